Source: an optimization exercise on an open RTL-to-GDS flow (aim: small area and a short achievable clock period). Production flows keep margins and buffers that such runs may drop. In this exercise RTL edits were held to simulation tests only and were not proved equivalent to the original. The runs stand in the order in which they began. Some may have run side by side, so a run need not build on the results above it, and the first need not be the original design. Some runs may be left out. An edit can pass the tests and still lose a function that they never use. Power figures rest on the tool's default switching activity, not on a simulated workload.

File: flow/design.v
`timescale 1ns/1ps
package mipsPkg;
    localparam int dataWidth     = 32;
    localparam int regAddrWidth  = 5;
    localparam int regCount      = 32;
    localparam int memWords      = 64;
    localparam int memIndexWidth = 6;
    localparam int aluOpWidth    = 4;
    localparam logic [regAddrWidth-1:0] linkReg = 5'd31;   
    localparam logic [5:0] opRType = 6'b000000;
    localparam logic [5:0] opLw    = 6'b100011;
    localparam logic [5:0] opSw    = 6'b101011;
    localparam logic [5:0] opBeq   = 6'b000100;
    localparam logic [5:0] opAddi  = 6'b001000;
    localparam logic [5:0] opJal   = 6'b000011;
    localparam logic [5:0] fnAdd = 6'b100000;
    localparam logic [5:0] fnSub = 6'b100010;
    localparam logic [5:0] fnAnd = 6'b100100;
    localparam logic [5:0] fnOr  = 6'b100101;
    localparam logic [5:0] fnXor = 6'b100110;
    localparam logic [5:0] fnSll = 6'b000000;
    localparam logic [5:0] fnSrl = 6'b000010;
    localparam logic [5:0] fnMul = 6'b011000;
    localparam logic [5:0] fnJr  = 6'b001000;
    localparam logic [aluOpWidth-1:0] aluAdd = 4'd0;
    localparam logic [aluOpWidth-1:0] aluSub = 4'd1;
    localparam logic [aluOpWidth-1:0] aluAnd = 4'd2;
    localparam logic [aluOpWidth-1:0] aluOr  = 4'd3;
    localparam logic [aluOpWidth-1:0] aluXor = 4'd4;
    localparam logic [aluOpWidth-1:0] aluSll = 4'd5;
    localparam logic [aluOpWidth-1:0] aluSrl = 4'd6;
    localparam logic [aluOpWidth-1:0] aluMul = 4'd7;
endpackage
`timescale 1ns/1ps
import mipsPkg::*;
module regFile (
    input  logic                    Clk,
    input  logic [regAddrWidth-1:0] readAddrA,
    input  logic [regAddrWidth-1:0] readAddrB,
    input  logic [regAddrWidth-1:0] writeAddr,
    input  logic                    writeEn,
    input  logic [dataWidth-1:0]    writeData,
    output logic [dataWidth-1:0]    readDataA,
    output logic [dataWidth-1:0]    readDataB
);
    logic [dataWidth-1:0] regs [regCount];
    always_ff @(posedge Clk) begin
        if (writeEn && (writeAddr != '0)) begin   
            regs[writeAddr] <= writeData;
        end
    end
    assign readDataA = (readAddrA == '0) ? '0 : regs[readAddrA];
    assign readDataB = (readAddrB == '0) ? '0 : regs[readAddrB];
endmodule
`timescale 1ns/1ps
import mipsPkg::*;
module alu (
    input  logic [aluOpWidth-1:0] aluOp,
    input  logic [dataWidth-1:0]  a,
    input  logic [dataWidth-1:0]  b,
    output logic [dataWidth-1:0]  result,
    output logic                  zero
);
    always_comb begin
        case (aluOp)
            aluAdd:  result = a + b;
            aluSub:  result = a - b;
            aluAnd:  result = a & b;
            aluOr:   result = a | b;
            aluXor:  result = a ^ b;
            aluSll:  result = a << b[4:0];   
            aluSrl:  result = a >> b[4:0];
            aluMul:  result = a * b;         
            default: result = '0;
        endcase
    end
    assign zero = (result == '0);
endmodule
`timescale 1ns/1ps
import mipsPkg::*;
module dataMemory (
    input  logic                 Clk,
    input  logic                 writeEn,
    input  logic [dataWidth-1:0] addr,
    input  logic [dataWidth-1:0] writeData,
    output logic [dataWidth-1:0] readData
);
    logic [dataWidth-1:0]     mem [memWords];
    logic [memIndexWidth-1:0] index;
    assign index = addr[memIndexWidth+1:2];   
    always_ff @(posedge Clk) begin
        if (writeEn) begin
            mem[index] <= writeData;
        end
    end
    assign readData = mem[index];
endmodule
`timescale 1ns/1ps
import mipsPkg::*;
module executeUnit (
    input  logic                 Clk,
    input  logic [dataWidth-1:0]  instr,
    input  logic                  ctrl_regWrite,
    input  logic                  ctrl_regDst,
    input  logic                  ctrl_aluSrc,
    input  logic                  ctrl_memToReg,
    input  logic                  ctrl_memWrite,
    input  logic                  ctrl_jump,
    input  logic [aluOpWidth-1:0] ctrl_aluOp,
    input  logic [dataWidth-1:0] pcPlus4,
    input  logic [dataWidth-1:0] memRdata,
    output logic                 aluZero,
    output logic [dataWidth-1:0] rsValue,
    output logic                 memWe,
    output logic [dataWidth-1:0] memAddr,
    output logic [dataWidth-1:0] memWdata
);
    logic [dataWidth-1:0]    rtValue;
    logic [dataWidth-1:0]    immExt;
    logic [dataWidth-1:0]    aluB;
    logic [dataWidth-1:0]    aluResult;
    logic [dataWidth-1:0]    writeBack;
    logic [regAddrWidth-1:0] destReg;
    assign immExt = {{16{instr[15:0][15]}}, instr[15:0]};
    assign aluB   = ctrl_aluSrc ? immExt : rtValue;
    assign destReg   = ctrl_jump ? linkReg : (ctrl_regDst ? instr[15:11] : instr[20:16]);
    assign writeBack = ctrl_jump ? pcPlus4 : (ctrl_memToReg ? memRdata : aluResult);
    regFile regs (
        .Clk      (Clk),
        .readAddrA(instr[25:21]),
        .readAddrB(instr[20:16]),
        .writeAddr(destReg),
        .writeEn  (ctrl_regWrite),
        .writeData(writeBack),
        .readDataA(rsValue),
        .readDataB(rtValue)
    );
    alu aluInst (
        .aluOp (ctrl_aluOp),
        .a     (rsValue),
        .b     (aluB),
        .result(aluResult),
        .zero  (aluZero)
    );
    assign memWe    = ctrl_memWrite;
    assign memAddr  = aluResult;   
    assign memWdata = rtValue;
endmodule
`timescale 1ns/1ps
import mipsPkg::*;
module controlDecoder (
    input  logic [dataWidth-1:0]  instr,
    input  logic                  enable,
    input  logic                  reset,
    output logic                  ctrl_regWrite,
    output logic                  ctrl_regDst,     
    output logic                  ctrl_aluSrc,     
    output logic                  ctrl_memToReg,
    output logic                  ctrl_memWrite,
    output logic                  ctrl_branch,
    output logic                  ctrl_jump,       
    output logic                  ctrl_jumpReg,    
    output logic [aluOpWidth-1:0] ctrl_aluOp
);
    logic regWriteRaw;
    logic memWriteRaw;
    always_comb begin
        regWriteRaw   = 1'b0;
        memWriteRaw   = 1'b0;
        ctrl_regDst   = 1'b0;
        ctrl_aluSrc   = 1'b0;
        ctrl_memToReg = 1'b0;
        ctrl_branch   = 1'b0;
        ctrl_jump     = 1'b0;
        ctrl_jumpReg  = 1'b0;
        ctrl_aluOp    = aluAdd;
        case (instr[31:26])
            opRType: begin
                ctrl_regDst = 1'b1;
                regWriteRaw = 1'b1;
                case (instr[5:0])
                    fnAdd: ctrl_aluOp = aluAdd;
                    fnSub: ctrl_aluOp = aluSub;
                    fnAnd: ctrl_aluOp = aluAnd;
                    fnOr:  ctrl_aluOp = aluOr;
                    fnXor: ctrl_aluOp = aluXor;
                    fnSll: ctrl_aluOp = aluSll;
                    fnSrl: ctrl_aluOp = aluSrl;
                    fnMul: ctrl_aluOp = aluMul;
                    fnJr: begin
                        regWriteRaw  = 1'b0;
                        ctrl_jumpReg = 1'b1;
                    end
                    default: regWriteRaw = 1'b0;   
                endcase
            end
            opLw: begin
                regWriteRaw   = 1'b1;
                ctrl_aluSrc   = 1'b1;
                ctrl_memToReg = 1'b1;
            end
            opSw: begin
                memWriteRaw = 1'b1;
                ctrl_aluSrc = 1'b1;
            end
            opBeq: begin
                ctrl_branch = 1'b1;
                ctrl_aluOp  = aluSub;   
            end
            opAddi: begin
                regWriteRaw = 1'b1;
                ctrl_aluSrc = 1'b1;
            end
            opJal: begin
                regWriteRaw = 1'b1;
                ctrl_jump   = 1'b1;
            end
            default: ;
        endcase
    end
    assign ctrl_regWrite = regWriteRaw && enable && !reset;
    assign ctrl_memWrite = memWriteRaw && enable && !reset;
endmodule
`timescale 1ns/1ps
import mipsPkg::*;
module fetchUnit (
    input  logic                 Clk,
    input  logic                 reset,
    input  logic                 enable,
    input  logic [dataWidth-1:0] instr,
    input  logic                 ctrl_branch,
    input  logic                 ctrl_jump,
    input  logic                 ctrl_jumpReg,
    input  logic                 aluZero,
    input  logic [dataWidth-1:0] rsValue,
    output logic [dataWidth-1:0] pc,
    output logic [dataWidth-1:0] pcPlus4
);
    logic [dataWidth-1:0] branchOffset;
    logic [dataWidth-1:0] branchTarget;
    logic [dataWidth-1:0] jalTarget;
    logic [dataWidth-1:0] nextPc;
    assign pcPlus4 = pc + 32'd4;
    assign branchOffset = {{14{instr[15:0][15]}}, instr[15:0], 2'b00};
    assign branchTarget = pcPlus4 + branchOffset;
    assign jalTarget    = {pcPlus4[31:28], instr[25:0], 2'b00};   
    always_comb begin
        if (ctrl_jumpReg) begin
            nextPc = rsValue;
        end else if (ctrl_jump) begin
            nextPc = jalTarget;
        end else if (ctrl_branch && aluZero) begin
            nextPc = branchTarget;
        end else begin
            nextPc = pcPlus4;
        end
    end
    always_ff @(posedge Clk) begin
        if (reset) begin
            pc <= '0;
        end else if (enable) begin   
            pc <= nextPc;
        end
    end
endmodule
`timescale 1ns/1ps
import mipsPkg::*;
module cpuTop (
    input  logic                 Clk,
    input  logic                 reset,
    input  logic                 enable,
    input  logic [dataWidth-1:0] instr,
    output logic [dataWidth-1:0] pcAddr,
    output logic                 memWe,
    output logic [dataWidth-1:0] memAddr,
    output logic [dataWidth-1:0] memWdata
);
    logic [dataWidth-1:0] pc;
    logic [dataWidth-1:0] pcPlus4;
    logic                 aluZero;
    logic [dataWidth-1:0] rsValue;
    logic                 dmemWe;
    logic [dataWidth-1:0] dmemAddr;
    logic [dataWidth-1:0] dmemWdata;
    logic [dataWidth-1:0] dmemRdata;
    logic                  ctrl_regWrite;
    logic                  ctrl_regDst;
    logic                  ctrl_aluSrc;
    logic                  ctrl_memToReg;
    logic                  ctrl_memWrite;
    logic                  ctrl_branch;
    logic                  ctrl_jump;
    logic                  ctrl_jumpReg;
    logic [aluOpWidth-1:0] ctrl_aluOp;
    controlDecoder decoder (
        .instr (instr),
        .enable(enable),
        .reset (reset),
        .ctrl_regWrite(ctrl_regWrite),
        .ctrl_regDst  (ctrl_regDst),
        .ctrl_aluSrc  (ctrl_aluSrc),
        .ctrl_memToReg(ctrl_memToReg),
        .ctrl_memWrite(ctrl_memWrite),
        .ctrl_branch  (ctrl_branch),
        .ctrl_jump    (ctrl_jump),
        .ctrl_jumpReg (ctrl_jumpReg),
        .ctrl_aluOp   (ctrl_aluOp)
    );
    fetchUnit fetch (
        .Clk    (Clk),
        .reset  (reset),
        .enable (enable),
        .instr  (instr),
        .ctrl_branch (ctrl_branch),
        .ctrl_jump   (ctrl_jump),
        .ctrl_jumpReg(ctrl_jumpReg),
        .aluZero(aluZero),
        .rsValue(rsValue),
        .pc     (pc),
        .pcPlus4(pcPlus4)
    );
    executeUnit execute (
        .Clk     (Clk),
        .instr   (instr),
        .ctrl_regWrite(ctrl_regWrite),
        .ctrl_regDst  (ctrl_regDst),
        .ctrl_aluSrc  (ctrl_aluSrc),
        .ctrl_memToReg(ctrl_memToReg),
        .ctrl_memWrite(ctrl_memWrite),
        .ctrl_jump    (ctrl_jump),
        .ctrl_aluOp   (ctrl_aluOp),
        .pcPlus4 (pcPlus4),
        .memRdata(dmemRdata),
        .aluZero (aluZero),
        .rsValue (rsValue),
        .memWe   (dmemWe),
        .memAddr (dmemAddr),
        .memWdata(dmemWdata)
    );
    dataMemory dmem (
        .Clk      (Clk),
        .writeEn  (dmemWe),
        .addr     (dmemAddr),
        .writeData(dmemWdata),
        .readData (dmemRdata)
    );
    assign pcAddr   = pc;
    assign memWe    = dmemWe;
    assign memAddr  = dmemAddr;
    assign memWdata = dmemWdata;
endmodule
File: flow/run.sh
#!/bin/bash
# synth_recipe.tcl (not shown) runs the flow's synth.tcl, then flattens the netlist and writes it again
# the make line also repeats each setting of config.mk as NAME=value (left out here)
make -C /OpenROAD-flow-scripts/flow DESIGN_CONFIG=/design/flow/config.mk WORK_HOME=/design/flow/orfs CLKGATE_MAP_FILE= SYNTH_SCRIPT=/design/flow/synth_recipe.tcl finish
File: flow/config.mk
export PLATFORM = sky130hd
export DESIGN_NAME = cpuTop
export DESIGN_NICKNAME = cpuTop
export VERILOG_FILES = /design/flow/design.v
export SDC_FILE = /design/flow/constraint.sdc
export NUM_CORES = 4
export LEC_CHECK = 0
export CAP_MARGIN = 20
export CORE_MARGIN = 2
export CORE_UTILIZATION = 40
export SLEW_MARGIN = 20
File: flow/constraint.sdc
create_clock -name core_clock -period 20.0 [get_ports {Clk}]
set_input_delay 4.0000 -clock core_clock [delete_from_list [all_inputs] [get_ports {Clk}]]
set_output_delay 4.0000 -clock core_clock [all_outputs]
set_load 0.01 [all_outputs]
==> impl_metrics.toml, run 1 <==
[synthesis]
yosys.area.top_type = "edfxtp_1"
synth_edf_count = 3072
synthTopCellsByArea = "edfxtp_1 (59%), mux4_2 (5.4%), fa_1 (5.2%)"
avgSynthCellArea_um2 = 13.6
synthFlopType = "edfxtp_1"
ys_seq_elements = 3104
yosysUniqueCellTypes = 122
synth_top_area_frac = 0.589
netlist_area_um2 = 157000
ys_seq_area_frac = 0.593
async_flop_share = 0
synth_cells = 11521
yosysWarnings = 5

[die]
rows = 229
die_area_um2 = 397000
dieHeight_um = 630
core_area_um2 = 389000
io_pins = 132
initial_core_util = 0.402
die_w_um = 630

[critical_path]
path_buf_inv = 8
setup.worst_path.start_class = "input pin"
slowest_stage = "nor2b_4"
path_class = "in2out"
cp.required_ps = 16000
cp-end-kind = "primary output"
worstPathArrival_ps = 15640
cp_top_family = "adder cells"
max_stage_delay_ps = 910
cp_max_fo = 24

[global_routing]
grt_max_degree = 125
grt-ovfl-total = 0
grt_usage = 0.351
antenna_found_initial = 42
grt_pass1_wl_um = 958000
grt_pass1_vias = 111142

[cells_and_area]
final_area_um2 = 179000
layout_common_cells = "edfxtp_1 (3,072), nand2_1 (1,310), buf_4 (644)"
mostFrequentLayoutCell = "edfxtp_1"
drive_gt1_frac = 0.173
nets = 12626
syn_to_final_growth_pct = 14.3

[placed_design]
dp_hpwl_um = 477000
port_buffers = 131
place_area_um2 = 168000
place_congestion = 1.03

[route]
final_antenna_net_count = 0
routed_wl_um = 712000
drc = 0
via_count = 114784
post_drt_wl_per_cell_um = 40.9
drtPass1Iterations = 14
drtIter0Drc = 18321
drt-vias-per-instance = 6.60

[clocking]
cts_tree = "built"
root_buffer = "clkbuf_16"
path_clk_slew_ps = 60
numCtsBuffers = 331
cts_hold_buf = 0
htreeDepth = 5
cts.sinks = 3104
clk_path_buf_depth = 4
clock_latency_ps = 1000
postCtsSetupRepairBufs = 0

[sta]
finalCriticalPeriod_ps = 19640
finalCritPeriodShare = 0.982
holdWs_ps = 555
max_freq_mhz = 50.9
rsz0062_at_grt = "no"
setup_tns_ps = 0
tightest_slew_ps = 1330
slew_viol_final = 0
slew_headroom = 0.0903
hold_viol = 0
finClkSkew_ps = 120
setup_viol = 0

[min_path]
hold_class = "reg2reg"

[status]
status = "timing/DRC/antenna clean"

[run]
drv_cap = 0
cell type report:
| type | count | area (µm²) |
|---|---|---|
| clock buffer | 389 | 8560 |
| fill | 34069 | 210000 |
| antenna | 14 | 35.0 |
| timing repair buffer | 817 | 6950 |
| inverter | 550 | 2090 |
| tap | 5197 | 6500 |
| clock inverter | 200 | 2150 |
| multi-input combinational | 7127 | 59900 |
| sequential | 3104 | 92900 |
logic make-up after synthesis:
| family | share of synthesized area |
|---|---|
| buffers and inverters | 0.0367 |
| AND/OR/NAND/NOR | 0.0815 |
| other | 0.0000239 |
| adder cells (fa/ha/maj) | 0.0723 |
| XOR/XNOR | 0.0117 |
| flip-flops | 0.593 |
| AO/OA/AOI/OAI | 0.101 |
| multiplexers | 0.104 |
path summary, 6_finish.rpt:
kind / from / to / slack, ps / cells past startpoint
worst max-delay path: instr[18] / memAddr[31] / 360 / 34
worst max register to register: execute.regs.regs[13][17]$_DFFE_PP_ / fetch.pc[26]$_SDFFE_PP0P_ / 7300 / 33
worst min register to register: fetch.pc[30]$_SDFFE_PP0P_ / fetch.pc[30]$_SDFFE_PP0P_ / 550 / 1
worst min-delay path: fetch.pc[30]$_SDFFE_PP0P_ / fetch.pc[30]$_SDFFE_PP0P_ / 550 / 1
routing by layer:
metal	part of all wire	track usage	wire length, µm	vias up
met4	0.075	0.212	53100	22
li1	-	-	-	44923
met2	0.43	0.519	305000	8733
met1	0.36	0.452	259000	59263
met5	0.00023	0	161	-
met3	0.13	0.109	94000	1843
state kept, by name, indices dropped and copies added, names as in the netlist:
name	flops
execute.regs.regs	1024
dmem.mem	2048
fetch.pc	32
synthesized netlist by cell type (61+ instances only):
cell      count
a211oi_1    112
a21oi_1     433
a221oi_1    167
a22o_1       61
a22oi_1     194
a31oi_1     120
and3_1       82
buf_1        82
buf_2       249
clkbuf_1    350
edfxtp_1   3072
fa_1        410
ha_1        250
inv_1       513
mux2_2      201
mux2i_1     541
mux4_2      378
nand2_1    1319
nand3_1     338
nor2_1      671
nor3_1      169
o21ai_0     249
o221ai_1     71
o22ai_1     132
xnor2_1     144
timing repair:
action / in CTS / in global routing
resized for setup: 0 / 1
setup endpoints to repair: 0 / 1
hold endpoints to repair: 0 / 0
stage by stage:
step | std cells | setup slack [ps] | util
final | 17398 | 355 | 0.460
after global routing | 17386 | 128 | 0.460
after CTS | 17376 | 386 | 0.459
after detailed placement | 16787 | 426 | 0.432
after global placement | 16779 | 88.2 | 0.431
after floorplan | 11552 | 317 | -
Power of run 1 is not shown: the default activity estimate is doubtful for this run.
==> run 2: changes to the inputs <==
==> flow/design.v (replaced) <==
`timescale 1ns/1ps
package mipsPkg;
    localparam int dataWidth     = 32;
    localparam int regAddrWidth  = 5;
    localparam int regCount      = 32;
    localparam int memWords      = 64;
    localparam int memIndexWidth = 6;
    localparam int aluOpWidth    = 4;
    localparam logic [regAddrWidth-1:0] linkReg = 5'd31;   
    localparam logic [5:0] opRType = 6'b000000;
    localparam logic [5:0] opLw    = 6'b100011;
    localparam logic [5:0] opSw    = 6'b101011;
    localparam logic [5:0] opBeq   = 6'b000100;
    localparam logic [5:0] opAddi  = 6'b001000;
    localparam logic [5:0] opJal   = 6'b000011;
    localparam logic [5:0] fnAdd = 6'b100000;
    localparam logic [5:0] fnSub = 6'b100010;
    localparam logic [5:0] fnAnd = 6'b100100;
    localparam logic [5:0] fnOr  = 6'b100101;
    localparam logic [5:0] fnXor = 6'b100110;
    localparam logic [5:0] fnSll = 6'b000000;
    localparam logic [5:0] fnSrl = 6'b000010;
    localparam logic [5:0] fnMul = 6'b011000;
    localparam logic [5:0] fnJr  = 6'b001000;
    localparam logic [aluOpWidth-1:0] aluAdd = 4'd0;
    localparam logic [aluOpWidth-1:0] aluSub = 4'd1;
    localparam logic [aluOpWidth-1:0] aluAnd = 4'd2;
    localparam logic [aluOpWidth-1:0] aluOr  = 4'd3;
    localparam logic [aluOpWidth-1:0] aluXor = 4'd4;
    localparam logic [aluOpWidth-1:0] aluSll = 4'd5;
    localparam logic [aluOpWidth-1:0] aluSrl = 4'd6;
    localparam logic [aluOpWidth-1:0] aluMul = 4'd7;
endpackage
`timescale 1ns/1ps
import mipsPkg::*;
module regFile (
    input  logic                    Clk,
    input  logic [regAddrWidth-1:0] readAddrA,
    input  logic [regAddrWidth-1:0] readAddrB,
    input  logic                    pValid,
    input  logic [regAddrWidth-1:0] pAddr,
    input  logic [dataWidth-1:0]    wbData,
    output logic [dataWidth-1:0]    readDataA,
    output logic [dataWidth-1:0]    readDataB
);
    logic [regCount-1:0]           pend;    
    logic [dataWidth*regCount-1:0] words;
    assign words[dataWidth-1:0] = '0;
    assign pend[0] = 1'b0;
    genvar i;
    generate
        for (i = 1; i < regCount; i++) begin : w
            logic [dataWidth-1:0] q;
            assign pend[i] = pValid && (pAddr == i);
            always_ff @(posedge Clk) begin
                if (pend[i]) begin
                    q <= wbData;
                end
            end
            assign words[i*dataWidth +: dataWidth] = q;
        end
    endgenerate
    logic hitA, hitB;
    assign hitA = pValid && (pAddr == readAddrA);
    assign hitB = pValid && (pAddr == readAddrB);
    always_comb begin
        readDataA = {dataWidth{hitA}} & wbData;
        readDataB = {dataWidth{hitB}} & wbData;
        for (int k = 1; k < regCount; k++) begin
            readDataA = readDataA |
                ({dataWidth{(readAddrA == k) && !pend[k]}} & words[k*dataWidth +: dataWidth]);
            readDataB = readDataB |
                ({dataWidth{(readAddrB == k) && !pend[k]}} & words[k*dataWidth +: dataWidth]);
        end
    end
endmodule
`timescale 1ns/1ps
module alu (
    input  logic [31:0] a,
    input  logic [31:0] b,
    output logic [31:0] sum,
    output logic [31:0] carry
);
    logic one0, two0, neg0;
    logic pp0_0;
    logic pp0_1;
    logic pp0_2;
    logic pp0_3;
    logic pp0_4;
    logic pp0_5;
    logic pp0_6;
    logic pp0_7;
    logic pp0_8;
    logic pp0_9;
    logic pp0_10;
    logic pp0_11;
    logic pp0_12;
    logic pp0_13;
    logic pp0_14;
    logic pp0_15;
    logic pp0_16;
    logic pp0_17;
    logic pp0_18;
    logic pp0_19;
    logic pp0_20;
    logic pp0_21;
    logic pp0_22;
    logic pp0_23;
    logic pp0_24;
    logic pp0_25;
    logic pp0_26;
    logic pp0_27;
    logic pp0_28;
    logic pp0_29;
    logic pp0_30;
    logic pp0_31;
    logic one1, two1, neg1;
    logic pp1_0;
    logic pp1_1;
    logic pp1_2;
    logic pp1_3;
    logic pp1_4;
    logic pp1_5;
    logic pp1_6;
    logic pp1_7;
    logic pp1_8;
    logic pp1_9;
    logic pp1_10;
    logic pp1_11;
    logic pp1_12;
    logic pp1_13;
    logic pp1_14;
    logic pp1_15;
    logic pp1_16;
    logic pp1_17;
    logic pp1_18;
    logic pp1_19;
    logic pp1_20;
    logic pp1_21;
    logic pp1_22;
    logic pp1_23;
    logic pp1_24;
    logic pp1_25;
    logic pp1_26;
    logic pp1_27;
    logic pp1_28;
    logic pp1_29;
    logic one2, two2, neg2;
    logic pp2_0;
    logic pp2_1;
    logic pp2_2;
    logic pp2_3;
    logic pp2_4;
    logic pp2_5;
    logic pp2_6;
    logic pp2_7;
    logic pp2_8;
    logic pp2_9;
    logic pp2_10;
    logic pp2_11;
    logic pp2_12;
    logic pp2_13;
    logic pp2_14;
    logic pp2_15;
    logic pp2_16;
    logic pp2_17;
    logic pp2_18;
    logic pp2_19;
    logic pp2_20;
    logic pp2_21;
    logic pp2_22;
    logic pp2_23;
    logic pp2_24;
    logic pp2_25;
    logic pp2_26;
    logic pp2_27;
    logic one3, two3, neg3;
    logic pp3_0;
    logic pp3_1;
    logic pp3_2;
    logic pp3_3;
    logic pp3_4;
    logic pp3_5;
    logic pp3_6;
    logic pp3_7;
    logic pp3_8;
    logic pp3_9;
    logic pp3_10;
    logic pp3_11;
    logic pp3_12;
    logic pp3_13;
    logic pp3_14;
    logic pp3_15;
    logic pp3_16;
    logic pp3_17;
    logic pp3_18;
    logic pp3_19;
    logic pp3_20;
    logic pp3_21;
    logic pp3_22;
    logic pp3_23;
    logic pp3_24;
    logic pp3_25;
    logic one4, two4, neg4;
    logic pp4_0;
    logic pp4_1;
    logic pp4_2;
    logic pp4_3;
    logic pp4_4;
    logic pp4_5;
    logic pp4_6;
    logic pp4_7;
    logic pp4_8;
    logic pp4_9;
    logic pp4_10;
    logic pp4_11;
    logic pp4_12;
    logic pp4_13;
    logic pp4_14;
    logic pp4_15;
    logic pp4_16;
    logic pp4_17;
    logic pp4_18;
    logic pp4_19;
    logic pp4_20;
    logic pp4_21;
    logic pp4_22;
    logic pp4_23;
    logic one5, two5, neg5;
    logic pp5_0;
    logic pp5_1;
    logic pp5_2;
    logic pp5_3;
    logic pp5_4;
    logic pp5_5;
    logic pp5_6;
    logic pp5_7;
    logic pp5_8;
    logic pp5_9;
    logic pp5_10;
    logic pp5_11;
    logic pp5_12;
    logic pp5_13;
    logic pp5_14;
    logic pp5_15;
    logic pp5_16;
    logic pp5_17;
    logic pp5_18;
    logic pp5_19;
    logic pp5_20;
    logic pp5_21;
    logic one6, two6, neg6;
    logic pp6_0;
    logic pp6_1;
    logic pp6_2;
    logic pp6_3;
    logic pp6_4;
    logic pp6_5;
    logic pp6_6;
    logic pp6_7;
    logic pp6_8;
    logic pp6_9;
    logic pp6_10;
    logic pp6_11;
    logic pp6_12;
    logic pp6_13;
    logic pp6_14;
    logic pp6_15;
    logic pp6_16;
    logic pp6_17;
    logic pp6_18;
    logic pp6_19;
    logic one7, two7, neg7;
    logic pp7_0;
    logic pp7_1;
    logic pp7_2;
    logic pp7_3;
    logic pp7_4;
    logic pp7_5;
    logic pp7_6;
    logic pp7_7;
    logic pp7_8;
    logic pp7_9;
    logic pp7_10;
    logic pp7_11;
    logic pp7_12;
    logic pp7_13;
    logic pp7_14;
    logic pp7_15;
    logic pp7_16;
    logic pp7_17;
    logic one8, two8, neg8;
    logic pp8_0;
    logic pp8_1;
    logic pp8_2;
    logic pp8_3;
    logic pp8_4;
    logic pp8_5;
    logic pp8_6;
    logic pp8_7;
    logic pp8_8;
    logic pp8_9;
    logic pp8_10;
    logic pp8_11;
    logic pp8_12;
    logic pp8_13;
    logic pp8_14;
    logic pp8_15;
    logic one9, two9, neg9;
    logic pp9_0;
    logic pp9_1;
    logic pp9_2;
    logic pp9_3;
    logic pp9_4;
    logic pp9_5;
    logic pp9_6;
    logic pp9_7;
    logic pp9_8;
    logic pp9_9;
    logic pp9_10;
    logic pp9_11;
    logic pp9_12;
    logic pp9_13;
    logic one10, two10, neg10;
    logic pp10_0;
    logic pp10_1;
    logic pp10_2;
    logic pp10_3;
    logic pp10_4;
    logic pp10_5;
    logic pp10_6;
    logic pp10_7;
    logic pp10_8;
    logic pp10_9;
    logic pp10_10;
    logic pp10_11;
    logic one11, two11, neg11;
    logic pp11_0;
    logic pp11_1;
    logic pp11_2;
    logic pp11_3;
    logic pp11_4;
    logic pp11_5;
    logic pp11_6;
    logic pp11_7;
    logic pp11_8;
    logic pp11_9;
    logic one12, two12, neg12;
    logic pp12_0;
    logic pp12_1;
    logic pp12_2;
    logic pp12_3;
    logic pp12_4;
    logic pp12_5;
    logic pp12_6;
    logic pp12_7;
    logic one13, two13, neg13;
    logic pp13_0;
    logic pp13_1;
    logic pp13_2;
    logic pp13_3;
    logic pp13_4;
    logic pp13_5;
    logic one14, two14, neg14;
    logic pp14_0;
    logic pp14_1;
    logic pp14_2;
    logic pp14_3;
    logic one15, two15, neg15;
    logic pp15_0;
    logic pp15_1;
    logic s1, c2;
    logic s3, c4;
    logic s5, c6;
    logic s7, c8;
    logic s9, c10;
    logic s11, c12;
    logic s13, c14;
    logic s15, c16;
    logic s17, c18;
    logic s19, c20;
    logic s21, c22;
    logic s23, c24;
    logic s25, c26;
    logic s27, c28;
    logic s29, c30;
    logic s31, c32;
    logic s33;
    logic s35;
    logic s37;
    logic s39;
    logic s41, c42;
    logic s43, c44;
    logic s45, c46;
    logic s47, c48;
    logic s49, c50;
    logic s51, c52;
    logic s53, c54;
    logic s55, c56;
    logic s57, c58;
    logic s59, c60;
    logic s61, c62;
    logic s63, c64;
    logic s65, c66;
    logic s67, c68;
    logic s69, c70;
    logic s71, c72;
    logic s73, c74;
    logic s75, c76;
    logic s77, c78;
    logic s79, c80;
    logic s81, c82;
    logic s83, c84;
    logic s85, c86;
    logic s87, c88;
    logic s89, c90;
    logic s91, c92;
    logic s93, c94;
    logic s95, c96;
    logic s97, c98;
    logic s99, c100;
    logic s101, c102;
    logic s103, c104;
    logic s105, c106;
    logic s107, c108;
    logic s109, c110;
    logic s111, c112;
    logic s113, c114;
    logic s115, c116;
    logic s117, c118;
    logic s119, c120;
    logic s121, c122;
    logic s123, c124;
    logic s125, c126;
    logic s127, c128;
    logic s129, c130;
    logic s131, c132;
    logic s133, c134;
    logic s135, c136;
    logic s137;
    logic s139;
    logic s141;
    logic s143;
    logic s145, c146;
    logic s147, c148;
    logic s149, c150;
    logic s151, c152;
    logic s153, c154;
    logic s155, c156;
    logic s157, c158;
    logic s159, c160;
    logic s161, c162;
    logic s163, c164;
    logic s165, c166;
    logic s167, c168;
    logic s169, c170;
    logic s171, c172;
    logic s173, c174;
    logic s175, c176;
    logic s177, c178;
    logic s179, c180;
    logic s181, c182;
    logic s183, c184;
    logic s185, c186;
    logic s187, c188;
    logic s189, c190;
    logic s191, c192;
    logic s193, c194;
    logic s195, c196;
    logic s197, c198;
    logic s199, c200;
    logic s201, c202;
    logic s203, c204;
    logic s205, c206;
    logic s207, c208;
    logic s209, c210;
    logic s211, c212;
    logic s213, c214;
    logic s215, c216;
    logic s217, c218;
    logic s219, c220;
    logic s221, c222;
    logic s223, c224;
    logic s225, c226;
    logic s227, c228;
    logic s229, c230;
    logic s231, c232;
    logic s233, c234;
    logic s235, c236;
    logic s237, c238;
    logic s239, c240;
    logic s241, c242;
    logic s243, c244;
    logic s245, c246;
    logic s247, c248;
    logic s249, c250;
    logic s251, c252;
    logic s253, c254;
    logic s255, c256;
    logic s257, c258;
    logic s259;
    logic s261;
    logic s263;
    logic s265, c266;
    logic s267, c268;
    logic s269, c270;
    logic s271, c272;
    logic s273, c274;
    logic s275, c276;
    logic s277, c278;
    logic s279, c280;
    logic s281, c282;
    logic s283, c284;
    logic s285, c286;
    logic s287, c288;
    logic s289, c290;
    logic s291, c292;
    logic s293, c294;
    logic s295, c296;
    logic s297, c298;
    logic s299, c300;
    logic s301, c302;
    logic s303, c304;
    logic s305, c306;
    logic s307, c308;
    logic s309, c310;
    logic s311, c312;
    logic s313, c314;
    logic s315, c316;
    logic s317, c318;
    logic s319, c320;
    logic s321, c322;
    logic s323, c324;
    logic s325, c326;
    logic s327, c328;
    logic s329, c330;
    logic s331, c332;
    logic s333, c334;
    logic s335, c336;
    logic s337, c338;
    logic s339, c340;
    logic s341, c342;
    logic s343, c344;
    logic s345, c346;
    logic s347, c348;
    logic s349, c350;
    logic s351, c352;
    logic s353, c354;
    logic s355, c356;
    logic s357, c358;
    logic s359, c360;
    logic s361;
    logic s363;
    logic s365, c366;
    logic s367, c368;
    logic s369, c370;
    logic s371, c372;
    logic s373, c374;
    logic s375, c376;
    logic s377, c378;
    logic s379, c380;
    logic s381, c382;
    logic s383, c384;
    logic s385, c386;
    logic s387, c388;
    logic s389, c390;
    logic s391, c392;
    logic s393, c394;
    logic s395, c396;
    logic s397, c398;
    logic s399, c400;
    logic s401, c402;
    logic s403, c404;
    logic s405, c406;
    logic s407, c408;
    logic s409, c410;
    logic s411, c412;
    logic s413, c414;
    logic s415, c416;
    logic s417, c418;
    logic s419;
    logic s421, c422;
    logic s423, c424;
    logic s425, c426;
    logic s427, c428;
    logic s429, c430;
    logic s431, c432;
    logic s433, c434;
    logic s435, c436;
    logic s437, c438;
    logic s439, c440;
    logic s441, c442;
    logic s443, c444;
    logic s445, c446;
    logic s447, c448;
    logic s449, c450;
    logic s451, c452;
    logic s453, c454;
    logic s455, c456;
    logic s457, c458;
    logic s459, c460;
    logic s461, c462;
    logic s463, c464;
    logic s465, c466;
    logic s467, c468;
    logic s469, c470;
    logic s471, c472;
    logic s473, c474;
    logic s475, c476;
    logic s477, c478;
    logic s479;
    assign one0 = b[0] ^ 1'b0;
    assign two0 = (b[1] & ~b[0] & ~1'b0) | (~b[1] & b[0] & 1'b0);
    assign neg0 = b[1];
    assign pp0_0 = ((one0 & a[0]) | (two0 & 1'b0)) ^ neg0;
    assign pp0_1 = ((one0 & a[1]) | (two0 & a[0])) ^ neg0;
    assign pp0_2 = ((one0 & a[2]) | (two0 & a[1])) ^ neg0;
    assign pp0_3 = ((one0 & a[3]) | (two0 & a[2])) ^ neg0;
    assign pp0_4 = ((one0 & a[4]) | (two0 & a[3])) ^ neg0;
    assign pp0_5 = ((one0 & a[5]) | (two0 & a[4])) ^ neg0;
    assign pp0_6 = ((one0 & a[6]) | (two0 & a[5])) ^ neg0;
    assign pp0_7 = ((one0 & a[7]) | (two0 & a[6])) ^ neg0;
    assign pp0_8 = ((one0 & a[8]) | (two0 & a[7])) ^ neg0;
    assign pp0_9 = ((one0 & a[9]) | (two0 & a[8])) ^ neg0;
    assign pp0_10 = ((one0 & a[10]) | (two0 & a[9])) ^ neg0;
    assign pp0_11 = ((one0 & a[11]) | (two0 & a[10])) ^ neg0;
    assign pp0_12 = ((one0 & a[12]) | (two0 & a[11])) ^ neg0;
    assign pp0_13 = ((one0 & a[13]) | (two0 & a[12])) ^ neg0;
    assign pp0_14 = ((one0 & a[14]) | (two0 & a[13])) ^ neg0;
    assign pp0_15 = ((one0 & a[15]) | (two0 & a[14])) ^ neg0;
    assign pp0_16 = ((one0 & a[16]) | (two0 & a[15])) ^ neg0;
    assign pp0_17 = ((one0 & a[17]) | (two0 & a[16])) ^ neg0;
    assign pp0_18 = ((one0 & a[18]) | (two0 & a[17])) ^ neg0;
    assign pp0_19 = ((one0 & a[19]) | (two0 & a[18])) ^ neg0;
    assign pp0_20 = ((one0 & a[20]) | (two0 & a[19])) ^ neg0;
    assign pp0_21 = ((one0 & a[21]) | (two0 & a[20])) ^ neg0;
    assign pp0_22 = ((one0 & a[22]) | (two0 & a[21])) ^ neg0;
    assign pp0_23 = ((one0 & a[23]) | (two0 & a[22])) ^ neg0;
    assign pp0_24 = ((one0 & a[24]) | (two0 & a[23])) ^ neg0;
    assign pp0_25 = ((one0 & a[25]) | (two0 & a[24])) ^ neg0;
    assign pp0_26 = ((one0 & a[26]) | (two0 & a[25])) ^ neg0;
    assign pp0_27 = ((one0 & a[27]) | (two0 & a[26])) ^ neg0;
    assign pp0_28 = ((one0 & a[28]) | (two0 & a[27])) ^ neg0;
    assign pp0_29 = ((one0 & a[29]) | (two0 & a[28])) ^ neg0;
    assign pp0_30 = ((one0 & a[30]) | (two0 & a[29])) ^ neg0;
    assign pp0_31 = ((one0 & a[31]) | (two0 & a[30])) ^ neg0;
    assign one1 = b[2] ^ b[1];
    assign two1 = (b[3] & ~b[2] & ~b[1]) | (~b[3] & b[2] & b[1]);
    assign neg1 = b[3];
    assign pp1_0 = ((one1 & a[0]) | (two1 & 1'b0)) ^ neg1;
    assign pp1_1 = ((one1 & a[1]) | (two1 & a[0])) ^ neg1;
    assign pp1_2 = ((one1 & a[2]) | (two1 & a[1])) ^ neg1;
    assign pp1_3 = ((one1 & a[3]) | (two1 & a[2])) ^ neg1;
    assign pp1_4 = ((one1 & a[4]) | (two1 & a[3])) ^ neg1;
    assign pp1_5 = ((one1 & a[5]) | (two1 & a[4])) ^ neg1;
    assign pp1_6 = ((one1 & a[6]) | (two1 & a[5])) ^ neg1;
    assign pp1_7 = ((one1 & a[7]) | (two1 & a[6])) ^ neg1;
    assign pp1_8 = ((one1 & a[8]) | (two1 & a[7])) ^ neg1;
    assign pp1_9 = ((one1 & a[9]) | (two1 & a[8])) ^ neg1;
    assign pp1_10 = ((one1 & a[10]) | (two1 & a[9])) ^ neg1;
    assign pp1_11 = ((one1 & a[11]) | (two1 & a[10])) ^ neg1;
    assign pp1_12 = ((one1 & a[12]) | (two1 & a[11])) ^ neg1;
    assign pp1_13 = ((one1 & a[13]) | (two1 & a[12])) ^ neg1;
    assign pp1_14 = ((one1 & a[14]) | (two1 & a[13])) ^ neg1;
    assign pp1_15 = ((one1 & a[15]) | (two1 & a[14])) ^ neg1;
    assign pp1_16 = ((one1 & a[16]) | (two1 & a[15])) ^ neg1;
    assign pp1_17 = ((one1 & a[17]) | (two1 & a[16])) ^ neg1;
    assign pp1_18 = ((one1 & a[18]) | (two1 & a[17])) ^ neg1;
    assign pp1_19 = ((one1 & a[19]) | (two1 & a[18])) ^ neg1;
    assign pp1_20 = ((one1 & a[20]) | (two1 & a[19])) ^ neg1;
    assign pp1_21 = ((one1 & a[21]) | (two1 & a[20])) ^ neg1;
    assign pp1_22 = ((one1 & a[22]) | (two1 & a[21])) ^ neg1;
    assign pp1_23 = ((one1 & a[23]) | (two1 & a[22])) ^ neg1;
    assign pp1_24 = ((one1 & a[24]) | (two1 & a[23])) ^ neg1;
    assign pp1_25 = ((one1 & a[25]) | (two1 & a[24])) ^ neg1;
    assign pp1_26 = ((one1 & a[26]) | (two1 & a[25])) ^ neg1;
    assign pp1_27 = ((one1 & a[27]) | (two1 & a[26])) ^ neg1;
    assign pp1_28 = ((one1 & a[28]) | (two1 & a[27])) ^ neg1;
    assign pp1_29 = ((one1 & a[29]) | (two1 & a[28])) ^ neg1;
    assign one2 = b[4] ^ b[3];
    assign two2 = (b[5] & ~b[4] & ~b[3]) | (~b[5] & b[4] & b[3]);
    assign neg2 = b[5];
    assign pp2_0 = ((one2 & a[0]) | (two2 & 1'b0)) ^ neg2;
    assign pp2_1 = ((one2 & a[1]) | (two2 & a[0])) ^ neg2;
    assign pp2_2 = ((one2 & a[2]) | (two2 & a[1])) ^ neg2;
    assign pp2_3 = ((one2 & a[3]) | (two2 & a[2])) ^ neg2;
    assign pp2_4 = ((one2 & a[4]) | (two2 & a[3])) ^ neg2;
    assign pp2_5 = ((one2 & a[5]) | (two2 & a[4])) ^ neg2;
    assign pp2_6 = ((one2 & a[6]) | (two2 & a[5])) ^ neg2;
    assign pp2_7 = ((one2 & a[7]) | (two2 & a[6])) ^ neg2;
    assign pp2_8 = ((one2 & a[8]) | (two2 & a[7])) ^ neg2;
    assign pp2_9 = ((one2 & a[9]) | (two2 & a[8])) ^ neg2;
    assign pp2_10 = ((one2 & a[10]) | (two2 & a[9])) ^ neg2;
    assign pp2_11 = ((one2 & a[11]) | (two2 & a[10])) ^ neg2;
    assign pp2_12 = ((one2 & a[12]) | (two2 & a[11])) ^ neg2;
    assign pp2_13 = ((one2 & a[13]) | (two2 & a[12])) ^ neg2;
    assign pp2_14 = ((one2 & a[14]) | (two2 & a[13])) ^ neg2;
    assign pp2_15 = ((one2 & a[15]) | (two2 & a[14])) ^ neg2;
    assign pp2_16 = ((one2 & a[16]) | (two2 & a[15])) ^ neg2;
    assign pp2_17 = ((one2 & a[17]) | (two2 & a[16])) ^ neg2;
    assign pp2_18 = ((one2 & a[18]) | (two2 & a[17])) ^ neg2;
    assign pp2_19 = ((one2 & a[19]) | (two2 & a[18])) ^ neg2;
    assign pp2_20 = ((one2 & a[20]) | (two2 & a[19])) ^ neg2;
    assign pp2_21 = ((one2 & a[21]) | (two2 & a[20])) ^ neg2;
    assign pp2_22 = ((one2 & a[22]) | (two2 & a[21])) ^ neg2;
    assign pp2_23 = ((one2 & a[23]) | (two2 & a[22])) ^ neg2;
    assign pp2_24 = ((one2 & a[24]) | (two2 & a[23])) ^ neg2;
    assign pp2_25 = ((one2 & a[25]) | (two2 & a[24])) ^ neg2;
    assign pp2_26 = ((one2 & a[26]) | (two2 & a[25])) ^ neg2;
    assign pp2_27 = ((one2 & a[27]) | (two2 & a[26])) ^ neg2;
    assign one3 = b[6] ^ b[5];
    assign two3 = (b[7] & ~b[6] & ~b[5]) | (~b[7] & b[6] & b[5]);
    assign neg3 = b[7];
    assign pp3_0 = ((one3 & a[0]) | (two3 & 1'b0)) ^ neg3;
    assign pp3_1 = ((one3 & a[1]) | (two3 & a[0])) ^ neg3;
    assign pp3_2 = ((one3 & a[2]) | (two3 & a[1])) ^ neg3;
    assign pp3_3 = ((one3 & a[3]) | (two3 & a[2])) ^ neg3;
    assign pp3_4 = ((one3 & a[4]) | (two3 & a[3])) ^ neg3;
    assign pp3_5 = ((one3 & a[5]) | (two3 & a[4])) ^ neg3;
    assign pp3_6 = ((one3 & a[6]) | (two3 & a[5])) ^ neg3;
    assign pp3_7 = ((one3 & a[7]) | (two3 & a[6])) ^ neg3;
    assign pp3_8 = ((one3 & a[8]) | (two3 & a[7])) ^ neg3;
    assign pp3_9 = ((one3 & a[9]) | (two3 & a[8])) ^ neg3;
    assign pp3_10 = ((one3 & a[10]) | (two3 & a[9])) ^ neg3;
    assign pp3_11 = ((one3 & a[11]) | (two3 & a[10])) ^ neg3;
    assign pp3_12 = ((one3 & a[12]) | (two3 & a[11])) ^ neg3;
    assign pp3_13 = ((one3 & a[13]) | (two3 & a[12])) ^ neg3;
    assign pp3_14 = ((one3 & a[14]) | (two3 & a[13])) ^ neg3;
    assign pp3_15 = ((one3 & a[15]) | (two3 & a[14])) ^ neg3;
    assign pp3_16 = ((one3 & a[16]) | (two3 & a[15])) ^ neg3;
    assign pp3_17 = ((one3 & a[17]) | (two3 & a[16])) ^ neg3;
    assign pp3_18 = ((one3 & a[18]) | (two3 & a[17])) ^ neg3;
    assign pp3_19 = ((one3 & a[19]) | (two3 & a[18])) ^ neg3;
    assign pp3_20 = ((one3 & a[20]) | (two3 & a[19])) ^ neg3;
    assign pp3_21 = ((one3 & a[21]) | (two3 & a[20])) ^ neg3;
    assign pp3_22 = ((one3 & a[22]) | (two3 & a[21])) ^ neg3;
    assign pp3_23 = ((one3 & a[23]) | (two3 & a[22])) ^ neg3;
    assign pp3_24 = ((one3 & a[24]) | (two3 & a[23])) ^ neg3;
    assign pp3_25 = ((one3 & a[25]) | (two3 & a[24])) ^ neg3;
    assign one4 = b[8] ^ b[7];
    assign two4 = (b[9] & ~b[8] & ~b[7]) | (~b[9] & b[8] & b[7]);
    assign neg4 = b[9];
    assign pp4_0 = ((one4 & a[0]) | (two4 & 1'b0)) ^ neg4;
    assign pp4_1 = ((one4 & a[1]) | (two4 & a[0])) ^ neg4;
    assign pp4_2 = ((one4 & a[2]) | (two4 & a[1])) ^ neg4;
    assign pp4_3 = ((one4 & a[3]) | (two4 & a[2])) ^ neg4;
    assign pp4_4 = ((one4 & a[4]) | (two4 & a[3])) ^ neg4;
    assign pp4_5 = ((one4 & a[5]) | (two4 & a[4])) ^ neg4;
    assign pp4_6 = ((one4 & a[6]) | (two4 & a[5])) ^ neg4;
    assign pp4_7 = ((one4 & a[7]) | (two4 & a[6])) ^ neg4;
    assign pp4_8 = ((one4 & a[8]) | (two4 & a[7])) ^ neg4;
    assign pp4_9 = ((one4 & a[9]) | (two4 & a[8])) ^ neg4;
    assign pp4_10 = ((one4 & a[10]) | (two4 & a[9])) ^ neg4;
    assign pp4_11 = ((one4 & a[11]) | (two4 & a[10])) ^ neg4;
    assign pp4_12 = ((one4 & a[12]) | (two4 & a[11])) ^ neg4;
    assign pp4_13 = ((one4 & a[13]) | (two4 & a[12])) ^ neg4;
    assign pp4_14 = ((one4 & a[14]) | (two4 & a[13])) ^ neg4;
    assign pp4_15 = ((one4 & a[15]) | (two4 & a[14])) ^ neg4;
    assign pp4_16 = ((one4 & a[16]) | (two4 & a[15])) ^ neg4;
    assign pp4_17 = ((one4 & a[17]) | (two4 & a[16])) ^ neg4;
    assign pp4_18 = ((one4 & a[18]) | (two4 & a[17])) ^ neg4;
    assign pp4_19 = ((one4 & a[19]) | (two4 & a[18])) ^ neg4;
    assign pp4_20 = ((one4 & a[20]) | (two4 & a[19])) ^ neg4;
    assign pp4_21 = ((one4 & a[21]) | (two4 & a[20])) ^ neg4;
    assign pp4_22 = ((one4 & a[22]) | (two4 & a[21])) ^ neg4;
    assign pp4_23 = ((one4 & a[23]) | (two4 & a[22])) ^ neg4;
    assign one5 = b[10] ^ b[9];
    assign two5 = (b[11] & ~b[10] & ~b[9]) | (~b[11] & b[10] & b[9]);
    assign neg5 = b[11];
    assign pp5_0 = ((one5 & a[0]) | (two5 & 1'b0)) ^ neg5;
    assign pp5_1 = ((one5 & a[1]) | (two5 & a[0])) ^ neg5;
    assign pp5_2 = ((one5 & a[2]) | (two5 & a[1])) ^ neg5;
    assign pp5_3 = ((one5 & a[3]) | (two5 & a[2])) ^ neg5;
    assign pp5_4 = ((one5 & a[4]) | (two5 & a[3])) ^ neg5;
    assign pp5_5 = ((one5 & a[5]) | (two5 & a[4])) ^ neg5;
    assign pp5_6 = ((one5 & a[6]) | (two5 & a[5])) ^ neg5;
    assign pp5_7 = ((one5 & a[7]) | (two5 & a[6])) ^ neg5;
    assign pp5_8 = ((one5 & a[8]) | (two5 & a[7])) ^ neg5;
    assign pp5_9 = ((one5 & a[9]) | (two5 & a[8])) ^ neg5;
    assign pp5_10 = ((one5 & a[10]) | (two5 & a[9])) ^ neg5;
    assign pp5_11 = ((one5 & a[11]) | (two5 & a[10])) ^ neg5;
    assign pp5_12 = ((one5 & a[12]) | (two5 & a[11])) ^ neg5;
    assign pp5_13 = ((one5 & a[13]) | (two5 & a[12])) ^ neg5;
    assign pp5_14 = ((one5 & a[14]) | (two5 & a[13])) ^ neg5;
    assign pp5_15 = ((one5 & a[15]) | (two5 & a[14])) ^ neg5;
    assign pp5_16 = ((one5 & a[16]) | (two5 & a[15])) ^ neg5;
    assign pp5_17 = ((one5 & a[17]) | (two5 & a[16])) ^ neg5;
    assign pp5_18 = ((one5 & a[18]) | (two5 & a[17])) ^ neg5;
    assign pp5_19 = ((one5 & a[19]) | (two5 & a[18])) ^ neg5;
    assign pp5_20 = ((one5 & a[20]) | (two5 & a[19])) ^ neg5;
    assign pp5_21 = ((one5 & a[21]) | (two5 & a[20])) ^ neg5;
    assign one6 = b[12] ^ b[11];
    assign two6 = (b[13] & ~b[12] & ~b[11]) | (~b[13] & b[12] & b[11]);
    assign neg6 = b[13];
    assign pp6_0 = ((one6 & a[0]) | (two6 & 1'b0)) ^ neg6;
    assign pp6_1 = ((one6 & a[1]) | (two6 & a[0])) ^ neg6;
    assign pp6_2 = ((one6 & a[2]) | (two6 & a[1])) ^ neg6;
    assign pp6_3 = ((one6 & a[3]) | (two6 & a[2])) ^ neg6;
    assign pp6_4 = ((one6 & a[4]) | (two6 & a[3])) ^ neg6;
    assign pp6_5 = ((one6 & a[5]) | (two6 & a[4])) ^ neg6;
    assign pp6_6 = ((one6 & a[6]) | (two6 & a[5])) ^ neg6;
    assign pp6_7 = ((one6 & a[7]) | (two6 & a[6])) ^ neg6;
    assign pp6_8 = ((one6 & a[8]) | (two6 & a[7])) ^ neg6;
    assign pp6_9 = ((one6 & a[9]) | (two6 & a[8])) ^ neg6;
    assign pp6_10 = ((one6 & a[10]) | (two6 & a[9])) ^ neg6;
    assign pp6_11 = ((one6 & a[11]) | (two6 & a[10])) ^ neg6;
    assign pp6_12 = ((one6 & a[12]) | (two6 & a[11])) ^ neg6;
    assign pp6_13 = ((one6 & a[13]) | (two6 & a[12])) ^ neg6;
    assign pp6_14 = ((one6 & a[14]) | (two6 & a[13])) ^ neg6;
    assign pp6_15 = ((one6 & a[15]) | (two6 & a[14])) ^ neg6;
    assign pp6_16 = ((one6 & a[16]) | (two6 & a[15])) ^ neg6;
    assign pp6_17 = ((one6 & a[17]) | (two6 & a[16])) ^ neg6;
    assign pp6_18 = ((one6 & a[18]) | (two6 & a[17])) ^ neg6;
    assign pp6_19 = ((one6 & a[19]) | (two6 & a[18])) ^ neg6;
    assign one7 = b[14] ^ b[13];
    assign two7 = (b[15] & ~b[14] & ~b[13]) | (~b[15] & b[14] & b[13]);
    assign neg7 = b[15];
    assign pp7_0 = ((one7 & a[0]) | (two7 & 1'b0)) ^ neg7;
    assign pp7_1 = ((one7 & a[1]) | (two7 & a[0])) ^ neg7;
    assign pp7_2 = ((one7 & a[2]) | (two7 & a[1])) ^ neg7;
    assign pp7_3 = ((one7 & a[3]) | (two7 & a[2])) ^ neg7;
    assign pp7_4 = ((one7 & a[4]) | (two7 & a[3])) ^ neg7;
    assign pp7_5 = ((one7 & a[5]) | (two7 & a[4])) ^ neg7;
    assign pp7_6 = ((one7 & a[6]) | (two7 & a[5])) ^ neg7;
    assign pp7_7 = ((one7 & a[7]) | (two7 & a[6])) ^ neg7;
    assign pp7_8 = ((one7 & a[8]) | (two7 & a[7])) ^ neg7;
    assign pp7_9 = ((one7 & a[9]) | (two7 & a[8])) ^ neg7;
    assign pp7_10 = ((one7 & a[10]) | (two7 & a[9])) ^ neg7;
    assign pp7_11 = ((one7 & a[11]) | (two7 & a[10])) ^ neg7;
    assign pp7_12 = ((one7 & a[12]) | (two7 & a[11])) ^ neg7;
    assign pp7_13 = ((one7 & a[13]) | (two7 & a[12])) ^ neg7;
    assign pp7_14 = ((one7 & a[14]) | (two7 & a[13])) ^ neg7;
    assign pp7_15 = ((one7 & a[15]) | (two7 & a[14])) ^ neg7;
    assign pp7_16 = ((one7 & a[16]) | (two7 & a[15])) ^ neg7;
    assign pp7_17 = ((one7 & a[17]) | (two7 & a[16])) ^ neg7;
    assign one8 = b[16] ^ b[15];
    assign two8 = (b[17] & ~b[16] & ~b[15]) | (~b[17] & b[16] & b[15]);
    assign neg8 = b[17];
    assign pp8_0 = ((one8 & a[0]) | (two8 & 1'b0)) ^ neg8;
    assign pp8_1 = ((one8 & a[1]) | (two8 & a[0])) ^ neg8;
    assign pp8_2 = ((one8 & a[2]) | (two8 & a[1])) ^ neg8;
    assign pp8_3 = ((one8 & a[3]) | (two8 & a[2])) ^ neg8;
    assign pp8_4 = ((one8 & a[4]) | (two8 & a[3])) ^ neg8;
    assign pp8_5 = ((one8 & a[5]) | (two8 & a[4])) ^ neg8;
    assign pp8_6 = ((one8 & a[6]) | (two8 & a[5])) ^ neg8;
    assign pp8_7 = ((one8 & a[7]) | (two8 & a[6])) ^ neg8;
    assign pp8_8 = ((one8 & a[8]) | (two8 & a[7])) ^ neg8;
    assign pp8_9 = ((one8 & a[9]) | (two8 & a[8])) ^ neg8;
    assign pp8_10 = ((one8 & a[10]) | (two8 & a[9])) ^ neg8;
    assign pp8_11 = ((one8 & a[11]) | (two8 & a[10])) ^ neg8;
    assign pp8_12 = ((one8 & a[12]) | (two8 & a[11])) ^ neg8;
    assign pp8_13 = ((one8 & a[13]) | (two8 & a[12])) ^ neg8;
    assign pp8_14 = ((one8 & a[14]) | (two8 & a[13])) ^ neg8;
    assign pp8_15 = ((one8 & a[15]) | (two8 & a[14])) ^ neg8;
    assign one9 = b[18] ^ b[17];
    assign two9 = (b[19] & ~b[18] & ~b[17]) | (~b[19] & b[18] & b[17]);
    assign neg9 = b[19];
    assign pp9_0 = ((one9 & a[0]) | (two9 & 1'b0)) ^ neg9;
    assign pp9_1 = ((one9 & a[1]) | (two9 & a[0])) ^ neg9;
    assign pp9_2 = ((one9 & a[2]) | (two9 & a[1])) ^ neg9;
    assign pp9_3 = ((one9 & a[3]) | (two9 & a[2])) ^ neg9;
    assign pp9_4 = ((one9 & a[4]) | (two9 & a[3])) ^ neg9;
    assign pp9_5 = ((one9 & a[5]) | (two9 & a[4])) ^ neg9;
    assign pp9_6 = ((one9 & a[6]) | (two9 & a[5])) ^ neg9;
    assign pp9_7 = ((one9 & a[7]) | (two9 & a[6])) ^ neg9;
    assign pp9_8 = ((one9 & a[8]) | (two9 & a[7])) ^ neg9;
    assign pp9_9 = ((one9 & a[9]) | (two9 & a[8])) ^ neg9;
    assign pp9_10 = ((one9 & a[10]) | (two9 & a[9])) ^ neg9;
    assign pp9_11 = ((one9 & a[11]) | (two9 & a[10])) ^ neg9;
    assign pp9_12 = ((one9 & a[12]) | (two9 & a[11])) ^ neg9;
    assign pp9_13 = ((one9 & a[13]) | (two9 & a[12])) ^ neg9;
    assign one10 = b[20] ^ b[19];
    assign two10 = (b[21] & ~b[20] & ~b[19]) | (~b[21] & b[20] & b[19]);
    assign neg10 = b[21];
    assign pp10_0 = ((one10 & a[0]) | (two10 & 1'b0)) ^ neg10;
    assign pp10_1 = ((one10 & a[1]) | (two10 & a[0])) ^ neg10;
    assign pp10_2 = ((one10 & a[2]) | (two10 & a[1])) ^ neg10;
    assign pp10_3 = ((one10 & a[3]) | (two10 & a[2])) ^ neg10;
    assign pp10_4 = ((one10 & a[4]) | (two10 & a[3])) ^ neg10;
    assign pp10_5 = ((one10 & a[5]) | (two10 & a[4])) ^ neg10;
    assign pp10_6 = ((one10 & a[6]) | (two10 & a[5])) ^ neg10;
    assign pp10_7 = ((one10 & a[7]) | (two10 & a[6])) ^ neg10;
    assign pp10_8 = ((one10 & a[8]) | (two10 & a[7])) ^ neg10;
    assign pp10_9 = ((one10 & a[9]) | (two10 & a[8])) ^ neg10;
    assign pp10_10 = ((one10 & a[10]) | (two10 & a[9])) ^ neg10;
    assign pp10_11 = ((one10 & a[11]) | (two10 & a[10])) ^ neg10;
    assign one11 = b[22] ^ b[21];
    assign two11 = (b[23] & ~b[22] & ~b[21]) | (~b[23] & b[22] & b[21]);
    assign neg11 = b[23];
    assign pp11_0 = ((one11 & a[0]) | (two11 & 1'b0)) ^ neg11;
    assign pp11_1 = ((one11 & a[1]) | (two11 & a[0])) ^ neg11;
    assign pp11_2 = ((one11 & a[2]) | (two11 & a[1])) ^ neg11;
    assign pp11_3 = ((one11 & a[3]) | (two11 & a[2])) ^ neg11;
    assign pp11_4 = ((one11 & a[4]) | (two11 & a[3])) ^ neg11;
    assign pp11_5 = ((one11 & a[5]) | (two11 & a[4])) ^ neg11;
    assign pp11_6 = ((one11 & a[6]) | (two11 & a[5])) ^ neg11;
    assign pp11_7 = ((one11 & a[7]) | (two11 & a[6])) ^ neg11;
    assign pp11_8 = ((one11 & a[8]) | (two11 & a[7])) ^ neg11;
    assign pp11_9 = ((one11 & a[9]) | (two11 & a[8])) ^ neg11;
    assign one12 = b[24] ^ b[23];
    assign two12 = (b[25] & ~b[24] & ~b[23]) | (~b[25] & b[24] & b[23]);
    assign neg12 = b[25];
    assign pp12_0 = ((one12 & a[0]) | (two12 & 1'b0)) ^ neg12;
    assign pp12_1 = ((one12 & a[1]) | (two12 & a[0])) ^ neg12;
    assign pp12_2 = ((one12 & a[2]) | (two12 & a[1])) ^ neg12;
    assign pp12_3 = ((one12 & a[3]) | (two12 & a[2])) ^ neg12;
    assign pp12_4 = ((one12 & a[4]) | (two12 & a[3])) ^ neg12;
    assign pp12_5 = ((one12 & a[5]) | (two12 & a[4])) ^ neg12;
    assign pp12_6 = ((one12 & a[6]) | (two12 & a[5])) ^ neg12;
    assign pp12_7 = ((one12 & a[7]) | (two12 & a[6])) ^ neg12;
    assign one13 = b[26] ^ b[25];
    assign two13 = (b[27] & ~b[26] & ~b[25]) | (~b[27] & b[26] & b[25]);
    assign neg13 = b[27];
    assign pp13_0 = ((one13 & a[0]) | (two13 & 1'b0)) ^ neg13;
    assign pp13_1 = ((one13 & a[1]) | (two13 & a[0])) ^ neg13;
    assign pp13_2 = ((one13 & a[2]) | (two13 & a[1])) ^ neg13;
    assign pp13_3 = ((one13 & a[3]) | (two13 & a[2])) ^ neg13;
    assign pp13_4 = ((one13 & a[4]) | (two13 & a[3])) ^ neg13;
    assign pp13_5 = ((one13 & a[5]) | (two13 & a[4])) ^ neg13;
    assign one14 = b[28] ^ b[27];
    assign two14 = (b[29] & ~b[28] & ~b[27]) | (~b[29] & b[28] & b[27]);
    assign neg14 = b[29];
    assign pp14_0 = ((one14 & a[0]) | (two14 & 1'b0)) ^ neg14;
    assign pp14_1 = ((one14 & a[1]) | (two14 & a[0])) ^ neg14;
    assign pp14_2 = ((one14 & a[2]) | (two14 & a[1])) ^ neg14;
    assign pp14_3 = ((one14 & a[3]) | (two14 & a[2])) ^ neg14;
    assign one15 = b[30] ^ b[29];
    assign two15 = (b[31] & ~b[30] & ~b[29]) | (~b[31] & b[30] & b[29]);
    assign neg15 = b[31];
    assign pp15_0 = ((one15 & a[0]) | (two15 & 1'b0)) ^ neg15;
    assign pp15_1 = ((one15 & a[1]) | (two15 & a[0])) ^ neg15;
    assign s1 = pp0_24 ^ pp1_22;
    assign c2 = pp0_24 & pp1_22;
    assign s3 = pp0_25 ^ pp1_23;
    assign c4 = pp0_25 & pp1_23;
    assign s5 = pp0_26 ^ pp1_24 ^ pp2_22;
    assign c6 = (pp0_26 & pp1_24) | (pp0_26 & pp2_22) | (pp1_24 & pp2_22);
    assign s7 = pp3_20 ^ pp4_18;
    assign c8 = pp3_20 & pp4_18;
    assign s9 = pp0_27 ^ pp1_25 ^ pp2_23;
    assign c10 = (pp0_27 & pp1_25) | (pp0_27 & pp2_23) | (pp1_25 & pp2_23);
    assign s11 = pp3_21 ^ pp4_19;
    assign c12 = pp3_21 & pp4_19;
    assign s13 = pp0_28 ^ pp1_26 ^ pp2_24;
    assign c14 = (pp0_28 & pp1_26) | (pp0_28 & pp2_24) | (pp1_26 & pp2_24);
    assign s15 = pp3_22 ^ pp4_20 ^ pp5_18;
    assign c16 = (pp3_22 & pp4_20) | (pp3_22 & pp5_18) | (pp4_20 & pp5_18);
    assign s17 = pp6_16 ^ pp7_14;
    assign c18 = pp6_16 & pp7_14;
    assign s19 = pp0_29 ^ pp1_27 ^ pp2_25;
    assign c20 = (pp0_29 & pp1_27) | (pp0_29 & pp2_25) | (pp1_27 & pp2_25);
    assign s21 = pp3_23 ^ pp4_21 ^ pp5_19;
    assign c22 = (pp3_23 & pp4_21) | (pp3_23 & pp5_19) | (pp4_21 & pp5_19);
    assign s23 = pp6_17 ^ pp7_15;
    assign c24 = pp6_17 & pp7_15;
    assign s25 = pp0_30 ^ pp1_28 ^ pp2_26;
    assign c26 = (pp0_30 & pp1_28) | (pp0_30 & pp2_26) | (pp1_28 & pp2_26);
    assign s27 = pp3_24 ^ pp4_22 ^ pp5_20;
    assign c28 = (pp3_24 & pp4_22) | (pp3_24 & pp5_20) | (pp4_22 & pp5_20);
    assign s29 = pp6_18 ^ pp7_16 ^ pp8_14;
    assign c30 = (pp6_18 & pp7_16) | (pp6_18 & pp8_14) | (pp7_16 & pp8_14);
    assign s31 = pp9_12 ^ pp10_10;
    assign c32 = pp9_12 & pp10_10;
    assign s33 = pp0_31 ^ pp1_29 ^ pp2_27;
    assign s35 = pp3_25 ^ pp4_23 ^ pp5_21;
    assign s37 = pp6_19 ^ pp7_17 ^ pp8_15;
    assign s39 = pp9_13 ^ pp10_11;
    assign s41 = pp0_16 ^ pp1_14;
    assign c42 = pp0_16 & pp1_14;
    assign s43 = pp0_17 ^ pp1_15;
    assign c44 = pp0_17 & pp1_15;
    assign s45 = pp0_18 ^ pp1_16 ^ pp2_14;
    assign c46 = (pp0_18 & pp1_16) | (pp0_18 & pp2_14) | (pp1_16 & pp2_14);
    assign s47 = pp3_12 ^ pp4_10;
    assign c48 = pp3_12 & pp4_10;
    assign s49 = pp0_19 ^ pp1_17 ^ pp2_15;
    assign c50 = (pp0_19 & pp1_17) | (pp0_19 & pp2_15) | (pp1_17 & pp2_15);
    assign s51 = pp3_13 ^ pp4_11;
    assign c52 = pp3_13 & pp4_11;
    assign s53 = pp0_20 ^ pp1_18 ^ pp2_16;
    assign c54 = (pp0_20 & pp1_18) | (pp0_20 & pp2_16) | (pp1_18 & pp2_16);
    assign s55 = pp3_14 ^ pp4_12 ^ pp5_10;
    assign c56 = (pp3_14 & pp4_12) | (pp3_14 & pp5_10) | (pp4_12 & pp5_10);
    assign s57 = pp6_8 ^ pp7_6;
    assign c58 = pp6_8 & pp7_6;
    assign s59 = pp0_21 ^ pp1_19 ^ pp2_17;
    assign c60 = (pp0_21 & pp1_19) | (pp0_21 & pp2_17) | (pp1_19 & pp2_17);
    assign s61 = pp3_15 ^ pp4_13 ^ pp5_11;
    assign c62 = (pp3_15 & pp4_13) | (pp3_15 & pp5_11) | (pp4_13 & pp5_11);
    assign s63 = pp6_9 ^ pp7_7;
    assign c64 = pp6_9 & pp7_7;
    assign s65 = pp0_22 ^ pp1_20 ^ pp2_18;
    assign c66 = (pp0_22 & pp1_20) | (pp0_22 & pp2_18) | (pp1_20 & pp2_18);
    assign s67 = pp3_16 ^ pp4_14 ^ pp5_12;
    assign c68 = (pp3_16 & pp4_14) | (pp3_16 & pp5_12) | (pp4_14 & pp5_12);
    assign s69 = pp6_10 ^ pp7_8 ^ pp8_6;
    assign c70 = (pp6_10 & pp7_8) | (pp6_10 & pp8_6) | (pp7_8 & pp8_6);
    assign s71 = pp9_4 ^ pp10_2;
    assign c72 = pp9_4 & pp10_2;
    assign s73 = pp0_23 ^ pp1_21 ^ pp2_19;
    assign c74 = (pp0_23 & pp1_21) | (pp0_23 & pp2_19) | (pp1_21 & pp2_19);
    assign s75 = pp3_17 ^ pp4_15 ^ pp5_13;
    assign c76 = (pp3_17 & pp4_15) | (pp3_17 & pp5_13) | (pp4_15 & pp5_13);
    assign s77 = pp6_11 ^ pp7_9 ^ pp8_7;
    assign c78 = (pp6_11 & pp7_9) | (pp6_11 & pp8_7) | (pp7_9 & pp8_7);
    assign s79 = pp9_5 ^ pp10_3;
    assign c80 = pp9_5 & pp10_3;
    assign s81 = s1 ^ pp2_20 ^ pp3_18;
    assign c82 = (s1 & pp2_20) | (s1 & pp3_18) | (pp2_20 & pp3_18);
    assign s83 = pp4_16 ^ pp5_14 ^ pp6_12;
    assign c84 = (pp4_16 & pp5_14) | (pp4_16 & pp6_12) | (pp5_14 & pp6_12);
    assign s85 = pp7_10 ^ pp8_8 ^ pp9_6;
    assign c86 = (pp7_10 & pp8_8) | (pp7_10 & pp9_6) | (pp8_8 & pp9_6);
    assign s87 = pp10_4 ^ pp11_2 ^ pp12_0;
    assign c88 = (pp10_4 & pp11_2) | (pp10_4 & pp12_0) | (pp11_2 & pp12_0);
    assign s89 = c2 ^ s3 ^ pp2_21;
    assign c90 = (c2 & s3) | (c2 & pp2_21) | (s3 & pp2_21);
    assign s91 = pp3_19 ^ pp4_17 ^ pp5_15;
    assign c92 = (pp3_19 & pp4_17) | (pp3_19 & pp5_15) | (pp4_17 & pp5_15);
    assign s93 = pp6_13 ^ pp7_11 ^ pp8_9;
    assign c94 = (pp6_13 & pp7_11) | (pp6_13 & pp8_9) | (pp7_11 & pp8_9);
    assign s95 = pp9_7 ^ pp10_5 ^ pp11_3;
    assign c96 = (pp9_7 & pp10_5) | (pp9_7 & pp11_3) | (pp10_5 & pp11_3);
    assign s97 = c4 ^ s5 ^ s7;
    assign c98 = (c4 & s5) | (c4 & s7) | (s5 & s7);
    assign s99 = pp5_16 ^ pp6_14 ^ pp7_12;
    assign c100 = (pp5_16 & pp6_14) | (pp5_16 & pp7_12) | (pp6_14 & pp7_12);
    assign s101 = pp8_10 ^ pp9_8 ^ pp10_6;
    assign c102 = (pp8_10 & pp9_8) | (pp8_10 & pp10_6) | (pp9_8 & pp10_6);
    assign s103 = pp11_4 ^ pp12_2 ^ pp13_0;
    assign c104 = (pp11_4 & pp12_2) | (pp11_4 & pp13_0) | (pp12_2 & pp13_0);
    assign s105 = c6 ^ c8 ^ s9;
    assign c106 = (c6 & c8) | (c6 & s9) | (c8 & s9);
    assign s107 = s11 ^ pp5_17 ^ pp6_15;
    assign c108 = (s11 & pp5_17) | (s11 & pp6_15) | (pp5_17 & pp6_15);
    assign s109 = pp7_13 ^ pp8_11 ^ pp9_9;
    assign c110 = (pp7_13 & pp8_11) | (pp7_13 & pp9_9) | (pp8_11 & pp9_9);
    assign s111 = pp10_7 ^ pp11_5 ^ pp12_3;
    assign c112 = (pp10_7 & pp11_5) | (pp10_7 & pp12_3) | (pp11_5 & pp12_3);
    assign s113 = c10 ^ c12 ^ s13;
    assign c114 = (c10 & c12) | (c10 & s13) | (c12 & s13);
    assign s115 = s15 ^ s17 ^ pp8_12;
    assign c116 = (s15 & s17) | (s15 & pp8_12) | (s17 & pp8_12);
    assign s117 = pp9_10 ^ pp10_8 ^ pp11_6;
    assign c118 = (pp9_10 & pp10_8) | (pp9_10 & pp11_6) | (pp10_8 & pp11_6);
    assign s119 = pp12_4 ^ pp13_2 ^ pp14_0;
    assign c120 = (pp12_4 & pp13_2) | (pp12_4 & pp14_0) | (pp13_2 & pp14_0);
    assign s121 = c14 ^ c16 ^ c18;
    assign c122 = (c14 & c16) | (c14 & c18) | (c16 & c18);
    assign s123 = s19 ^ s21 ^ s23;
    assign c124 = (s19 & s21) | (s19 & s23) | (s21 & s23);
    assign s125 = pp8_13 ^ pp9_11 ^ pp10_9;
    assign c126 = (pp8_13 & pp9_11) | (pp8_13 & pp10_9) | (pp9_11 & pp10_9);
    assign s127 = pp11_7 ^ pp12_5 ^ pp13_3;
    assign c128 = (pp11_7 & pp12_5) | (pp11_7 & pp13_3) | (pp12_5 & pp13_3);
    assign s129 = c20 ^ c22 ^ c24;
    assign c130 = (c20 & c22) | (c20 & c24) | (c22 & c24);
    assign s131 = s25 ^ s27 ^ s29;
    assign c132 = (s25 & s27) | (s25 & s29) | (s27 & s29);
    assign s133 = s31 ^ pp11_8 ^ pp12_6;
    assign c134 = (s31 & pp11_8) | (s31 & pp12_6) | (pp11_8 & pp12_6);
    assign s135 = pp13_4 ^ pp14_2 ^ pp15_0;
    assign c136 = (pp13_4 & pp14_2) | (pp13_4 & pp15_0) | (pp14_2 & pp15_0);
    assign s137 = c26 ^ c28 ^ c30;
    assign s139 = c32 ^ s33 ^ s35;
    assign s141 = s37 ^ s39 ^ pp11_9;
    assign s143 = pp12_7 ^ pp13_5 ^ pp14_3;
    assign s145 = pp0_10 ^ pp1_8;
    assign c146 = pp0_10 & pp1_8;
    assign s147 = pp0_11 ^ pp1_9;
    assign c148 = pp0_11 & pp1_9;
    assign s149 = pp0_12 ^ pp1_10 ^ pp2_8;
    assign c150 = (pp0_12 & pp1_10) | (pp0_12 & pp2_8) | (pp1_10 & pp2_8);
    assign s151 = pp3_6 ^ pp4_4;
    assign c152 = pp3_6 & pp4_4;
    assign s153 = pp0_13 ^ pp1_11 ^ pp2_9;
    assign c154 = (pp0_13 & pp1_11) | (pp0_13 & pp2_9) | (pp1_11 & pp2_9);
    assign s155 = pp3_7 ^ pp4_5;
    assign c156 = pp3_7 & pp4_5;
    assign s157 = pp0_14 ^ pp1_12 ^ pp2_10;
    assign c158 = (pp0_14 & pp1_12) | (pp0_14 & pp2_10) | (pp1_12 & pp2_10);
    assign s159 = pp3_8 ^ pp4_6 ^ pp5_4;
    assign c160 = (pp3_8 & pp4_6) | (pp3_8 & pp5_4) | (pp4_6 & pp5_4);
    assign s161 = pp6_2 ^ pp7_0;
    assign c162 = pp6_2 & pp7_0;
    assign s163 = pp0_15 ^ pp1_13 ^ pp2_11;
    assign c164 = (pp0_15 & pp1_13) | (pp0_15 & pp2_11) | (pp1_13 & pp2_11);
    assign s165 = pp3_9 ^ pp4_7 ^ pp5_5;
    assign c166 = (pp3_9 & pp4_7) | (pp3_9 & pp5_5) | (pp4_7 & pp5_5);
    assign s167 = pp6_3 ^ pp7_1;
    assign c168 = pp6_3 & pp7_1;
    assign s169 = s41 ^ pp2_12 ^ pp3_10;
    assign c170 = (s41 & pp2_12) | (s41 & pp3_10) | (pp2_12 & pp3_10);
    assign s171 = pp4_8 ^ pp5_6 ^ pp6_4;
    assign c172 = (pp4_8 & pp5_6) | (pp4_8 & pp6_4) | (pp5_6 & pp6_4);
    assign s173 = pp7_2 ^ pp8_0 ^ neg8;
    assign c174 = (pp7_2 & pp8_0) | (pp7_2 & neg8) | (pp8_0 & neg8);
    assign s175 = c42 ^ s43 ^ pp2_13;
    assign c176 = (c42 & s43) | (c42 & pp2_13) | (s43 & pp2_13);
    assign s177 = pp3_11 ^ pp4_9 ^ pp5_7;
    assign c178 = (pp3_11 & pp4_9) | (pp3_11 & pp5_7) | (pp4_9 & pp5_7);
    assign s179 = pp6_5 ^ pp7_3 ^ pp8_1;
    assign c180 = (pp6_5 & pp7_3) | (pp6_5 & pp8_1) | (pp7_3 & pp8_1);
    assign s181 = c44 ^ s45 ^ s47;
    assign c182 = (c44 & s45) | (c44 & s47) | (s45 & s47);
    assign s183 = pp5_8 ^ pp6_6 ^ pp7_4;
    assign c184 = (pp5_8 & pp6_6) | (pp5_8 & pp7_4) | (pp6_6 & pp7_4);
    assign s185 = pp8_2 ^ pp9_0 ^ neg9;
    assign c186 = (pp8_2 & pp9_0) | (pp8_2 & neg9) | (pp9_0 & neg9);
    assign s187 = c46 ^ c48 ^ s49;
    assign c188 = (c46 & c48) | (c46 & s49) | (c48 & s49);
    assign s189 = s51 ^ pp5_9 ^ pp6_7;
    assign c190 = (s51 & pp5_9) | (s51 & pp6_7) | (pp5_9 & pp6_7);
    assign s191 = pp7_5 ^ pp8_3 ^ pp9_1;
    assign c192 = (pp7_5 & pp8_3) | (pp7_5 & pp9_1) | (pp8_3 & pp9_1);
    assign s193 = c50 ^ c52 ^ s53;
    assign c194 = (c50 & c52) | (c50 & s53) | (c52 & s53);
    assign s195 = s55 ^ s57 ^ pp8_4;
    assign c196 = (s55 & s57) | (s55 & pp8_4) | (s57 & pp8_4);
    assign s197 = pp9_2 ^ pp10_0 ^ neg10;
    assign c198 = (pp9_2 & pp10_0) | (pp9_2 & neg10) | (pp10_0 & neg10);
    assign s199 = c54 ^ c56 ^ c58;
    assign c200 = (c54 & c56) | (c54 & c58) | (c56 & c58);
    assign s201 = s59 ^ s61 ^ s63;
    assign c202 = (s59 & s61) | (s59 & s63) | (s61 & s63);
    assign s203 = pp8_5 ^ pp9_3 ^ pp10_1;
    assign c204 = (pp8_5 & pp9_3) | (pp8_5 & pp10_1) | (pp9_3 & pp10_1);
    assign s205 = c60 ^ c62 ^ c64;
    assign c206 = (c60 & c62) | (c60 & c64) | (c62 & c64);
    assign s207 = s65 ^ s67 ^ s69;
    assign c208 = (s65 & s67) | (s65 & s69) | (s67 & s69);
    assign s209 = s71 ^ pp11_0 ^ neg11;
    assign c210 = (s71 & pp11_0) | (s71 & neg11) | (pp11_0 & neg11);
    assign s211 = c66 ^ c68 ^ c70;
    assign c212 = (c66 & c68) | (c66 & c70) | (c68 & c70);
    assign s213 = c72 ^ s73 ^ s75;
    assign c214 = (c72 & s73) | (c72 & s75) | (s73 & s75);
    assign s215 = s77 ^ s79 ^ pp11_1;
    assign c216 = (s77 & s79) | (s77 & pp11_1) | (s79 & pp11_1);
    assign s217 = c74 ^ c76 ^ c78;
    assign c218 = (c74 & c76) | (c74 & c78) | (c76 & c78);
    assign s219 = c80 ^ s81 ^ s83;
    assign c220 = (c80 & s81) | (c80 & s83) | (s81 & s83);
    assign s221 = s85 ^ s87 ^ neg12;
    assign c222 = (s85 & s87) | (s85 & neg12) | (s87 & neg12);
    assign s223 = c82 ^ c84 ^ c86;
    assign c224 = (c82 & c84) | (c82 & c86) | (c84 & c86);
    assign s225 = c88 ^ s89 ^ s91;
    assign c226 = (c88 & s89) | (c88 & s91) | (s89 & s91);
    assign s227 = s93 ^ s95 ^ pp12_1;
    assign c228 = (s93 & s95) | (s93 & pp12_1) | (s95 & pp12_1);
    assign s229 = c90 ^ c92 ^ c94;
    assign c230 = (c90 & c92) | (c90 & c94) | (c92 & c94);
    assign s231 = c96 ^ s97 ^ s99;
    assign c232 = (c96 & s97) | (c96 & s99) | (s97 & s99);
    assign s233 = s101 ^ s103 ^ neg13;
    assign c234 = (s101 & s103) | (s101 & neg13) | (s103 & neg13);
    assign s235 = c98 ^ c100 ^ c102;
    assign c236 = (c98 & c100) | (c98 & c102) | (c100 & c102);
    assign s237 = c104 ^ s105 ^ s107;
    assign c238 = (c104 & s105) | (c104 & s107) | (s105 & s107);
    assign s239 = s109 ^ s111 ^ pp13_1;
    assign c240 = (s109 & s111) | (s109 & pp13_1) | (s111 & pp13_1);
    assign s241 = c106 ^ c108 ^ c110;
    assign c242 = (c106 & c108) | (c106 & c110) | (c108 & c110);
    assign s243 = c112 ^ s113 ^ s115;
    assign c244 = (c112 & s113) | (c112 & s115) | (s113 & s115);
    assign s245 = s117 ^ s119 ^ neg14;
    assign c246 = (s117 & s119) | (s117 & neg14) | (s119 & neg14);
    assign s247 = c114 ^ c116 ^ c118;
    assign c248 = (c114 & c116) | (c114 & c118) | (c116 & c118);
    assign s249 = c120 ^ s121 ^ s123;
    assign c250 = (c120 & s121) | (c120 & s123) | (s121 & s123);
    assign s251 = s125 ^ s127 ^ pp14_1;
    assign c252 = (s125 & s127) | (s125 & pp14_1) | (s127 & pp14_1);
    assign s253 = c122 ^ c124 ^ c126;
    assign c254 = (c122 & c124) | (c122 & c126) | (c124 & c126);
    assign s255 = c128 ^ s129 ^ s131;
    assign c256 = (c128 & s129) | (c128 & s131) | (s129 & s131);
    assign s257 = s133 ^ s135 ^ neg15;
    assign c258 = (s133 & s135) | (s133 & neg15) | (s135 & neg15);
    assign s259 = c130 ^ c132 ^ c134;
    assign s261 = c136 ^ s137 ^ s139;
    assign s263 = s141 ^ s143 ^ pp15_1;
    assign s265 = pp0_6 ^ pp1_4;
    assign c266 = pp0_6 & pp1_4;
    assign s267 = pp0_7 ^ pp1_5;
    assign c268 = pp0_7 & pp1_5;
    assign s269 = pp0_8 ^ pp1_6 ^ pp2_4;
    assign c270 = (pp0_8 & pp1_6) | (pp0_8 & pp2_4) | (pp1_6 & pp2_4);
    assign s271 = pp3_2 ^ pp4_0;
    assign c272 = pp3_2 & pp4_0;
    assign s273 = pp0_9 ^ pp1_7 ^ pp2_5;
    assign c274 = (pp0_9 & pp1_7) | (pp0_9 & pp2_5) | (pp1_7 & pp2_5);
    assign s275 = pp3_3 ^ pp4_1;
    assign c276 = pp3_3 & pp4_1;
    assign s277 = s145 ^ pp2_6 ^ pp3_4;
    assign c278 = (s145 & pp2_6) | (s145 & pp3_4) | (pp2_6 & pp3_4);
    assign s279 = pp4_2 ^ pp5_0 ^ neg5;
    assign c280 = (pp4_2 & pp5_0) | (pp4_2 & neg5) | (pp5_0 & neg5);
    assign s281 = c146 ^ s147 ^ pp2_7;
    assign c282 = (c146 & s147) | (c146 & pp2_7) | (s147 & pp2_7);
    assign s283 = pp3_5 ^ pp4_3 ^ pp5_1;
    assign c284 = (pp3_5 & pp4_3) | (pp3_5 & pp5_1) | (pp4_3 & pp5_1);
    assign s285 = c148 ^ s149 ^ s151;
    assign c286 = (c148 & s149) | (c148 & s151) | (s149 & s151);
    assign s287 = pp5_2 ^ pp6_0 ^ neg6;
    assign c288 = (pp5_2 & pp6_0) | (pp5_2 & neg6) | (pp6_0 & neg6);
    assign s289 = c150 ^ c152 ^ s153;
    assign c290 = (c150 & c152) | (c150 & s153) | (c152 & s153);
    assign s291 = s155 ^ pp5_3 ^ pp6_1;
    assign c292 = (s155 & pp5_3) | (s155 & pp6_1) | (pp5_3 & pp6_1);
    assign s293 = c154 ^ c156 ^ s157;
    assign c294 = (c154 & c156) | (c154 & s157) | (c156 & s157);
    assign s295 = s159 ^ s161 ^ neg7;
    assign c296 = (s159 & s161) | (s159 & neg7) | (s161 & neg7);
    assign s297 = c158 ^ c160 ^ c162;
    assign c298 = (c158 & c160) | (c158 & c162) | (c160 & c162);
    assign s299 = s163 ^ s165 ^ s167;
    assign c300 = (s163 & s165) | (s163 & s167) | (s165 & s167);
    assign s301 = c164 ^ c166 ^ c168;
    assign c302 = (c164 & c166) | (c164 & c168) | (c166 & c168);
    assign s303 = s169 ^ s171 ^ s173;
    assign c304 = (s169 & s171) | (s169 & s173) | (s171 & s173);
    assign s305 = c170 ^ c172 ^ c174;
    assign c306 = (c170 & c172) | (c170 & c174) | (c172 & c174);
    assign s307 = s175 ^ s177 ^ s179;
    assign c308 = (s175 & s177) | (s175 & s179) | (s177 & s179);
    assign s309 = c176 ^ c178 ^ c180;
    assign c310 = (c176 & c178) | (c176 & c180) | (c178 & c180);
    assign s311 = s181 ^ s183 ^ s185;
    assign c312 = (s181 & s183) | (s181 & s185) | (s183 & s185);
    assign s313 = c182 ^ c184 ^ c186;
    assign c314 = (c182 & c184) | (c182 & c186) | (c184 & c186);
    assign s315 = s187 ^ s189 ^ s191;
    assign c316 = (s187 & s189) | (s187 & s191) | (s189 & s191);
    assign s317 = c188 ^ c190 ^ c192;
    assign c318 = (c188 & c190) | (c188 & c192) | (c190 & c192);
    assign s319 = s193 ^ s195 ^ s197;
    assign c320 = (s193 & s195) | (s193 & s197) | (s195 & s197);
    assign s321 = c194 ^ c196 ^ c198;
    assign c322 = (c194 & c196) | (c194 & c198) | (c196 & c198);
    assign s323 = s199 ^ s201 ^ s203;
    assign c324 = (s199 & s201) | (s199 & s203) | (s201 & s203);
    assign s325 = c200 ^ c202 ^ c204;
    assign c326 = (c200 & c202) | (c200 & c204) | (c202 & c204);
    assign s327 = s205 ^ s207 ^ s209;
    assign c328 = (s205 & s207) | (s205 & s209) | (s207 & s209);
    assign s329 = c206 ^ c208 ^ c210;
    assign c330 = (c206 & c208) | (c206 & c210) | (c208 & c210);
    assign s331 = s211 ^ s213 ^ s215;
    assign c332 = (s211 & s213) | (s211 & s215) | (s213 & s215);
    assign s333 = c212 ^ c214 ^ c216;
    assign c334 = (c212 & c214) | (c212 & c216) | (c214 & c216);
    assign s335 = s217 ^ s219 ^ s221;
    assign c336 = (s217 & s219) | (s217 & s221) | (s219 & s221);
    assign s337 = c218 ^ c220 ^ c222;
    assign c338 = (c218 & c220) | (c218 & c222) | (c220 & c222);
    assign s339 = s223 ^ s225 ^ s227;
    assign c340 = (s223 & s225) | (s223 & s227) | (s225 & s227);
    assign s341 = c224 ^ c226 ^ c228;
    assign c342 = (c224 & c226) | (c224 & c228) | (c226 & c228);
    assign s343 = s229 ^ s231 ^ s233;
    assign c344 = (s229 & s231) | (s229 & s233) | (s231 & s233);
    assign s345 = c230 ^ c232 ^ c234;
    assign c346 = (c230 & c232) | (c230 & c234) | (c232 & c234);
    assign s347 = s235 ^ s237 ^ s239;
    assign c348 = (s235 & s237) | (s235 & s239) | (s237 & s239);
    assign s349 = c236 ^ c238 ^ c240;
    assign c350 = (c236 & c238) | (c236 & c240) | (c238 & c240);
    assign s351 = s241 ^ s243 ^ s245;
    assign c352 = (s241 & s243) | (s241 & s245) | (s243 & s245);
    assign s353 = c242 ^ c244 ^ c246;
    assign c354 = (c242 & c244) | (c242 & c246) | (c244 & c246);
    assign s355 = s247 ^ s249 ^ s251;
    assign c356 = (s247 & s249) | (s247 & s251) | (s249 & s251);
    assign s357 = c248 ^ c250 ^ c252;
    assign c358 = (c248 & c250) | (c248 & c252) | (c250 & c252);
    assign s359 = s253 ^ s255 ^ s257;
    assign c360 = (s253 & s255) | (s253 & s257) | (s255 & s257);
    assign s361 = c254 ^ c256 ^ c258;
    assign s363 = s259 ^ s261 ^ s263;
    assign s365 = pp0_4 ^ pp1_2;
    assign c366 = pp0_4 & pp1_2;
    assign s367 = pp0_5 ^ pp1_3;
    assign c368 = pp0_5 & pp1_3;
    assign s369 = s265 ^ pp2_2 ^ pp3_0;
    assign c370 = (s265 & pp2_2) | (s265 & pp3_0) | (pp2_2 & pp3_0);
    assign s371 = c266 ^ s267 ^ pp2_3;
    assign c372 = (c266 & s267) | (c266 & pp2_3) | (s267 & pp2_3);
    assign s373 = c268 ^ s269 ^ s271;
    assign c374 = (c268 & s269) | (c268 & s271) | (s269 & s271);
    assign s375 = c270 ^ c272 ^ s273;
    assign c376 = (c270 & c272) | (c270 & s273) | (c272 & s273);
    assign s377 = c274 ^ c276 ^ s277;
    assign c378 = (c274 & c276) | (c274 & s277) | (c276 & s277);
    assign s379 = c278 ^ c280 ^ s281;
    assign c380 = (c278 & c280) | (c278 & s281) | (c280 & s281);
    assign s381 = c282 ^ c284 ^ s285;
    assign c382 = (c282 & c284) | (c282 & s285) | (c284 & s285);
    assign s383 = c286 ^ c288 ^ s289;
    assign c384 = (c286 & c288) | (c286 & s289) | (c288 & s289);
    assign s385 = c290 ^ c292 ^ s293;
    assign c386 = (c290 & c292) | (c290 & s293) | (c292 & s293);
    assign s387 = c294 ^ c296 ^ s297;
    assign c388 = (c294 & c296) | (c294 & s297) | (c296 & s297);
    assign s389 = c298 ^ c300 ^ s301;
    assign c390 = (c298 & c300) | (c298 & s301) | (c300 & s301);
    assign s391 = c302 ^ c304 ^ s305;
    assign c392 = (c302 & c304) | (c302 & s305) | (c304 & s305);
    assign s393 = c306 ^ c308 ^ s309;
    assign c394 = (c306 & c308) | (c306 & s309) | (c308 & s309);
    assign s395 = c310 ^ c312 ^ s313;
    assign c396 = (c310 & c312) | (c310 & s313) | (c312 & s313);
    assign s397 = c314 ^ c316 ^ s317;
    assign c398 = (c314 & c316) | (c314 & s317) | (c316 & s317);
    assign s399 = c318 ^ c320 ^ s321;
    assign c400 = (c318 & c320) | (c318 & s321) | (c320 & s321);
    assign s401 = c322 ^ c324 ^ s325;
    assign c402 = (c322 & c324) | (c322 & s325) | (c324 & s325);
    assign s403 = c326 ^ c328 ^ s329;
    assign c404 = (c326 & c328) | (c326 & s329) | (c328 & s329);
    assign s405 = c330 ^ c332 ^ s333;
    assign c406 = (c330 & c332) | (c330 & s333) | (c332 & s333);
    assign s407 = c334 ^ c336 ^ s337;
    assign c408 = (c334 & c336) | (c334 & s337) | (c336 & s337);
    assign s409 = c338 ^ c340 ^ s341;
    assign c410 = (c338 & c340) | (c338 & s341) | (c340 & s341);
    assign s411 = c342 ^ c344 ^ s345;
    assign c412 = (c342 & c344) | (c342 & s345) | (c344 & s345);
    assign s413 = c346 ^ c348 ^ s349;
    assign c414 = (c346 & c348) | (c346 & s349) | (c348 & s349);
    assign s415 = c350 ^ c352 ^ s353;
    assign c416 = (c350 & c352) | (c350 & s353) | (c352 & s353);
    assign s417 = c354 ^ c356 ^ s357;
    assign c418 = (c354 & c356) | (c354 & s357) | (c356 & s357);
    assign s419 = c358 ^ c360 ^ s361;
    assign s421 = pp0_2 ^ pp1_0;
    assign c422 = pp0_2 & pp1_0;
    assign s423 = pp0_3 ^ pp1_1;
    assign c424 = pp0_3 & pp1_1;
    assign s425 = s365 ^ pp2_0 ^ neg2;
    assign c426 = (s365 & pp2_0) | (s365 & neg2) | (pp2_0 & neg2);
    assign s427 = c366 ^ s367 ^ pp2_1;
    assign c428 = (c366 & s367) | (c366 & pp2_1) | (s367 & pp2_1);
    assign s429 = c368 ^ s369 ^ neg3;
    assign c430 = (c368 & s369) | (c368 & neg3) | (s369 & neg3);
    assign s431 = c370 ^ s371 ^ pp3_1;
    assign c432 = (c370 & s371) | (c370 & pp3_1) | (s371 & pp3_1);
    assign s433 = c372 ^ s373 ^ neg4;
    assign c434 = (c372 & s373) | (c372 & neg4) | (s373 & neg4);
    assign s435 = c374 ^ s375 ^ s275;
    assign c436 = (c374 & s375) | (c374 & s275) | (s375 & s275);
    assign s437 = c376 ^ s377 ^ s279;
    assign c438 = (c376 & s377) | (c376 & s279) | (s377 & s279);
    assign s439 = c378 ^ s379 ^ s283;
    assign c440 = (c378 & s379) | (c378 & s283) | (s379 & s283);
    assign s441 = c380 ^ s381 ^ s287;
    assign c442 = (c380 & s381) | (c380 & s287) | (s381 & s287);
    assign s443 = c382 ^ s383 ^ s291;
    assign c444 = (c382 & s383) | (c382 & s291) | (s383 & s291);
    assign s445 = c384 ^ s385 ^ s295;
    assign c446 = (c384 & s385) | (c384 & s295) | (s385 & s295);
    assign s447 = c386 ^ s387 ^ s299;
    assign c448 = (c386 & s387) | (c386 & s299) | (s387 & s299);
    assign s449 = c388 ^ s389 ^ s303;
    assign c450 = (c388 & s389) | (c388 & s303) | (s389 & s303);
    assign s451 = c390 ^ s391 ^ s307;
    assign c452 = (c390 & s391) | (c390 & s307) | (s391 & s307);
    assign s453 = c392 ^ s393 ^ s311;
    assign c454 = (c392 & s393) | (c392 & s311) | (s393 & s311);
    assign s455 = c394 ^ s395 ^ s315;
    assign c456 = (c394 & s395) | (c394 & s315) | (s395 & s315);
    assign s457 = c396 ^ s397 ^ s319;
    assign c458 = (c396 & s397) | (c396 & s319) | (s397 & s319);
    assign s459 = c398 ^ s399 ^ s323;
    assign c460 = (c398 & s399) | (c398 & s323) | (s399 & s323);
    assign s461 = c400 ^ s401 ^ s327;
    assign c462 = (c400 & s401) | (c400 & s327) | (s401 & s327);
    assign s463 = c402 ^ s403 ^ s331;
    assign c464 = (c402 & s403) | (c402 & s331) | (s403 & s331);
    assign s465 = c404 ^ s405 ^ s335;
    assign c466 = (c404 & s405) | (c404 & s335) | (s405 & s335);
    assign s467 = c406 ^ s407 ^ s339;
    assign c468 = (c406 & s407) | (c406 & s339) | (s407 & s339);
    assign s469 = c408 ^ s409 ^ s343;
    assign c470 = (c408 & s409) | (c408 & s343) | (s409 & s343);
    assign s471 = c410 ^ s411 ^ s347;
    assign c472 = (c410 & s411) | (c410 & s347) | (s411 & s347);
    assign s473 = c412 ^ s413 ^ s351;
    assign c474 = (c412 & s413) | (c412 & s351) | (s413 & s351);
    assign s475 = c414 ^ s415 ^ s355;
    assign c476 = (c414 & s415) | (c414 & s355) | (s415 & s355);
    assign s477 = c416 ^ s417 ^ s359;
    assign c478 = (c416 & s417) | (c416 & s359) | (s417 & s359);
    assign s479 = c418 ^ s419 ^ s363;
    assign sum   = {c478, c476, c474, c472, c470, c468, c466, c464, c462, c460, c458, c456, c454, c452, c450, c448, c446, c444, c442, c440, c438, c436, c434, c432, c430, c428, c426, c424, c422, s421, pp0_1, pp0_0};
    assign carry = {s479, s477, s475, s473, s471, s469, s467, s465, s463, s461, s459, s457, s455, s453, s451, s449, s447, s445, s443, s441, s439, s437, s435, s433, s431, s429, s427, s425, s423, neg1, 1'b0, neg0};
endmodule
`timescale 1ns/1ps
import mipsPkg::*;
module dataMemory (
    input  logic                     Clk,
    input  logic                     writeEn,
    input  logic [memIndexWidth-1:0] writeIndex,
    input  logic [dataWidth-1:0]     writeData,
    input  logic [memIndexWidth-1:0] readIndex,
    output logic [dataWidth-1:0]     readData
);
    logic [dataWidth*memWords-1:0] words;
    genvar i;
    generate
        for (i = 0; i < memWords; i++) begin : w
            logic [dataWidth-1:0] q;
            always_ff @(posedge Clk) begin
                if (writeEn && (writeIndex == i)) begin
                    q <= writeData;
                end
            end
            assign words[i*dataWidth +: dataWidth] = q;
        end
    endgenerate
    always_comb begin
        readData = '0;
        for (int k = 0; k < memWords; k++) begin
            readData = readData |
                ({dataWidth{readIndex == k}} & words[k*dataWidth +: dataWidth]);
        end
    end
endmodule
`timescale 1ns/1ps
import mipsPkg::*;
module executeUnit (
    input  logic [dataWidth-1:0] instr,
    input  logic                 ctrl_add,
    input  logic                 ctrl_sub,
    input  logic                 ctrl_and,
    input  logic                 ctrl_or,
    input  logic                 ctrl_xor,
    input  logic                 ctrl_sll,
    input  logic                 ctrl_srl,
    input  logic                 ctrl_mul,
    input  logic                 ctrl_lw,
    input  logic                 ctrl_addi,
    input  logic                 ctrl_jal,
    input  logic [dataWidth-1:0] rsValue,
    input  logic [dataWidth-1:0] rtValue,
    input  logic [dataWidth-1:0] pcPlus4,
    output logic [dataWidth-1:0] addr,       
    output logic [dataWidth-1:0] wbSum,
    output logic [dataWidth-1:0] wbCarry,
    output logic                 wbCin
);
    logic [dataWidth-1:0] mulSum;
    logic [dataWidth-1:0] mulCarry;
    logic [dataWidth-1:0] shIn;
    logic [dataWidth-1:0] shOut;
    logic [dataWidth-1:0] shRes;
    assign addr = rsValue + {{16{instr[15]}}, instr[15:0]};
    alu mulInst (
        .a    (rsValue),
        .b    (rtValue),
        .sum  (mulSum),
        .carry(mulCarry)
    );
    always_comb begin
        for (int k = 0; k < dataWidth; k++) begin
            shIn[k] = ctrl_srl ? rsValue[dataWidth-1-k] : rsValue[k];
        end
        shOut = shIn << rtValue[4:0];
        for (int k = 0; k < dataWidth; k++) begin
            shRes[k] = ctrl_srl ? shOut[dataWidth-1-k] : shOut[k];
        end
    end
    always_comb begin
        wbSum = '0;
        if (ctrl_add || ctrl_sub) wbSum = rsValue;
        if (ctrl_and)             wbSum = rsValue & rtValue;
        if (ctrl_or)              wbSum = rsValue | rtValue;
        if (ctrl_xor)             wbSum = rsValue ^ rtValue;
        if (ctrl_sll || ctrl_srl) wbSum = shRes;
        if (ctrl_mul)             wbSum = mulSum;
        if (ctrl_lw || ctrl_addi) wbSum = addr;
        if (ctrl_jal)             wbSum = pcPlus4;
    end
    always_comb begin
        wbCarry = '0;
        if (ctrl_add) wbCarry = rtValue;
        if (ctrl_sub) wbCarry = ~rtValue;
        if (ctrl_mul) wbCarry = mulCarry;
    end
    assign wbCin = ctrl_sub;
endmodule
`timescale 1ns/1ps
import mipsPkg::*;
module controlDecoder (
    input  logic [dataWidth-1:0] instr,
    input  logic                 enable,
    input  logic                 reset,
    output logic                 ctrl_exec,       
    output logic                 ctrl_memWrite,   
    output logic                 ctrl_regWrite,   
    output logic [regAddrWidth-1:0] ctrl_dest,
    output logic                 ctrl_add,        
    output logic                 ctrl_sub,
    output logic                 ctrl_and,
    output logic                 ctrl_or,
    output logic                 ctrl_xor,
    output logic                 ctrl_sll,
    output logic                 ctrl_srl,
    output logic                 ctrl_mul,
    output logic                 ctrl_jr,
    output logic                 ctrl_lw,
    output logic                 ctrl_addi,
    output logic                 ctrl_beq,
    output logic                 ctrl_jal
);
    logic [5:0] op;
    logic [5:0] fn;
    logic       rType;
    logic       wrRaw;
    assign op    = instr[31:26];
    assign fn    = instr[5:0];
    assign rType = (op == opRType);
    assign ctrl_exec = enable && !reset;
    assign ctrl_add  = rType && (fn == fnAdd);
    assign ctrl_sub  = rType && (fn == fnSub);
    assign ctrl_and  = rType && (fn == fnAnd);
    assign ctrl_or   = rType && (fn == fnOr);
    assign ctrl_xor  = rType && (fn == fnXor);
    assign ctrl_sll  = rType && (fn == fnSll);
    assign ctrl_srl  = rType && (fn == fnSrl);
    assign ctrl_mul  = rType && (fn == fnMul);
    assign ctrl_jr   = rType && (fn == fnJr);
    assign ctrl_lw   = (op == opLw);
    assign ctrl_addi = (op == opAddi);
    assign ctrl_beq  = (op == opBeq);
    assign ctrl_jal  = (op == opJal);
    assign ctrl_dest = ctrl_jal ? linkReg : (rType ? instr[15:11] : instr[20:16]);
    assign wrRaw = ctrl_add || ctrl_sub || ctrl_and || ctrl_or || ctrl_xor ||
                   ctrl_sll || ctrl_srl || ctrl_mul || ctrl_lw || ctrl_addi || ctrl_jal;
    assign ctrl_regWrite = wrRaw && ctrl_exec && (ctrl_dest != '0);
    assign ctrl_memWrite = (op == opSw) && ctrl_exec;
endmodule
`timescale 1ns/1ps
import mipsPkg::*;
module fetchUnit (
    input  logic                 Clk,
    input  logic                 reset,
    input  logic                 enable,
    input  logic [dataWidth-1:0] instr,
    input  logic                 ctrl_beq,
    input  logic                 ctrl_jal,
    input  logic                 ctrl_jr,
    input  logic [dataWidth-1:0] rsValue,
    input  logic [dataWidth-1:0] rtValue,
    output logic [dataWidth-1:0] pc,
    output logic [dataWidth-1:0] pcPlus4
);
    logic [dataWidth-1:0] branchTarget;
    logic [dataWidth-1:0] jalTarget;
    logic [dataWidth-1:0] nextPc;
    assign pcPlus4      = pc + 32'd4;
    assign branchTarget = pcPlus4 + {{14{instr[15]}}, instr[15:0], 2'b00};
    assign jalTarget    = {pcPlus4[31:28], instr[25:0], 2'b00};
    always_comb begin
        if (ctrl_jr) begin
            nextPc = rsValue;
        end else if (ctrl_jal) begin
            nextPc = jalTarget;
        end else if (ctrl_beq && (rsValue == rtValue)) begin
            nextPc = branchTarget;
        end else begin
            nextPc = pcPlus4;
        end
    end
    always_ff @(posedge Clk) begin
        if (reset) begin
            pc <= '0;
        end else if (enable) begin
            pc <= nextPc;
        end
    end
endmodule
`timescale 1ns/1ps
import mipsPkg::*;
module cpuTop (
    input  logic                 Clk,
    input  logic                 reset,
    input  logic                 enable,
    input  logic [dataWidth-1:0] instr,
    output logic [dataWidth-1:0] pcAddr,
    output logic                 memWe,
    output logic [dataWidth-1:0] memAddr,
    output logic [dataWidth-1:0] memWdata
);
    logic [dataWidth-1:0] pc;
    logic [dataWidth-1:0] pcPlus4;
    logic [dataWidth-1:0] rsValue;
    logic [dataWidth-1:0] rtValue;
    logic [dataWidth-1:0] addr;
    logic [dataWidth-1:0] dmemRdata;
    logic                    ctrl_exec, ctrl_memWrite, ctrl_regWrite;
    logic [regAddrWidth-1:0] ctrl_dest;
    logic ctrl_add, ctrl_sub, ctrl_and, ctrl_or, ctrl_xor, ctrl_sll, ctrl_srl, ctrl_mul;
    logic ctrl_jr, ctrl_lw, ctrl_addi, ctrl_beq, ctrl_jal;
    logic                    pValid;
    logic [regAddrWidth-1:0] pAddr;
    logic [dataWidth-1:0]    pSum;
    logic [dataWidth-1:0]    pCarry;
    logic                    pCin;
    logic                    pLoad;
    logic [dataWidth:0]      pTotal;
    logic [dataWidth-1:0]    wbData;
    logic [dataWidth-1:0] wbSum;
    logic [dataWidth-1:0] wbCarry;
    logic                 wbCin;
    controlDecoder decoder (
        .instr        (instr),
        .enable       (enable),
        .reset        (reset),
        .ctrl_exec    (ctrl_exec),
        .ctrl_memWrite(ctrl_memWrite),
        .ctrl_regWrite(ctrl_regWrite),
        .ctrl_dest    (ctrl_dest),
        .ctrl_add     (ctrl_add),
        .ctrl_sub     (ctrl_sub),
        .ctrl_and     (ctrl_and),
        .ctrl_or      (ctrl_or),
        .ctrl_xor     (ctrl_xor),
        .ctrl_sll     (ctrl_sll),
        .ctrl_srl     (ctrl_srl),
        .ctrl_mul     (ctrl_mul),
        .ctrl_jr      (ctrl_jr),
        .ctrl_lw      (ctrl_lw),
        .ctrl_addi    (ctrl_addi),
        .ctrl_beq     (ctrl_beq),
        .ctrl_jal     (ctrl_jal)
    );
    fetchUnit fetch (
        .Clk     (Clk),
        .reset   (reset),
        .enable  (enable),
        .instr   (instr),
        .ctrl_beq(ctrl_beq),
        .ctrl_jal(ctrl_jal),
        .ctrl_jr (ctrl_jr),
        .rsValue (rsValue),
        .rtValue (rtValue),
        .pc      (pc),
        .pcPlus4 (pcPlus4)
    );
    regFile regs (
        .Clk      (Clk),
        .readAddrA(instr[25:21]),
        .readAddrB(instr[20:16]),
        .pValid   (pValid),
        .pAddr    (pAddr),
        .wbData   (wbData),
        .readDataA(rsValue),
        .readDataB(rtValue)
    );
    executeUnit execute (
        .instr    (instr),
        .ctrl_add (ctrl_add),
        .ctrl_sub (ctrl_sub),
        .ctrl_and (ctrl_and),
        .ctrl_or  (ctrl_or),
        .ctrl_xor (ctrl_xor),
        .ctrl_sll (ctrl_sll),
        .ctrl_srl (ctrl_srl),
        .ctrl_mul (ctrl_mul),
        .ctrl_lw  (ctrl_lw),
        .ctrl_addi(ctrl_addi),
        .ctrl_jal (ctrl_jal),
        .rsValue  (rsValue),
        .rtValue  (rtValue),
        .pcPlus4  (pcPlus4),
        .addr     (addr),
        .wbSum    (wbSum),
        .wbCarry  (wbCarry),
        .wbCin    (wbCin)
    );
    dataMemory dmem (
        .Clk       (Clk),
        .writeEn   (ctrl_memWrite),
        .writeIndex(addr[memIndexWidth+1:2]),
        .writeData (rtValue),
        .readIndex (pSum[memIndexWidth+1:2]),
        .readData  (dmemRdata)
    );
    always_ff @(posedge Clk) begin
        pValid <= ctrl_regWrite;
        pAddr  <= ctrl_dest;
        pSum   <= wbSum;
        pCarry <= wbCarry;
        pCin   <= wbCin;
        pLoad  <= ctrl_lw;
    end
    assign pTotal = {pSum, pCin} + {pCarry, pCin};
    assign wbData = pLoad ? dmemRdata : pTotal[dataWidth:1];
    assign pcAddr   = pc;
    assign memWe    = ctrl_memWrite;
    assign memAddr  = addr;
    assign memWdata = rtValue;
endmodule
==> impl_metrics.toml, run 2 <==
[clocking]
numCtsBuffers = 331
path_clk_slew_ps = 50
cts.sinks = 3144
cts_hold_buf = 0
root_buffer = "clkbuf_16"
clk_path_buf_depth = 4
cts_resized = 0
htreeDepth = 5
cts_tree = "built"
postCtsSetupRepairBufs = 0
clock_latency_ps = 1010

[cells_and_area]
largest-register = "dmem.w.q"
layout_common_cells = "edfxtp_1 (3,040), a22oi_1 (1,709), nand2_1 (629)"
mostFrequentLayoutCell = "edfxtp_1"
largest_reg_flops = 2048
nets = 11293
syn_to_final_growth_pct = 14.7
stdcell_count = 15947
top_regs = "dmem.w.q x2048, regs.w.q x992"
drive_gt1_frac = 0.134

[global_routing]
grt-ovfl-total = 0
antenna_found_initial = 82
grt_pass1_vias = 109018
grt_pass1_wl_um = 992000
grt_max_degree = 79
grt_usage = 0.404

[synthesis]
synthMostInstantiatedCell = "edfxtp_1"
synthFlopType = "edfxtp_1"
synth_cells = 10628
synth_top_area_frac = 0.637
ys_seq_area_frac = 0.651
synth_edf_count = 3040
avgSynthCellArea_um2 = 13.5
ys_seq_elements = 3144
netlist_area_um2 = 143000
synthTopCellsByArea = "edfxtp_1 (64%), a22oi_1 (8.9%), fa_1 (2.7%)"
yosysUniqueCellTypes = 124
synthTopCellsByCount = "edfxtp_1 (3,040), a22oi_1 (1,709), nand2_1 (633)"
async_flop_share = 0
yosysWarnings = 5
yosys.area.top_type = "edfxtp_1"

[die]
io_pins = 132
initial_core_util = 0.402
rows = 219
die_w_um = 603
core_area_um2 = 356000
die_area_um2 = 363000
dieHeight_um = 603

[sta]
rsz0062_at_grt = "no"
tightest_slew_ps = 1350
max_freq_mhz = 55.9
setup_viol = 0
slew_viol_final = 0
finalCritPeriodShare = 0.895
setup_tns_ps = 0
finClkSkew_ps = 113
finalCriticalPeriod_ps = 17900
hold_viol = 0
slew_headroom = 0.0979

[critical_path]
cp_common_cell = "a21oi_1"
r2r_setup_slack_ps = 6660
rr_startpoint = "pSum[3]$_DFF_P_"
worstRegToRegCells = 33
cp_top_family = "compound AO/OA/AOI/OAI gates"
reg2reg_to = "pCarry[31]$_DFF_P_"
setup.worst_path.start_class = "input pin"
cp-end-kind = "primary output"
startpoint = "instr[23]"
cp_num_cells = 28
worstPathArrival_ps = 13900
slowest_stage = "o41ai_1"
path_class = "in2out"
cp_max_fo = 14
endpoint = "memAddr[30]"
path_buf_inv = 4
max_stage_delay_ps = 830
cp.required_ps = 16000

[route]
drt-vias-per-instance = 7.48
drtIter0Drc = 29135
final_antenna_net_count = 0
drtPass1Iterations = 9
via_count = 119314
drc = 0
post_drt_wl_per_cell_um = 47.6
routed_wl_um = 758000

[pwr]
peakVddDrop_v = 0.000285
p_leak_nw = 54.1
cellPowerDensity_nw_per_um2 = 123

[placed_design]
port_buffers = 131
place_congestion = 1.07
dp_hpwl_um = 450000
place_inst = 15298

[status]
status = "timing/DRC/antenna clean"

[min_path]
hold_class = "reg2reg"

[run]
drv_cap = 0
==> run 2: layout make-up <==
| class | count | area (µm²) |
|---|---|---|
| sequential | 3144 | 93400 |
| tap | 4751 | 5940 |
| timing repair buffer | 712 | 5830 |
| clock inverter | 185 | 1950 |
| multi-input combinational | 6380 | 47400 |
| clock buffer | 407 | 8670 |
| inverter | 312 | 1180 |
| antenna | 56 | 140 |
| fill | 31187 | 192000 |
==> run 2: kinds of logic (layout without fill, tap and decap cells) <==
kind of cell	count (synthesis)	in the layout	synth area share
AO/OA/AOI/OAI	3446	3446	0.174
flip-flops	3144	3144	0.651
AND/OR/NAND/NOR	2243	2243	0.0788
buffers and inverters	1104	1616	0.0328
adder cells (fa/ha/maj)	377	377	0.0430
XOR/XNOR	237	237	0.0150
multiplexers	77	77	0.00564
other	0	56	0
==> run 2: where the power goes <==
| group | switching, W | internal (W) | leakage [nW] |
|---|---|---|---|
| combinational | 0.00428 | 0.00240 | 20.8 |
| sequential | 0.0000132 | 0.00736 | 28.1 |
| clock | 0.00271 | 0.00350 | 5.17 |
| total | 0.00701 | 0.0133 | 54.1 |
==> run 2: worst register-to-register path, delay by kind of cell, from the launching register on <==
| kind | cells | cell delay (ps) |
|---|---|---|
| AO/OA/AOI/OAI | 6 | 2180 |
| XOR/XNOR | 12 | 3020 |
| adder cells (fa/ha/maj) | 4 | 2000 |
| buffers and inverters | 3 | 1570 |
| flip-flops | 1 | 760 |
| AND/OR/NAND/NOR | 8 | 3690 |
==> run 2: routing by layer <==
layer / wire, µm / global-route usage / vias to the layer above
met5: 320 / 0.00185 / -
met4: 68500 / 0.276 / 46
met3: 135000 / 0.175 / 3584
met2: 301000 / 0.560 / 13664
met1: 253000 / 0.506 / 58834
li1: - / - / 43186
==> run 2: how the worst min path moves through the flow <==
stage / cells past startpoint / endpoint / startpoint / slack (ps)
6_report: 2 / fetch.pc[11]$_SDFFE_PP0P_ / fetch.pc[11]$_SDFFE_PP0P_ / 530
2_1_floorplan: 2 / pSum[1]$_DFF_P_ / fetch.pc[1]$_SDFFE_PP0P_ / 500
5_1_grt: 2 / fetch.pc[11]$_SDFFE_PP0P_ / fetch.pc[11]$_SDFFE_PP0P_ / 570
4_1_cts: 2 / fetch.pc[11]$_SDFFE_PP0P_ / fetch.pc[11]$_SDFFE_PP0P_ / 530
3_5_place_dp: 2 / fetch.pc[11]$_SDFFE_PP0P_ / fetch.pc[11]$_SDFFE_PP0P_ / 520
3_3_place_gp: 2 / fetch.pc[16]$_SDFFE_PP0P_ / fetch.pc[16]$_SDFFE_PP0P_ / 510
==> run 2: per-stage QoR <==
step,util,setup slack [ps],total power [W],hold slack [ps],cell area (µm²)
4_1_cts,0.461,2460,0.0199,533,164000
2_1_floorplan,-,5820,0.0110,496,143000
3_3_place_gp,0.431,2490,0.0138,512,154000
6_report,0.462,2100,0.0203,530,164000
3_5_place_dp,0.431,2480,0.0138,525,154000
5_1_grt,0.461,2030,0.0207,570,164000

-- separate check: timing with driven ports --
How much do the figures lean on ideal ports? The routed layouts below were timed once more, with nothing changed but the port constraints.
Step 1 sets driving cells, clkbuf_16 on the clock port and buf_2 on the other inputs (assumed; they add their load-dependent delay and slew).
Step 2 also shifts input and output timing later by t, the mid clock arrival at the registers, as if the neighbouring blocks saw the same clock.
Slacks: ideal ports / drivers / drivers and shift; pairs: ideal ports / drivers.
run | t (ns) | setup WS [ns] | pins driven straight from the clock port
run 1 | 1.047 | 0.355 / 0.329 / 0.329 | 1
run 2 | 1.052 | 2.095 / 2.058 / 2.058 | 1
After both steps setup and hold are still met in every run listed. For run 2, which loses most, drivers alone change the setup slack by -0.037 ns; drivers and shift together by -0.037 ns.
